What follows belongs to an exercise in optimizing a design on an open flow for small area; a production flow would make more cautious choices.
Only simulation tests tie the RTL to the original design; equivalence was not proved.
Order is by start time. A run may have started before the one above it ended, and the first run may already hold edits.
Not every run is shown, and edits may drop behaviour that the tests do not exercise.
Power and IR drop assume default switching activity. The clock port is modelled as an ideal driver; clocking choices that lean on that would not hold on a real chip.

==> run.sh <==
#!/bin/bash
# synth_recipe.tcl (not shown) runs the flow's synth.tcl, then flattens the netlist and writes it again
# the make line also repeats each setting of config.mk as NAME=value (left out here)
make -C /OpenROAD-flow-scripts/flow DESIGN_CONFIG=/design/flow/config.mk WORK_HOME=/design/flow/orfs CLKGATE_MAP_FILE= SYNTH_SCRIPT=/design/flow/synth_recipe.tcl finish
==> config.mk <==
export PLATFORM = sky130hd
export DESIGN_NAME = axi_lite_template
export DESIGN_NICKNAME = axi_lite_template
export VERILOG_FILES = /design/flow/design.v
export SDC_FILE = /design/flow/constraint.sdc
export NUM_CORES = 4
export LEC_CHECK = 0
export CAP_MARGIN = 20
export CORE_MARGIN = 2
export CORE_UTILIZATION = 40
export SLEW_MARGIN = 20
==> constraint.sdc <==
create_clock -name core_clock -period 5.0 [get_ports {clk}]
set_input_delay 1.0000 -clock core_clock [delete_from_list [all_inputs] [get_ports {clk}]]
set_output_delay 1.0000 -clock core_clock [all_outputs]
set_load 0.01 [all_outputs]
==> design.v <==
module axi_lite_template #(
  parameter int C_DATA_WIDTH = 32,
  parameter int C_ADDR_WIDTH = 32
) (
  input  logic                      clk,
  input  logic                      rst,
  input  logic [C_ADDR_WIDTH-1:0]   awaddr,
  input  logic [2:0]                awprot,
  input  logic                      awvalid,
  output logic                      awready,
  input  logic [C_DATA_WIDTH-1:0]   wdata,
  input  logic [C_DATA_WIDTH/8-1:0] wstrb,
  input  logic                      wvalid,
  output logic                      wready,
  output logic [1:0]                bresp,
  output logic                      bvalid,
  input  logic                      bready,
  input  logic [C_ADDR_WIDTH-1:0]   araddr,
  input  logic [2:0]                arprot,
  input  logic                      arvalid,
  output logic                      arready,
  output logic [C_DATA_WIDTH-1:0]   rdata,
  output logic [1:0]                rresp,
  output logic                      rvalid,
  input  logic                      rready
);
  localparam int STRB_W = C_DATA_WIDTH / 8;
  localparam int N_REGS = 32;
  localparam logic [1:0] RESP_OKAY = 2'b00;
  logic [C_DATA_WIDTH-1:0] regs [N_REGS];
  logic                    aw_held;
  logic                    w_held;
  logic [4:0]              aw_idx;
  logic [C_DATA_WIDTH-1:0] w_data;
  logic [STRB_W-1:0]       w_strb;
  logic aw_hs, w_hs, ar_hs;
  logic commit, b_done, r_done;
  logic aw_held_nxt, w_held_nxt, bvalid_nxt, rvalid_nxt;
  logic unused_inputs;
  assign unused_inputs = ^{awprot, arprot, awaddr, araddr};
  always_comb begin
    aw_hs       = awvalid & awready;
    w_hs        = wvalid & wready;
    ar_hs       = arvalid & arready;
    commit      = aw_held & w_held & ~bvalid;
    b_done      = bvalid & bready;
    r_done      = rvalid & rready;
    aw_held_nxt = aw_held;
    w_held_nxt  = w_held;
    bvalid_nxt  = bvalid;
    rvalid_nxt  = rvalid;
    if (aw_hs)  aw_held_nxt = 1'b1;
    if (w_hs)   w_held_nxt  = 1'b1;
    if (commit) bvalid_nxt  = 1'b1;
    if (b_done) begin
      bvalid_nxt  = 1'b0;
      aw_held_nxt = 1'b0;
      w_held_nxt  = 1'b0;
    end
    if (ar_hs)       rvalid_nxt = 1'b1;
    else if (r_done) rvalid_nxt = 1'b0;
  end
  always_ff @(posedge clk) begin
    if (rst) begin
      aw_held <= 1'b0;
      w_held  <= 1'b0;
      aw_idx  <= '0;
      w_data  <= '0;
      w_strb  <= '0;
      awready <= 1'b0;
      wready  <= 1'b0;
      bvalid  <= 1'b0;
      bresp   <= RESP_OKAY;
      arready <= 1'b0;
      rvalid  <= 1'b0;
      rresp   <= RESP_OKAY;
      rdata   <= '0;
      for (int i = 0; i < N_REGS; i++) regs[i] <= '0;
    end else begin
      aw_held <= aw_held_nxt;
      w_held  <= w_held_nxt;
      bvalid  <= bvalid_nxt;
      rvalid  <= rvalid_nxt;
      awready <= ~aw_held_nxt & ~bvalid_nxt;
      wready  <= ~w_held_nxt & ~bvalid_nxt;
      arready <= ~rvalid_nxt;
      bresp   <= RESP_OKAY;
      rresp   <= RESP_OKAY;
      if (aw_hs) aw_idx <= awaddr[6:2];
      if (w_hs) begin
        w_data <= wdata;
        w_strb <= wstrb;
      end
      if (commit) begin
        for (int b = 0; b < STRB_W; b++) begin
          if (w_strb[b]) regs[aw_idx][8*b +: 8] <= w_data[8*b +: 8];
        end
      end
      if (ar_hs) rdata <= regs[araddr[6:2]];
    end
  end
endmodule
==> results of run 1 <==
-- power groups by stage --
stage          logic (W)  clock network, W  registers (W)
3_5_place_dp     0.00143                 0         0.0107
5_1_grt          0.00152           0.00915         0.0105
2_1_floorplan   0.000884                 0         0.0107
3_3_place_gp     0.00142                 0         0.0107
4_1_cts          0.00144           0.00879         0.0105
6_report         0.00142           0.00867         0.0105
-- synth_stat cells --
| cell | count | area [um^2] |
|---|---|---|
| and2_1 | 1028 | 6430 |
| edfxtp_1 | 1024 | 30700 |
| mux2i_1 | 512 | 5120 |
| a22oi_1 | 256 | 1920 |
| clkbuf_1 | 208 | 781 |
| a21oi_1 | 173 | 866 |
| nor2_1 | 167 | 627 |
| nand2_1 | 118 | 443 |
| dfxtp_1 | 80 | 1600 |
| or2_1 | 69 | 432 |
| or2_2 | 60 | 375 |
| buf_4 | 35 | 263 |
| a211oi_2 | 32 | 400 |
| or4_1 | 32 | 240 |
| buf_1 | 12 | 45.0 |
| buf_6 | 12 | 135 |
| buf_8 | 9 | 135 |
| nand3_1 | 5 | 25.0 |
| nor2b_1 | 5 | 31.3 |
| nand2b_1 | 4 | 25.0 |
| nor3b_1 | 4 | 30.0 |
| clkbuf_4 | 3 | 22.5 |
| and3b_1 | 2 | 17.5 |
| buf_12 | 2 | 40.0 |
| nor3_1 | 2 | 10.0 |
| a211oi_1 | 1 | 7.51 |
| and3_1 | 1 | 6.26 |
| conb_1 | 1 | 3.75 |
| nand3b_1 | 1 | 7.51 |
| or3_1 | 1 | 6.26 |
-- metal layers --
| metal | wire length (um) | global-route usage (%) | vias to the layer above |
|---|---|---|---|
| li1 | - | - | 13900 |
| met1 | 60100 | 29.0 | 14900 |
| met2 | 62200 | 32.5 | 799 |
| met3 | 7790 | 2.58 | 169 |
| met4 | 3010 | 5.32 | 2 |
| met5 | 12 | 0 | - |
-- per-stage QoR --
step / total power [W] / hold slack (ps)
final: 0.0206 / 460
after global routing: 0.0212 / 490
after CTS: 0.0207 / 462
after detailed placement: 0.0121 / 448
after global placement: 0.0121 / 450
after floorplan: 0.0115 / 437
-- cell type report --
class | count | area (um^2) | area share, %
Sequential cell | 1104 | 32400 | 56.6
Multi-Input combinational cell | 2477 | 17100 | 29.9
Clock buffer | 169 | 3330 | 5.82
Tap cell | 1650 | 2060 | 3.61
Timing Repair Buffer | 187 | 1820 | 3.19
Clock inverter | 53 | 526 | 0.919
Antenna cell | 2 | 5.00 | 0.00875
-- kinds of logic after synthesis --
| group | count (synthesis) | synth area share [%] |
|---|---|---|
| other cells | 1 | 0.00738 |
| compound gates | 462 | 6.29 |
| mux | 512 | 10.1 |
| simple gates | 1499 | 17.1 |
| flops | 1104 | 63.7 |
| buf+inv | 281 | 2.80 |
-- worst reg2reg max path, cell delays in order, from the launching register on --
cell,delay (ps)
dfxtp_1,350
nand3b_1,260
nor2_1,620
nand2_1,120
buf_4,290
nor2_1,550
or2_1,440
-- sequential cells by signal, indices dropped and copies added (netlist names) --
register  count
bvalid        1
arready       1
wready        1
rdata        32
awready       1
w_strb        4
w_data       32
aw_held       1
rvalid        1
w_held        1
regs       1024
aw_idx        5
-- worst paths after layout --
check	start	endpoint	slack, ps	cells after the start
worst max register to register	bvalid	regs[20][31]	2020	6
worst min-delay path	w_data[21]	w_data[21]	460	2
worst max-delay path	araddr[4]	rdata[7]	1800	7
worst min register to register	w_data[21]	w_data[21]	460	2
-- cell usage in the layout, fill, tap and decap left out, drive strengths merged --
cell type and instances:
and2 1028, edfxtp 1024, mux2i 512, a22oi 256, a21oi 173, clkbuf 170, nor2 167, or2 129
nand2 118, buf 99, clkdlybuf4s50 87, dfxtp 80, clkinv 39, a211oi 33, or4 32, bufinv 8
nand3 5, nor2b 5, nor3b 4, conb 4, inv 4, nand2b 4, diode 2, and3b 2
nor3 2, clkinvlp 2, nand3b 1, and3 1, or3 1
==> flow_summary.toml, run 1 <==
[timing]
fin_worst_skew_ps = 30.8
max_freq_ghz = 0.313
fin_setup_tns_ps = 0
min_period_ps = 3200
worst_pin_slew_ps = 1100
relSlewSlack_pct = 26.7
grt_setup_unrepaired = "false"
period_share_pct = 64.0
finalHoldViolations = 0
setup_slack_ps = 1800
setup_violations = 0
slew_violations = 0

[route]
route.detailed.drc = 0
initialDrtViolationCount = 2945
wire_per_inst_um = 23.6
drtPass1Iterations = 6
wirelength_um = 133000
dr_total_vias = 29800
detail-route-antenna-nets = 0
vias_per_cell = 5.28

[setup_path]
end_kind = "flop"
crit_family = "buffers and inverters"
cp_num_buf_inv = 2
worst-path-max-fanout = 49
arrival_ps = 3750
cp-start-kind = "primary input"
cp_slowest_cell = "and2_4"
cp_cell_sequence = "clkdlybuf4s50_1 -> and2_4 -> buf_4 -> a22oi_1 -> a21oi_1 -> or4_1 -> a211oi_2"
crit_required_ps = 5550
cpPeakStageDelay_ps = 650
crit_type = "primary input to flop"

[cts]
htree_levels = 3
cts_made_buffers = 116
cts_tree = "done"
insertion_delay_ps = 720
clkTransAtPathRegs_ps = 60
postCtsSetupBuffers = 0
cts_resized = 0
cts_hold_buf = 0
root_buffer = "clkbuf_16"
cts_sinks = 1104
clk_path_buf_depth = 3

[global_route]
gr-usage-all-layers_pct = 20.2
grt_max_degree = 170
grt_remaining_overflow = 0
grt_pass1_wl_um = 195000
antenna_found_initial = 4
grt_pass1_vias = 29700

[placed_design]
place_area_mm2 = 0.0533
port_buffers = 89
gp_congestion = 0.771
pre_cts_ws_ps = 1110
dp_hpwl_um = 80400
dp.cells = 5418

[floorplanning]
fp.dieW_um = 360
core-area_mm2 = 0.126
rows = 130
die_area_mm2 = 0.130
fp.dieH_um = 360
io_pins = 154
initial_core_util_pct = 40.4

[finish]
syn_to_final_growth_pct = 12.5
design_area_mm2 = 0.0572
drive_gt1_share_pct = 9.42
stdcell_count = 5642
nNetsFinal = 3999
fill_cells = 11200
final_core_util_pct = 45.4

[pwr]
seq_power_share_pct = 51.0
leakagePower_nw = 21.6
power.share.combinational_pct = 6.9
clkPwrFrac_pct = 42.1
switching_power_w = 0.00469
peakVddDrop_mv = 0.321
p_per_area_mw_per_mm2 = 360
switching_share_pct = 22.8
internal_power_w = 0.0159

[logic_synthesis]
ys_seq_area_share_pct = 63.7
ys_ff_latch = 1104
ys_types = 30
yosysWarningCount = 1
synth_area_per_cell_um2 = 13.2
syn-cell-area_mm2 = 0.0508
synthCells = 3859

[worst_hold_path]
hold_path_class = "flop to flop"

[status]
status = "finished clean"

[job]
cap_viol_max_count = 0
==> run 2, diff against run 1 <==
==> design.v (replaced) <==
module axi_lite_template #(
  parameter int C_DATA_WIDTH = 32,
  parameter int C_ADDR_WIDTH = 32
) (
  input  logic                      clk,
  input  logic                      rst,
  input  logic [C_ADDR_WIDTH-1:0]   awaddr,
  input  logic [2:0]                awprot,
  input  logic                      awvalid,
  output logic                      awready,
  input  logic [C_DATA_WIDTH-1:0]   wdata,
  input  logic [C_DATA_WIDTH/8-1:0] wstrb,
  input  logic                      wvalid,
  output logic                      wready,
  output logic [1:0]                bresp,
  output logic                      bvalid,
  input  logic                      bready,
  input  logic [C_ADDR_WIDTH-1:0]   araddr,
  input  logic [2:0]                arprot,
  input  logic                      arvalid,
  output logic                      arready,
  output logic [C_DATA_WIDTH-1:0]   rdata,
  output logic [1:0]                rresp,
  output logic                      rvalid,
  input  logic                      rready
);
  localparam int STRB_W = C_DATA_WIDTH / 8;
  localparam int N_REGS = 32;
  logic [C_DATA_WIDTH-1:0] regs [N_REGS];
  logic [4:0]              aw_idx;
  logic [C_DATA_WIDTH-1:0] w_data;
  logic [STRB_W-1:0]       w_strb;
  logic unused_inputs;
  assign unused_inputs = ^{awprot, arprot, awaddr, araddr};
  assign bresp = 2'b00;
  assign rresp = 2'b00;
  logic post_rst, aw_held, w_held;
  assign post_rst = ~arready & ~rvalid;
  assign aw_held  = ~awready & ~post_rst;
  assign w_held   = ~wready & ~post_rst;
  logic aw_hs, w_hs, ar_hs, commit, b_done;
  assign aw_hs  = awvalid & awready;
  assign w_hs   = wvalid & wready;
  assign ar_hs  = arvalid & arready;
  assign commit = aw_held & w_held & ~bvalid;
  assign b_done = bvalid & bready;
  always_ff @(posedge clk) begin
    if (rst) begin
      awready <= 1'b0;
      wready  <= 1'b0;
      arready <= 1'b0;
      bvalid  <= 1'b0;
      rvalid  <= 1'b0;
    end else begin
      awready <= b_done | ~(aw_held | aw_hs);
      wready  <= b_done | ~(w_held | w_hs);
      bvalid  <= commit | (bvalid & ~bready);
      rvalid  <= ar_hs | (rvalid & ~rready);
      arready <= ~ar_hs & (~rvalid | rready);
    end
  end
  always_ff @(posedge clk) begin
    if (aw_hs) aw_idx <= awaddr[6:2];
    if (w_hs) begin
      w_data <= wdata;
      w_strb <= wstrb;
    end
  end
  logic [N_REGS-1:0]       row_en;
  logic [STRB_W-1:0]       col_en;
  logic [C_DATA_WIDTH-1:0] wr_val;
  always_comb begin
    for (int r = 0; r < N_REGS; r++) row_en[r] = rst | (commit & (aw_idx == r[4:0]));
    for (int b = 0; b < STRB_W; b++) col_en[b] = rst | w_strb[b];
    wr_val = rst ? '0 : w_data;
  end
  always_ff @(posedge clk) begin
    for (int r = 0; r < N_REGS; r++)
      for (int b = 0; b < STRB_W; b++)
        if (row_en[r] & col_en[b]) regs[r][8*b +: 8] <= wr_val[8*b +: 8];
  end
  logic [N_REGS-1:0]       rd_sel;
  logic [C_DATA_WIDTH-1:0] rd_val;
  always_comb
    for (int r = 0; r < N_REGS; r++) rd_sel[r] = (araddr[6:2] == r[4:0]);
  for (genvar i = 0; i < C_DATA_WIDTH; i++) begin : g_rd
    logic [N_REGS-1:0] col;
    for (genvar r = 0; r < N_REGS; r++) begin : g_col
      assign col[r] = regs[r][i];
    end
    axi_lite_rd_bit u_bit (.d(col), .s(rd_sel), .y(rd_val[i]));
  end
  always_ff @(posedge clk) begin
    if (ar_hs) rdata <= rd_val;
  end
endmodule
module axi_lite_aoi222 (
  input  logic a0, b0, a1, b1, a2, b2,
  output logic y
);
  assign y = ~((a0 & b0) | (a1 & b1) | (a2 & b2));
endmodule
module axi_lite_aoi22 (
  input  logic a0, b0, a1, b1,
  output logic y
);
  assign y = ~((a0 & b0) | (a1 & b1));
endmodule
module axi_lite_rd_bit (
  input  logic [31:0] d,
  input  logic [31:0] s,
  output logic        y
);
  logic [10:0] n;
  for (genvar g = 0; g < 10; g++) begin : g_t
    axi_lite_aoi222 u_t (
      .a0(d[3*g]),   .b0(s[3*g]),
      .a1(d[3*g+1]), .b1(s[3*g+1]),
      .a2(d[3*g+2]), .b2(s[3*g+2]),
      .y(n[g])
    );
  end
  axi_lite_aoi22 u_l (.a0(d[30]), .b0(s[30]), .a1(d[31]), .b1(s[31]), .y(n[10]));
  assign y = ~&n;
endmodule
--- a/config.mk
+++ b/config.mk
@@ -11 +11,2 @@
 export SLEW_MARGIN = 20
+export SYNTH_HIERARCHICAL = 1
==> flow_summary.toml, run 2 <==
[cts]
clkTransAtPathRegs_ps = 60
htree_levels = 3
cts_tree = "done"
cts_made_buffers = 102
postCtsSetupBuffers = 0
root_buffer = "clkbuf_16"
cts_resized = 0
cts_hold_buf = 0
insertion_delay_ps = 670
cts_sinks = 1102
clk_path_buf_depth = 3

[floorplanning]
die_area_mm2 = 0.101
fp.dieH_um = 318
initial_core_util_pct = 40.2
io_pins = 154
fp.dieW_um = 318
core-area_mm2 = 0.0978
rows = 115

[pwr]
peakVddDrop_mv = 0.277
internal_power_w = 0.0157
leakagePower_nw = 15.7
power.share.combinational_pct = 4.7
switching_power_w = 0.00409
power.total_w = 0.0198
p_per_area_mw_per_mm2 = 425
switching_share_pct = 20.6
seq_power_share_pct = 55.3
clkPwrFrac_pct = 40.1

[route]
detail-route-antenna-nets = 0
route.detailed.drc = 0
vias_per_cell = 6.09
dr_total_vias = 21800
drtPass1Iterations = 10
wirelength_um = 103000
wire_per_inst_um = 28.8
initialDrtViolationCount = 3527

[setup_path]
end_kind = "flop"
cpPeakStageDelay_ps = 880
worst-path-max-fanout = 15
cp-start-kind = "primary input"
crit_required_ps = 5510
crit_type = "primary input to flop"
cp_slowest_cell = "nor2_2"
cp_cell_sequence = "clkdlybuf4s50_1 -> or3b_2 -> nor2_2 -> buf_4 -> a222oi_1 -> nand4_1 -> or3_1"
arrival_ps = 4150

[global_route]
grt_pass1_vias = 21600
grt_max_degree = 115
grt_remaining_overflow = 0
grt_pass1_wl_um = 147000
antenna_found_initial = 1
gr-usage-all-layers_pct = 19.9

[timing]
max_freq_ghz = 0.275
fin_hold_ws_ps = 570
relSlewSlack_pct = 21.1
period_share_pct = 72.6
setup_violations = 0
finalHoldViolations = 0
min_period_ps = 3630
grt_setup_unrepaired = "false"
fin_worst_skew_ps = 28.8
slew_violations = 0
fin_setup_tns_ps = 0
worst_pin_slew_ps = 1180

[status]
status = "finished clean"

[logic_synthesis]
synth_flop_cell = "edfxtp_1"
synth_area_leaders = "edfxtp_1, a222oi_1, o21bai_1"
yosys.area.top_type = "edfxtp_1"
yosys-top-cells-count = "edfxtp_1, a222oi_1, o21bai_1, nand4_1, nand3_1"
ys_ff_latch = 1102
synth_edf_count = 1097
yosysMostFrequentCell = "edfxtp_1"
ys_seq_area_share_pct = 84.0
ys_types = 28
yosysWarningCount = 8
syn-cell-area_mm2 = 0.0393
synth_top_area_share_pct = 83.8
synth_area_per_cell_um2 = 20.8
synthArstFlopShare_pct = 0
synthCells = 1894

[finish]
reg.largest.list = "regs (1024), rdata (32), w_data (32)"
final_common_cell = "edfxtp_1"
largest_reg_flops = 1024
final_cell_mix = "edfxtp_1, a222oi_1, buf_4, o21bai_1, clkbuf_16"
stdcell_count = 3584
syn_to_final_growth_pct = 18.6
drive_gt1_share_pct = 19.1
top_register = "regs"
nNetsFinal = 2324
fill_cells = 8007

[placed_design]
gp_congestion = 0.828
dp_hpwl_um = 65100
port_buffers = 89
dp.cells = 3394

[worst_hold_path]
hold_path_class = "flop to flop"

[job]
cap_viol_max_count = 0
[run 2: routing by layer]
| layer | routed length (um) | track usage (%) | vias up | share of wire [%] |
|---|---|---|---|---|
| met5 | 13 | 0 | - | 0.013 |
| met4 | 2940 | 6.95 | 2 | 2.8 |
| met3 | 9920 | 3.82 | 146 | 9.6 |
| met2 | 49900 | 32.9 | 1104 | 48 |
| met1 | 40300 | 26.6 | 11300 | 39 |
| li1 | - | - | 9239 | - |
[run 2: cell type report]
class,instances,area (um^2),area share [%]
antenna,1,2.50,0.00537
clock buffer,117,2670,5.73
clock inverter,72,777,1.67
inverter,1,3.75,0.00805
multi-input combinational,754,6400,13.7
sequential,1102,33000,70.9
tap,1287,1610,3.45
timing repair buffer,250,2130,4.56
[run 2: modules after synthesis (local to each module, per instance)]
| module | flip-flops and latches | area, um^2 | cells | times used |
|---|---|---|---|---|
| axi_lite_aoi22 | 0 | 12.5 | 1 | 32 |
| axi_lite_aoi222 | 0 | 10.0 | 1 | 320 |
| axi_lite_rd_bit | 0 | 23.8 | 4 | 32 |
| axi_lite_template | 1102 | 35000 | 1414 | 1 |
[run 2: worst paths after layout]
| check | slack, ps | cells past startpoint | from | endpoint |
|---|---|---|---|---|
| setup / recovery | 1370 | 7 | araddr[5] | rdata[27] |
| hold / removal | 570 | 2 | rvalid | rvalid |
| setup reg to reg | 1660 | 4 | awready | regs[29][22] |
| hold reg to reg | 570 | 2 | rvalid | rvalid |
[run 2: critical path, delay by kind of cell]
| family | cells | cell delay, ps |
|---|---|---|
| AO/OA/AOI/OAI | 1 | 200 |
| AND/OR/NAND/NOR | 4 | 1960 |
| buffers and inverters | 2 | 970 |
[run 2: metrics by stage]
stage	worst slack (ps)	util [%]	instance area, um^2
after floorplan	1350	-	39300
after global placement	851	44.0	43100
after detailed placement	732	44.0	43100
after CTS	1410	47.6	46500
after global routing	1330	47.7	46600
final	1370	47.7	46600
[run 2: power by group through the flow]
stage | Combinational (W) | Clock (W) | Sequential [W]
4_1_cts | 0.000929 | 0.00804 | 0.0109
6_report | 0.000927 | 0.00794 | 0.0109
3_3_place_gp | 0.000895 | 0 | 0.0111
3_5_place_dp | 0.000926 | 0 | 0.0111
2_1_floorplan | 0.000420 | 0 | 0.0111
5_1_grt | 0.000983 | 0.00840 | 0.0110
[run 2: cells by family after synthesis]
| logic type | share of synthesized area (%) |
|---|---|
| DFF | 84.0 |
| AOI/OAI and AO/OA | 11.7 |
| and+or+nand+nor | 3.76 |
| buffers and inverters | 0.458 |
| other | 0.00954 |
==> run 3, diff against run 2 <==
--- a/config.mk
+++ b/config.mk
@@ -9,3 +9,4 @@
 export CORE_MARGIN = 2
-export CORE_UTILIZATION = 40
+export CORE_UTILIZATION = 60
+export CTS_BUF_LIST = sky130_fd_sc_hd__clkbuf_4
 export SLEW_MARGIN = 20
==> flow_summary.toml, run 3 <==
[status]
status = "finished clean"

[finish]
largest_reg_flops = 1024
design_area_mm2 = 0.0458
reg.largest.list = "regs (1024), rdata (32), w_data (32)"
drive_gt1_share_pct = 27.0
final_common_cell = "edfxtp_1"
syn_to_final_growth_pct = 16.5
top_register = "regs"
final_core_util_pct = 70.9
nNetsFinal = 2496
final_cell_mix = "edfxtp_1, clkbuf_4, a222oi_1, buf_4, o21bai_1"

[timing]
fin_worst_skew_ps = 59.0
worst_pin_slew_ps = 1290
grt_setup_unrepaired = "false"
slew_violations = 0
min_period_ps = 3460
finalHoldViolations = 0
fin_hold_ws_ps = 448
setup_slack_ps = 1540
relSlewSlack_pct = 14.0
max_freq_ghz = 0.289
setup_violations = 0
fin_setup_tns_ps = 0
period_share_pct = 69.2

[setup_path]
cp_num_buf_inv = 0
cp-start-kind = "flop"
rr_startpoint = "awready"
cp_cell_sequence = "nor4_4 -> nand3_1 -> o21bai_1"
r2r_cells = 3
end_kind = "flop"
arrival_ps = 4180
rrSetupSlack_ps = 1540
critPathLaunch = "awready"
r2r_end = "regs[2][20]"
crit_type = "flop to flop"
crit_family = "simple AND/OR/NAND/NOR gates"
cp_slowest_cell = "o21bai_1"
worst-path-max-fanout = 16
cp-endpoint = "regs[2][20]"
crit_required_ps = 5720
crit_cells = 3
cpPeakStageDelay_ps = 1240

[logic_synthesis]
yosys-top-cells-count = "edfxtp_1, a222oi_1, o21bai_1, nand4_1, nand3_1"
yosys.area.top_type = "edfxtp_1"
yosysMostFrequentCell = "edfxtp_1"
synth_area_per_cell_um2 = 20.8
syn-cell-area_mm2 = 0.0393
synth_area_leaders = "edfxtp_1, a222oi_1, o21bai_1"
ys_types = 28
synthArstFlopShare_pct = 0
synth_edf_count = 1097
ys_ff_latch = 1102
synth_flop_cell = "edfxtp_1"
synthCells = 1894
yosysWarningCount = 8
ys_seq_area_share_pct = 84.0
synth_top_area_share_pct = 83.8

[floorplanning]
fp.dieW_um = 260
initial_core_util_pct = 60.9
fp.dieH_um = 260
die_area_mm2 = 0.0676
rows = 93
core-area_mm2 = 0.0646
io_pins = 154

[placed_design]
gp_congestion = 0.832
port_buffers = 89
pre_cts_ws_ps = 802
dp_hpwl_um = 62600
place_area_mm2 = 0.0425

[cts]
root_buffer = "clkbuf_4"
postCtsSetupBuffers = 0
cts_resized = 0
clkTransAtPathRegs_ps = 70
insertion_delay_ps = 1120
clk_path_buf_depth = 4
cts_sinks = 1102
cts_tree = "done"
cts_hold_buf = 0
htree_levels = 5
cts_made_buffers = 287

[route]
dr.max_layer_used = "met5"
drtPass1Iterations = 10
vias_per_cell = 6.71
wl_met1_um = 38800
initialDrtViolationCount = 3742
detail-route-antenna-nets = 0
route.detailed.drc = 0
wl_met2_um = 48500
wirelength_um = 102000
wire_per_inst_um = 29.8
wl_met3_um = 11400
dr_total_vias = 22800

[global_route]
antenna_found_initial = 4
grt_remaining_overflow = 0
grt_max_degree = 96
grt_pass1_vias = 22900
gr-usage-all-layers_pct = 30.5
grt_pass1_wl_um = 146000

[pwr]
p_per_area_mw_per_mm2 = 414
leakagePower_nw = 16.0
peakVddDrop_mv = 0.258

[job]
cap_viol_max_count = 0

[worst_hold_path]
hold_path_class = "primary input to flop"
==> run 3: how the worst min path moves through the flow <==
| stage | startpoint | endpoint | slack [ps] | cells past startpoint |
|---|---|---|---|---|
| 5_1_grt | wdata[3] | w_data[3] | 380 | 1 |
| 3_5_place_dp | bvalid | wready | 600 | 2 |
| 2_1_floorplan | rvalid | rvalid | 570 | 2 |
| 6_report | wdata[9] | w_data[9] | 450 | 1 |
| 3_3_place_gp | rvalid | rvalid | 570 | 2 |
| 4_1_cts | wdata[0] | w_data[0] | 370 | 1 |
==> run 3: where the power goes <==
group / internal (W) / total (W) / switching [W]
logic: 0.000274 / 0.000908 / 0.000634
clock network: 0.00378 / 0.00710 / 0.00332
registers: 0.0108 / 0.0109 / 0.000160
==> run 3: logic make-up after synthesis <==
kind of cell | count (synthesis) | synth area share (%)
flip-flops | 1102 | 84.0
AO/OA/AOI/OAI | 486 | 11.7
AND/OR/NAND/NOR | 264 | 3.76
buffers and inverters | 41 | 0.458
other | 1 | 0.00954
==> run 3: area by class of cell <==
class                   instances  area, um^2
flip-flops and latches       1102       33000
clock buffers                 405        3040
well taps                     855        1070
clock inverters                41         208
repair buffers                237        2020
diodes                          6        15.0
multi-input cells             754        6410
inverters                       1        3.75
fillers                      4156       18800
==> run 3: per-layer routing <==
metal | vias up | GRT usage [%]
met4 | 6 | 10.8
met5 | - | 0.641
li1 | 9736 | -
met1 | 11500 | 41.8
met2 | 1390 | 47.5
met3 | 166 | 8.67
==> run 3: through the flow <==
step | power (W) | instances
floorplan | 0.0115 | 1897
global placement | 0.0120 | 2949
detailed placement | 0.0120 | 2949
CTS | 0.0191 | 3395
global route | 0.0197 | 3396
finish | 0.0189 | 3401
==> run 3: per-module statistics from Yosys (local to each module, per instance) <==
module | copies in the design | area, um^2 | cells
axi_lite_rd_bit | 32 | 23.8 | 4
axi_lite_aoi222 | 320 | 10.0 | 1
axi_lite_template | 1 | 35000 | 1414
axi_lite_aoi22 | 32 | 12.5 | 1
==> run 4, diff against run 3 <==
--- a/design.v
+++ b/design.v
@@ -68,25 +68,66 @@
   end
-  logic [N_REGS-1:0]       row_en;
-  logic [STRB_W-1:0]       col_en;
-  logic [C_DATA_WIDTH-1:0] wr_val;
+  localparam int PORT_STEP = 3;
+  logic [4:0]                          t;
+  logic [N_REGS-1:0][C_DATA_WIDTH-1:0] slot_d;
+  logic [N_REGS-1:0]                   slot_v;
+  logic                                pending;
+  logic [4:0]        wpos;
+  logic              wr_go, wr_now;
+  logic [N_REGS-1:0] wr_here;
   always_comb begin
-    for (int r = 0; r < N_REGS; r++) row_en[r] = rst | (commit & (aw_idx == r[4:0]));
-    for (int b = 0; b < STRB_W; b++) col_en[b] = rst | w_strb[b];
-    wr_val = rst ? '0 : w_data;
+    wpos  = aw_idx + t;
+    wr_go = commit | pending;
+    for (int k = 0; k < N_REGS; k++)
+      wr_here[k] = (k % PORT_STEP == 0) && wr_go && (wpos == 5'(k - 1));
+    wr_now = |wr_here;
   end
   always_ff @(posedge clk) begin
-    for (int r = 0; r < N_REGS; r++)
-      for (int b = 0; b < STRB_W; b++)
-        if (row_en[r] & col_en[b]) regs[r][8*b +: 8] <= wr_val[8*b +: 8];
+    if (rst) begin
+      t       <= '0;
+      pending <= 1'b0;
+      slot_v  <= '0;
+    end else begin
+      t       <= t + 5'd1;
+      pending <= wr_go & ~wr_now;
+      for (int k = 0; k < N_REGS; k++)
+        slot_v[k] <= slot_v[(k + N_REGS - 1) % N_REGS] | wr_here[k];
+    end
   end
+  for (genvar k = 0; k < N_REGS; k++) begin : g_slot
+    localparam int PREV = (k + N_REGS - 1) % N_REGS;
+    if (k % PORT_STEP == 0) begin : g_port
+      for (genvar b = 0; b < STRB_W; b++) begin : g_byte
+        always_ff @(posedge clk) begin
+          if (wr_here[k] & w_strb[b])
+            slot_d[k][8*b +: 8] <= w_data[8*b +: 8];
+          else if (wr_here[k] & ~slot_v[PREV])
+            slot_d[k][8*b +: 8] <= '0;
+          else
+            slot_d[k][8*b +: 8] <= slot_d[PREV][8*b +: 8];
+        end
+      end
+    end else begin : g_shift
+      always_ff @(posedge clk) slot_d[k] <= slot_d[PREV];
+    end
+  end
+  logic [4:0]              rpos;
   logic [N_REGS-1:0]       rd_sel;
-  logic [C_DATA_WIDTH-1:0] rd_val;
-  always_comb
-    for (int r = 0; r < N_REGS; r++) rd_sel[r] = (araddr[6:2] == r[4:0]);
+  logic [C_DATA_WIDTH-1:0] rd_raw, rd_val;
+  logic                    rd_v, byp;
+  always_comb begin
+    rpos = araddr[6:2] + t;
+    for (int r = 0; r < N_REGS; r++) rd_sel[r] = (rpos == r[4:0]);
+  end
   for (genvar i = 0; i < C_DATA_WIDTH; i++) begin : g_rd
     logic [N_REGS-1:0] col;
-    for (genvar r = 0; r < N_REGS; r++) begin : g_col
-      assign col[r] = regs[r][i];
+    for (genvar k = 0; k < N_REGS; k++) begin : g_col
+      assign col[k] = slot_d[k][i];
     end
-    axi_lite_rd_bit u_bit (.d(col), .s(rd_sel), .y(rd_val[i]));
+    axi_lite_rd_bit u_bit (.d(col), .s(rd_sel), .y(rd_raw[i]));
+  end
+  axi_lite_rd_bit u_vbit (.d(slot_v), .s(rd_sel), .y(rd_v));
+  always_comb begin
+    byp = pending & (araddr[6:2] == aw_idx);
+    for (int b = 0; b < STRB_W; b++)
+      rd_val[8*b +: 8] = (byp & w_strb[b]) ? w_data[8*b +: 8] : (rd_raw[8*b +: 8] & {8{rd_v}});
   end
--- a/config.mk
+++ b/config.mk
@@ -9,4 +9,3 @@
 export CORE_MARGIN = 2
-export CORE_UTILIZATION = 60
-export CTS_BUF_LIST = sky130_fd_sc_hd__clkbuf_4
+export CORE_UTILIZATION = 40
 export SLEW_MARGIN = 20
==> flow_summary.toml, run 4 <==
[status]
status = "finished clean"

[setup_path]
cp_slowest_cell = "clkdlybuf4s50_1"
rr_startpoint = "aw_idx[0]"
rrSetupSlack_ps = 630
crit_type = "primary input to flop"
cpPeakStageDelay_ps = 480
r2r_cells = 7
arrival_ps = 4980
end_kind = "flop"
r2r_end = "slot_d[401]"
cpMostUsedCell = "nand2_1"
critPathLaunch = "araddr[2]"
cp-endpoint = "rdata[7]"
worst-path-max-fanout = 18
cp-start-kind = "primary input"
crit_required_ps = 5440
cp_cell_sequence = "clkdlybuf4s50_1 -> ha_1 -> fa_1 -> a21o_1 -> a21oi_1 -> xnor2_1 -> nand2_1 -> buf_4 -> nor2_4 -> a222oi_1 -> nand4_1 -> or3_2 -> buf_12 -> nand2_1 -> mux2i_1"

[pwr]
peakVddDrop_mv = 0.301
p_per_area_mw_per_mm2 = 498
leakagePower_nw = 14.9
power.total_w = 0.0203

[finish]
largest_reg_flops = 1024
num_antenna_cells = 0
nNetsFinal = 2882
final_common_cell = "dfxtp_1"
final_cell_mix = "dfxtp_1, a222oi_1, o2bb2ai_1, nand2_1, clkbuf_16"
top_register = "slot_d"
drive_gt1_share_pct = 13.4
syn_to_final_growth_pct = 20.1

[cts]
root_buffer = "clkbuf_16"
htree_levels = 3
clk_path_buf_depth = 3
cts_sinks = 1140
cts_hold_buf = 0
cts_made_buffers = 110
insertion_delay_ps = 700
cts_tree = "done"
cts_resized = 0
postCtsSetupBuffers = 0
clkTransAtPathRegs_ps = 60

[timing]
period_share_pct = 90.8
max_freq_ghz = 0.220
min_period_ps = 4540
setup_slack_ps = 462
setup_violations = 0
slew_violations = 0
finalHoldViolations = 0
relSlewSlack_pct = 19.7
grt_setup_unrepaired = "false"
worst_pin_slew_ps = 1210
fin_worst_skew_ps = 33.3

[logic_synthesis]
synth_flop_cell = "dfxtp_1"
synthAdderAreaFrac_pct = 0.449
synth_top_area_share_pct = 62.8
yosysWarningCount = 7
synth_area_per_cell_um2 = 13.4
yosysMostFrequentCell = "dfxtp_1"
yosys-top-cells-count = "dfxtp_1, a222oi_1, o2bb2ai_1, nand2_1, clkbuf_1"
synthCells = 2543
yosys.area.top_type = "dfxtp_1"
ys_seq_area_share_pct = 69.3
synth_simple_gate_area_share_pct = 6.06
synth_area_leaders = "dfxtp_1, a222oi_1, o2bb2ai_1"
ys_types = 47
synth_compound_area_share_pct = 20.7
synthArstFlopShare_pct = 0
synth_edf_count = 73
muxShareOfSynthArea_pct = 0.971
synth_comb_area_leader = "compound AO/OA/AOI/OAI gates"
ys_ff_latch = 1140
syn-cell-area_mm2 = 0.0340
synthXorXnorAreaFrac_pct = 0.489

[placed_design]
gp_congestion = 0.955
port_buffers = 89
pre_cts_ws_ps = -171
dp_hpwl_um = 71000

[floorplanning]
fp.dieW_um = 296
die_area_mm2 = 0.0874
io_pins = 154
rows = 106
core-area_mm2 = 0.0840
fp.dieH_um = 296
initial_core_util_pct = 40.5

[global_route]
grt_pass1_vias = 25100
gr-usage-all-layers_pct = 26.7
grt_pass1_wl_um = 170000
grt_max_degree = 44
grt_remaining_overflow = 0
antenna_found_initial = 1

[job]
cap_viol_max_count = 0

[worst_hold_path]
hold_path_class = "flop to flop"
hold_depth = 0

[route]
route.detailed.drc = 0
drtPass1Iterations = 9
detail-route-antenna-nets = 0
wirelength_um = 119000
wire_per_inst_um = 29.9
vias_per_cell = 6.29
initialDrtViolationCount = 4262
dr_total_vias = 25000
==> run 4: changes by cell type after synthesis, moves of 54 or more <==
cell and delta:
inv_1 +74, o21bai_1 -113, nand2_1 +97, dfxtp_1 +1062, edfxtp_1 -1024, clkbuf_1 +54
o2bb2ai_1 +320
==> run 4: critical path: cells and delay by family <==
kind,cells,cell delay [ps]
mux,1,360
simple gates,5,1060
xor+xnor,1,250
compound gates,3,710
buf+inv,3,910
fa+ha+maj,2,660
==> run 4: logic make-up (layout without fill, tap and decap cells) <==
family | after synthesis | count (layout)
compound gates | 758 | 758
xor+xnor | 19 | 19
fa+ha+maj | 11 | 11
buf+inv | 173 | 473
flops | 1140 | 1140
mux | 33 | 33
other cells | 1 | 4
simple gates | 408 | 408
==> run 4: cell type report <==
type                    count  area [um^2]
clock inverters            41          449
clock buffers             159         3240
well taps                1134         1420
multi-input cells        1233        10100
flip-flops and latches   1140        23600
inverters                  75          282
repair buffers            198         1820
fillers                  7229        43100
==> run 4: Yosys stat by module (local to each module, per instance) <==
module             flip-flops and latches  area (um^2)  copies in the design
axi_lite_template                    1140        29500                     1
axi_lite_rd_bit                         0         23.8                    33
axi_lite_aoi22                          0         12.5                    33
axi_lite_aoi222                         0         10.0                   330
==> run 4: metrics by stage <==
stage | cell area [um^2] | setup TNS (ps) | instances | util (%) | hold WS [ps]
6_report | 40900 | 0 | 3980 | 48.7 | 334
2_1_floorplan | 34000 | 0 | 2546 | - | 330
3_5_place_dp | 37200 | -1740 | 3780 | 44.3 | 335
5_1_grt | 40900 | 0 | 3980 | 48.7 | 348
3_3_place_gp | 37200 | -214 | 3780 | 44.3 | 332
4_1_cts | 40800 | 0 | 3980 | 48.7 | 335
==> run 4: worst min-delay path by stage <==
stage | to | slack, ps | from
floorplan | slot_d[128] | 330 | slot_d[96]
CTS | slot_d[142] | 340 | slot_d[110]
global route | slot_d[328] | 350 | slot_d[296]
global placement | slot_d[714] | 330 | slot_d[682]
finish | slot_d[142] | 330 | slot_d[110]
detailed placement | slot_d[632] | 330 | slot_d[600]
==> run 4: layer usage <==
metal  global-route usage [%]  vias to the layer above  wire, um
met5                        0                        -         0
met3                     5.92                      378     12900
met2                     40.3                     1615     51600
li1                         -                    10700         -
met4                     15.2                        0      6680
met1                     35.4                    12400     47700
==> run 4: report_power, final <==
part	switching [W]	internal, W	leakage (nW)
Sequential	0.000506	0.0101	9.38
Clock	0.00356	0.00484	1.82
Combinational	0.000849	0.000506	3.70
Total	0.00491	0.0154	14.9
==> run 5, diff against run 4 <==
--- a/config.mk
+++ b/config.mk
@@ -9,3 +9,5 @@
 export CORE_MARGIN = 2
-export CORE_UTILIZATION = 40
+export CORE_UTILIZATION = 65
+export CTS_CLUSTER_DIAMETER = 80
+export CTS_CLUSTER_SIZE = 25
 export SLEW_MARGIN = 20
==> flow_summary.toml, run 5 <==
[cts]
clk_path_buf_depth = 3
insertion_delay_ps = 650
cts_tree = "done"
cts_made_buffers = 51
cts_resized = 0
htree_levels = 2
cts_sinks = 1140
clkTransAtPathRegs_ps = 100
root_buffer = "clkbuf_16"
postCtsSetupBuffers = 0
cts_hold_buf = 0

[setup_path]
cp_slowest_cell = "buf_4"
crit_required_ps = 5430
crit_family = "buffers and inverters"
cp-start-kind = "primary input"
critPathLaunch = "araddr[2]"
crit_type = "primary input to flop"
worst-path-max-fanout = 22
cpMostUsedCell = "nand2_1"
crit_cells = 15
cp_cell_sequence = "clkdlybuf4s50_1 -> ha_1 -> fa_1 -> a21o_1 -> a21oi_1 -> xnor2_1 -> nand2_1 -> buf_12 -> nor2_4 -> buf_4 -> a222oi_1 -> nand4_1 -> or3_1 -> nand2_1 -> mux2i_1"
r2r_cells = 14
rr_startpoint = "t[0]"
end_kind = "flop"
cpPeakStageDelay_ps = 590
arrival_ps = 5060
cp_num_buf_inv = 3
rrSetupSlack_ps = 860

[timing]
max_freq_ghz = 0.216
min_period_ps = 4620
finalHoldViolations = 0
relSlewSlack_pct = 20.4
fin_worst_skew_ps = 27.8
slew_violations = 0
setup_violations = 0
worst_pin_slew_ps = 1190
grt_setup_unrepaired = "false"
period_share_pct = 92.5

[global_route]
grt_max_degree = 33
gr-usage-all-layers_pct = 41.9
grt_remaining_overflow = 0
antenna_found_initial = 1
grt_pass1_vias = 25200
grt_pass1_wl_um = 164000

[logic_synthesis]
synthCells = 2543
ys_ff_latch = 1140
yosysWarningCount = 7
synth_edf_count = 73
synth_top_area_share_pct = 62.8
ys_types = 47
yosys.area.top_type = "dfxtp_1"
yosys-top-cells-count = "dfxtp_1, a222oi_1, o2bb2ai_1, nand2_1, clkbuf_1"
syn-cell-area_mm2 = 0.0340
yosysMostFrequentCell = "dfxtp_1"
synthArstFlopShare_pct = 0
ys_seq_area_share_pct = 69.3
synth_flop_cell = "dfxtp_1"
synth_area_per_cell_um2 = 13.4
synth_area_leaders = "dfxtp_1, a222oi_1, o2bb2ai_1"

[finish]
syn_to_final_growth_pct = 11.5
final_cell_mix = "dfxtp_1, a222oi_1, o2bb2ai_1, nand2_1, buf_4"
top_register = "slot_d"
drive_gt1_share_pct = 9.22
final_common_cell = "dfxtp_1"
fill_cells = 3557
design_area_mm2 = 0.0379
largest_reg_flops = 1024
nNetsFinal = 2815

[floorplanning]
initial_core_util_pct = 66.0
fp.dieW_um = 233
fp.dieH_um = 233
io_pins = 154
core-area_mm2 = 0.0515
die_area_mm2 = 0.0542
rows = 83

[route]
drtPass1Iterations = 12
wirelength_um = 115000
vias_per_cell = 7.40
route.detailed.drc = 0
dr_total_vias = 25100
initialDrtViolationCount = 4718
detail-route-antenna-nets = 0
wire_per_inst_um = 33.9

[placed_design]
place_area_mm2 = 0.0365
port_buffers = 89
gp_congestion = 0.952
dp_hpwl_um = 65200

[status]
status = "finished clean"

[pwr]
p_per_area_mw_per_mm2 = 439
leakagePower_nw = 13.7
power.total_w = 0.0166
peakVddDrop_mv = 0.387

[worst_hold_path]
hold_path_class = "flop to flop"
min_from = "slot_d[253]"
hold_depth = 0

[job]
cap_viol_max_count = 0
[run 5: worst reg2reg max path: stages, from the launching register on]
cell and delay [ps]:
dfxtp_1 370, ha_1 230, fa_1 390, a21o_1 170
a21oi_1 260, xnor2_1 250, nand2_1 160, buf_12 170
nor2_4 510, buf_4 600, a222oi_1 240, nand4_1 150
or3_1 110, nand2_1 50, mux2i_1 280
[run 5: through the flow]
step	hold slack, ps	setup TNS [ps]	std cells	setup WS (ps)	utilization, %
final	334	0	3396	375	73.6
after CTS	333	0	3392	520	73.6
after detailed placement	335	-528	3318	-145	70.8
after floorplan	330	0	2546	358	-
after global routing	335	0	3392	346	73.6
after global placement	334	-129	3318	-68.0	70.8
[run 5: area by class of cell]
| class | instances | area [um^2] | area share [%] |
|---|---|---|---|
| Antenna cell | 4 | 10.0 | 0.0264 |
| Clock buffer | 73 | 1400 | 3.70 |
| Clock inverter | 1 | 11.3 | 0.0297 |
| Inverter | 75 | 282 | 0.742 |
| Multi-Input combinational cell | 1233 | 10100 | 26.6 |
| Sequential cell | 1140 | 23600 | 62.1 |
| Tap cell | 680 | 851 | 2.24 |
| Timing Repair Buffer | 190 | 1720 | 4.55 |
[run 5: power by group]
| part | internal, W | switching [W] |
|---|---|---|
| Combinational | 0.000501 | 0.000838 |
| Sequential | 0.0101 | 0.000518 |
| Clock | 0.00196 | 0.00274 |
[run 5: Yosys stat by module (local to each module, per instance)]
| module | cells | cell area, um^2 |
|---|---|---|
| axi_lite_aoi222 | 1 | 10.0 |
| axi_lite_rd_bit | 4 | 23.8 |
| axi_lite_template | 2048 | 29500 |
| axi_lite_aoi22 | 1 | 12.5 |
[run 5: cell families after synthesis]
family          share of synthesized area (%)
flops                                    69.3
compound gates                           20.7
simple gates                             6.06
buf+inv                                  2.05
mux                                     0.971
xor+xnor                                0.489
fa+ha+maj                               0.449
other cells                            0.0110
[run 5: worst paths after layout]
check                              endpoint
worst max register to register     rdata[7]
worst min-delay path            slot_d[285]
worst max-delay path               rdata[7]
worst min register to register  slot_d[285]
[run 5: routing by layer]
layer | global-route usage (%) | vias to the layer above | part of all wire, %
li1 | - | 10500 | -
met1 | 53.9 | 12400 | 37
met2 | 64.2 | 1825 | 44
met3 | 10.4 | 507 | 13
met4 | 25.1 | 0 | 6.7
met5 | 0 | - | 0
==> run 6, diff against run 5 <==
--- a/design.v
+++ b/design.v
@@ -28,6 +28,2 @@
   localparam int N_REGS = 32;
-  logic [C_DATA_WIDTH-1:0] regs [N_REGS];
-  logic [4:0]              aw_idx;
-  logic [C_DATA_WIDTH-1:0] w_data;
-  logic [STRB_W-1:0]       w_strb;
   logic unused_inputs;
@@ -61,2 +57,5 @@
   end
+  logic [4:0]              aw_idx;
+  logic [C_DATA_WIDTH-1:0] w_data;
+  logic [STRB_W-1:0]       w_strb;
   always_ff @(posedge clk) begin
@@ -68,5 +67,10 @@
   end
-  localparam int PORT_STEP = 3;
+  function automatic logic is_port(input int k);
+    is_port = (k % 3 == 0);
+  endfunction
+  function automatic logic inv_slot(input int k);
+    inv_slot = ((k / 3) % 2 == 1);
+  endfunction
   logic [4:0]                          t;
-  logic [N_REGS-1:0][C_DATA_WIDTH-1:0] slot_d;
+  logic [N_REGS-1:0][C_DATA_WIDTH-1:0] slot_q;
   logic [N_REGS-1:0]                   slot_v;
@@ -80,3 +84,3 @@
     for (int k = 0; k < N_REGS; k++)
-      wr_here[k] = (k % PORT_STEP == 0) && wr_go && (wpos == 5'(k - 1));
+      wr_here[k] = is_port(k) && wr_go && (wpos == 5'(k - 1));
     wr_now = |wr_here;
@@ -97,41 +101,60 @@
     localparam int PREV = (k + N_REGS - 1) % N_REGS;
-    if (k % PORT_STEP == 0) begin : g_port
+    if (is_port(k)) begin : g_port
       for (genvar b = 0; b < STRB_W; b++) begin : g_byte
-        always_ff @(posedge clk) begin
-          if (wr_here[k] & w_strb[b])
-            slot_d[k][8*b +: 8] <= w_data[8*b +: 8];
-          else if (wr_here[k] & ~slot_v[PREV])
-            slot_d[k][8*b +: 8] <= '0;
-          else
-            slot_d[k][8*b +: 8] <= slot_d[PREV][8*b +: 8];
-        end
+        logic       sel, keep;
+        logic [7:0] prev_val, new_val;
+        assign sel      = wr_here[k] & w_strb[b];
+        assign keep     = ~(wr_here[k] & (w_strb[b] | ~slot_v[PREV]));
+        assign prev_val = inv_slot(PREV) ? ~slot_q[PREV][8*b +: 8] : slot_q[PREV][8*b +: 8];
+        assign new_val  = ({8{sel}} & w_data[8*b +: 8]) | ({8{keep}} & prev_val);
+        always_ff @(posedge clk) slot_q[k][8*b +: 8] <= inv_slot(k) ? ~new_val : new_val;
       end
     end else begin : g_shift
-      always_ff @(posedge clk) slot_d[k] <= slot_d[PREV];
-    end
-  end
-  logic [4:0]              rpos;
-  logic [N_REGS-1:0]       rd_sel;
-  logic [C_DATA_WIDTH-1:0] rd_raw, rd_val;
-  logic                    rd_v, byp;
+      always_ff @(posedge clk) slot_q[k] <= slot_q[PREV];
+    end
+  end
+  logic [4:0]        rpos;
+  logic [N_REGS-1:0] rd_sel;
+  logic              byp;
+  logic [STRB_W-1:0] byp_b;
   always_comb begin
     rpos = araddr[6:2] + t;
-    for (int r = 0; r < N_REGS; r++) rd_sel[r] = (rpos == r[4:0]);
-  end
+    for (int k = 0; k < N_REGS; k++)
+      rd_sel[k] = ar_hs & slot_v[k] & (rpos == k[4:0]);
+    byp = ar_hs & pending & (araddr[6:2] == aw_idx);
+    for (int b = 0; b < STRB_W; b++) byp_b[b] = byp & w_strb[b];
+  end
+  localparam int N_TRUE = 17;
+  localparam int N_INV  = 15;
+  logic [N_TRUE:0]         ps;
+  logic [N_INV-1:0]        ns;
+  logic [C_DATA_WIDTH-1:0] pd [N_TRUE+1];
+  logic [C_DATA_WIDTH-1:0] nd [N_INV];
+  for (genvar k = 0; k < N_REGS; k++) begin : g_pick
+    if (inv_slot(k)) begin : g_inv
+      assign ns[(k / 6) * 3 + k % 3] = ~rd_sel[k];
+      assign nd[(k / 6) * 3 + k % 3] = slot_q[k];
+    end else begin : g_true
+      assign ps[(k / 6) * 3 + k % 3] = rd_sel[k];
+      assign pd[(k / 6) * 3 + k % 3] = slot_q[k];
+    end
+  end
+  assign ps[N_TRUE] = ~ar_hs;
+  assign pd[N_TRUE] = rdata;
+  logic [C_DATA_WIDTH-1:0] rd_val;
   for (genvar i = 0; i < C_DATA_WIDTH; i++) begin : g_rd
-    logic [N_REGS-1:0] col;
-    for (genvar k = 0; k < N_REGS; k++) begin : g_col
-      assign col[k] = slot_d[k][i];
-    end
-    axi_lite_rd_bit u_bit (.d(col), .s(rd_sel), .y(rd_raw[i]));
-  end
-  axi_lite_rd_bit u_vbit (.d(slot_v), .s(rd_sel), .y(rd_v));
-  always_comb begin
-    byp = pending & (araddr[6:2] == aw_idx);
-    for (int b = 0; b < STRB_W; b++)
-      rd_val[8*b +: 8] = (byp & w_strb[b]) ? w_data[8*b +: 8] : (rd_raw[8*b +: 8] & {8{rd_v}});
-  end
-  always_ff @(posedge clk) begin
-    if (ar_hs) rdata <= rd_val;
-  end
+    logic [N_TRUE:0]  pd_i;
+    logic [N_INV-1:0] nd_i;
+    for (genvar j = 0; j <= N_TRUE; j++) begin : g_p
+      assign pd_i[j] = pd[j][i];
+    end
+    for (genvar j = 0; j < N_INV; j++) begin : g_n
+      assign nd_i[j] = nd[j][i];
+    end
+    axi_lite_rd_bit u_bit (
+      .pd(pd_i), .ps(ps), .nd(nd_i), .ns(ns),
+      .byp(byp_b[i / 8]), .wd(w_data[i]), .y(rd_val[i])
+    );
+  end
+  always_ff @(posedge clk) rdata <= rd_val;
 endmodule
@@ -143,3 +166,3 @@
 endmodule
-module axi_lite_aoi22 (
+module axi_lite_oai22 (
   input  logic a0, b0, a1, b1,
@@ -147,15 +170,20 @@
 );
-  assign y = ~((a0 & b0) | (a1 & b1));
+  assign y = ~((a0 | b0) & (a1 | b1));
 endmodule
 module axi_lite_rd_bit (
-  input  logic [31:0] d,
-  input  logic [31:0] s,
+  input  logic [17:0] pd,
+  input  logic [17:0] ps,
+  input  logic [14:0] nd,
+  input  logic [14:0] ns,
+  input  logic        byp,
+  input  logic        wd,
   output logic        y
 );
-  logic [10:0] n;
-  for (genvar g = 0; g < 10; g++) begin : g_t
+  logic [5:0] n;
+  logic [7:0] p;
+  for (genvar g = 0; g < 6; g++) begin : g_t
     axi_lite_aoi222 u_t (
-      .a0(d[3*g]),   .b0(s[3*g]),
-      .a1(d[3*g+1]), .b1(s[3*g+1]),
-      .a2(d[3*g+2]), .b2(s[3*g+2]),
+      .a0(pd[3*g]),   .b0(ps[3*g]),
+      .a1(pd[3*g+1]), .b1(ps[3*g+1]),
+      .a2(pd[3*g+2]), .b2(ps[3*g+2]),
       .y(n[g])
@@ -163,4 +191,40 @@
   end
-  axi_lite_aoi22 u_l (.a0(d[30]), .b0(s[30]), .a1(d[31]), .b1(s[31]), .y(n[10]));
-  assign y = ~&n;
-endmodule
+  for (genvar g = 0; g < 7; g++) begin : g_i
+    axi_lite_oai22 u_i (
+      .a0(ns[2*g]),   .b0(nd[2*g]),
+      .a1(ns[2*g+1]), .b1(nd[2*g+1]),
+      .y(p[g])
+    );
+  end
+  assign p[7] = ~(ns[14] | nd[14]);
+  logic a, b, c, d;
+  axi_lite_nand4 u_a (.a(n[3:0]), .y(a));
+  axi_lite_nand2 u_b (.a(n[5:4]), .y(b));
+  axi_lite_or4   u_c (.a(p[3:0]), .y(c));
+  axi_lite_or4   u_d (.a(p[7:4]), .y(d));
+  axi_lite_rd_out u_o (.a(a), .b(b), .c(c), .d(d), .byp(byp), .wd(wd), .y(y));
+endmodule
+module axi_lite_nand4 (
+  input  logic [3:0] a,
+  output logic       y
+);
+  assign y = ~&a;
+endmodule
+module axi_lite_nand2 (
+  input  logic [1:0] a,
+  output logic       y
+);
+  assign y = ~&a;
+endmodule
+module axi_lite_or4 (
+  input  logic [3:0] a,
+  output logic       y
+);
+  assign y = |a;
+endmodule
+module axi_lite_rd_out (
+  input  logic a, b, c, d, byp, wd,
+  output logic y
+);
+  assign y = byp ? wd : (a | b | c | d);
+endmodule
==> flow_summary.toml, run 6 <==
[cts]
cts_sinks = 1140
htree_levels = 2
cts_resized = 0
clkTransAtPathRegs_ps = 90
root_buffer = "clkbuf_16"
postCtsSetupBuffers = 0
cts_made_buffers = 51
cts_hold_buf = 0
insertion_delay_ps = 650
cts_tree = "done"
clk_path_buf_depth = 3

[finish]
drive_gt1_share_pct = 8.78
final_common_cell = "dfxtp_1"
top_register = "slot_q"
stdcell_count = 3431
largest_reg_flops = 1024
syn_to_final_growth_pct = 11.9
nNetsFinal = 2861
final_cell_mix = "dfxtp_1, o22ai_1, a222oi_1, a22oi_1, nand2_1"
design_area_mm2 = 0.0370

[floorplanning]
initial_core_util_pct = 65.9
fp.dieH_um = 230
rows = 82
fp.dieW_um = 230
die_area_mm2 = 0.0527
io_pins = 154
core-area_mm2 = 0.0502

[setup_path]
arrival_ps = 4770
end_kind = "flop"
worst-path-max-fanout = 12
cp-start-kind = "primary input"
crit_type = "primary input to flop"
crit_required_ps = 5530

[route]
route.detailed.drc = 0
wirelength_um = 113000
wire_per_inst_um = 32.9
dr_total_vias = 25100
drtPass1Iterations = 10
detail-route-antenna-nets = 0
initialDrtViolationCount = 4417
vias_per_cell = 7.31

[logic_synthesis]
syn-cell-area_mm2 = 0.0331
synthCells = 2599
yosys-top-cells-count = "dfxtp_1, o22ai_1, a222oi_1, a22oi_1, nand2_1"
yosys.area.top_type = "dfxtp_1"
synth_flop_cell = "dfxtp_1"
yosysWarningCount = 9
synthArstFlopShare_pct = 0
ys_ff_latch = 1140
yosysMostFrequentCell = "dfxtp_1"
synth_area_per_cell_um2 = 12.7
ys_seq_area_share_pct = 70.2
synth_edf_count = 41
synth_top_area_share_pct = 66.5
synth_area_leaders = "dfxtp_1, o22ai_1, a222oi_1"
ys_types = 48

[timing]
setup_violations = 0
slew_violations = 0
max_freq_ghz = 0.236
min_period_ps = 4240
fin_hold_ws_ps = 335
finalHoldViolations = 0
fin_setup_tns_ps = 0
grt_setup_unrepaired = "false"
worst_pin_slew_ps = 1260
relSlewSlack_pct = 15.7
fin_worst_skew_ps = 25.4
period_share_pct = 84.8

[pwr]
peakVddDrop_mv = 0.461
leakagePower_nw = 14.9
power.total_w = 0.0171
p_per_area_mw_per_mm2 = 462

[global_route]
antenna_found_initial = 2
grt_pass1_wl_um = 161000
grt_remaining_overflow = 0
grt_util_met3_pct = 13.2
use_met1_pct = 55.7
gr-usage-all-layers_pct = 41.8
use_met2_pct = 60.8
grt-busiest-layer = "met2"
grt_pass1_vias = 24700
grt_max_degree = 44

[placed_design]
dp_hpwl_um = 67100
port_buffers = 89
gp_congestion = 0.952
place_area_mm2 = 0.0356
dp.cells = 3356

[worst_hold_path]
hold_path_class = "flop to flop"

[job]
cap_viol_max_count = 0

[status]
status = "finished clean"
[run 6: worst max-delay path: stages]
cell	delay, ps
clkdlybuf4s50_1	500
ha_1	270
fa_1	440
a21o_1	180
a21oi_1	270
xor2_1	280
nor3_1	150
and3_2	380
buf_12	220
a222oi_1	490
nand4_1	190
nor4_1	300
o21ai_1	90
[run 6: logic make-up (layout without fill, tap and decap cells)]
family | Yosys count | in the layout | share of synthesized area (%)
compound gates | 865 | 865 | 19.5
xor+xnor | 23 | 23 | 0.677
fa+ha+maj | 11 | 11 | 0.461
buf+inv | 135 | 290 | 2.08
flops | 1140 | 1140 | 70.2
other cells | 1 | 6 | 0.0113
simple gates | 424 | 424 | 7.06
[run 6: Yosys stat by module (local to each module, per instance)]
module             cells  flops+latches  cell area [um^2]  copies in the design
axi_lite_aoi222        1              0              10.0                   192
axi_lite_rd_out        3              0              15.0                    32
axi_lite_template   1927           1140             28400                     1
axi_lite_nand4         1              0              6.26                    32
axi_lite_oai22         1              0              6.26                   224
axi_lite_nand2         1              0              3.75                    32
axi_lite_or4           1              0              7.51                    64
axi_lite_rd_bit        1              0              3.75                    32
[run 6: final cells by class]
class,instances,area [um^2]
well taps,672,841
flip-flops and latches,1140,23200
clock inverters,1,11.3
fillers,3387,13100
multi-input cells,1327,9330
diodes,2,5.00
inverters,15,56.3
repair buffers,202,2150
clock buffers,72,1400
[run 6: through the flow]
step | utilization, % | setup WS [ps]
floorplan | - | 1000
global placement | 71.0 | 275
detailed placement | 71.0 | 245
CTS | 73.8 | 914
global route | 73.8 | 701
finish | 73.8 | 762
[run 6: per-layer routing]
metal / wire (um) / vias to the layer above / part of all wire [%]
met5: 0 / - / 0
met4: 6790 / 0 / 6.0
met3: 16800 / 484 / 15
met2: 47500 / 2043 / 42
met1: 41600 / 12100 / 37
li1: - / 10500 / -
[run 6: final timing paths]
kind | from | end | slack (ps) | cells past startpoint
worst max register to register | aw_idx[0] | slot_q[576] | 1040 | 8
worst max-delay path | araddr[2] | rdata[10] | 760 | 13
worst min register to register | slot_q[611] | slot_q[643] | 330 | 0
worst min-delay path | slot_q[611] | slot_q[643] | 330 | 0
[run 6: where the power goes]
group          switching, W  internal, W  total, W
sequential         0.000885       0.0108    0.0116
combinational      0.000427     0.000367  0.000793
clock               0.00273      0.00196   0.00469
total               0.00404       0.0131    0.0171
==> run 7, diff against run 6 <==
--- a/design.v
+++ b/design.v
@@ -58,4 +58,7 @@
   logic [4:0]              aw_idx;
-  logic [C_DATA_WIDTH-1:0] w_data;
+  logic [C_DATA_WIDTH-1:0] w_data, w_data_n;
   logic [STRB_W-1:0]       w_strb;
+  for (genvar i = 0; i < C_DATA_WIDTH; i++) begin : g_wdn
+    axi_lite_inv u_inv (.a(w_data[i]), .y(w_data_n[i]));
+  end
   always_ff @(posedge clk) begin
@@ -75,4 +78,4 @@
   logic [N_REGS-1:0][C_DATA_WIDTH-1:0] slot_q;
-  logic [N_REGS-1:0]                   slot_v;
   logic                                pending;
+  logic                                rst_q2, clear;
   logic [4:0]        wpos;
@@ -82,3 +85,3 @@
     wpos  = aw_idx + t;
-    wr_go = commit | pending;
+    wr_go = (commit | pending) & ~rst;
     for (int k = 0; k < N_REGS; k++)
@@ -87,2 +90,4 @@
   end
+  always_ff @(posedge clk) rst_q2 <= post_rst;
+  assign clear = rst | post_rst | rst_q2;
   always_ff @(posedge clk) begin
@@ -91,3 +96,2 @@
       pending <= 1'b0;
-      slot_v  <= '0;
     end else begin
@@ -95,4 +99,2 @@
       pending <= wr_go & ~wr_now;
-      for (int k = 0; k < N_REGS; k++)
-        slot_v[k] <= slot_v[(k + N_REGS - 1) % N_REGS] | wr_here[k];
     end
@@ -104,8 +106,17 @@
         logic       sel, keep;
-        logic [7:0] prev_val, new_val;
-        assign sel      = wr_here[k] & w_strb[b];
-        assign keep     = ~(wr_here[k] & (w_strb[b] | ~slot_v[PREV]));
-        assign prev_val = inv_slot(PREV) ? ~slot_q[PREV][8*b +: 8] : slot_q[PREV][8*b +: 8];
-        assign new_val  = ({8{sel}} & w_data[8*b +: 8]) | ({8{keep}} & prev_val);
-        always_ff @(posedge clk) slot_q[k][8*b +: 8] <= inv_slot(k) ? ~new_val : new_val;
+        axi_lite_port_ctl u_ctl (
+          .wr(wr_here[k]), .strb(w_strb[b]), .clear(clear), .sel(sel), .keep(keep)
+        );
+        if (inv_slot(PREV)) begin : g_restore
+          logic nsel, nkeep;
+          axi_lite_inv u_ns (.a(sel),  .y(nsel));
+          axi_lite_inv u_nk (.a(keep), .y(nkeep));
+          always_ff @(posedge clk)
+            slot_q[k][8*b +: 8] <= ~(({8{nsel}} | w_data_n[8*b +: 8]) &
+                                     ({8{nkeep}} | slot_q[PREV][8*b +: 8]));
+        end else begin : g_fwd
+          logic [7:0] new_val;
+          assign new_val = ({8{sel}} & w_data[8*b +: 8]) | ({8{keep}} & slot_q[PREV][8*b +: 8]);
+          always_ff @(posedge clk) slot_q[k][8*b +: 8] <= inv_slot(k) ? ~new_val : new_val;
+        end
       end
@@ -122,3 +133,3 @@
     for (int k = 0; k < N_REGS; k++)
-      rd_sel[k] = ar_hs & slot_v[k] & (rpos == k[4:0]);
+      rd_sel[k] = ar_hs & (rpos == k[4:0]) & ~(rst_q2 & is_port((k + 1) % N_REGS));
     byp = ar_hs & pending & (araddr[6:2] == aw_idx);
@@ -160,2 +171,15 @@
 endmodule
+module axi_lite_port_ctl (
+  input  logic wr, strb, clear,
+  output logic sel, keep
+);
+  assign sel  = wr & strb;
+  assign keep = ~(sel | clear);
+endmodule
+module axi_lite_inv (
+  input  logic a,
+  output logic y
+);
+  assign y = ~a;
+endmodule
 module axi_lite_aoi222 (
--- a/config.mk
+++ b/config.mk
@@ -9,3 +9,3 @@
 export CORE_MARGIN = 2
-export CORE_UTILIZATION = 65
+export CORE_UTILIZATION = 75
 export CTS_CLUSTER_DIAMETER = 80
==> flow_summary.toml, run 7 <==
[route]
wire_per_inst_um = 33.4
vias_per_cell = 7.80
drtPass1Iterations = 15
detail-route-antenna-nets = 0
route.detailed.drc = 0
initialDrtViolationCount = 5556
dr_total_vias = 25600
wirelength_um = 110000

[timing]
slew_violations = 0
setup_slack_ps = 502
min_period_ps = 4500
worst_pin_slew_ps = 1030
period_share_pct = 90.0
finalHoldViolations = 0
setup_violations = 0
fin_worst_skew_ps = 19.5
relSlewSlack_pct = 31.4
max_freq_ghz = 0.222
grt_setup_unrepaired = "false"
fin_setup_tns_ps = 0

[finish]
largest_reg_flops = 1024
final_core_util_pct = 83.7
nNetsFinal = 2833
drive_gt1_share_pct = 6.88
final_common_cell = "dfxtp_1"
fill_cells = 2378
reg.largest.list = "slot_q (1024), rdata (32), w_data (32)"
top_register = "slot_q"
final_cell_mix = "dfxtp_1, o22ai_1, a222oi_1, a22oi_1, clkdlybuf4s50_1"
syn_to_final_growth_pct = 10.9

[floorplanning]
rows = 76
die_area_mm2 = 0.0447
fp.dieW_um = 211
fp.dieH_um = 211
io_pins = 154
initial_core_util_pct = 75.4
core-area_mm2 = 0.0428

[setup_path]
crit_type = "primary input to flop"
worst-path-max-fanout = 23
end_kind = "flop"
cp-start-kind = "primary input"
rr_startpoint = "t[0]"
crit_required_ps = 5550
rrSetupSlack_ps = 1040
cp_cell_sequence = "clkdlybuf4s50_1 -> ha_1 -> fa_1 -> a21o_1 -> a21oi_1 -> xnor2_1 -> nand3_1 -> nor2_4 -> buf_4 -> a222oi_1 -> nand4_1 -> nor4_1 -> o21ai_1"
cp_slowest_cell = "nor2_4"
r2r_cells = 12
r2r_end = "rdata[8]"
cpPeakStageDelay_ps = 880
arrival_ps = 5050

[logic_synthesis]
ys_ff_latch = 1109
ys_types = 47
yosys-top-cells-count = "dfxtp_1, o22ai_1, a222oi_1, a22oi_1, nand2_1"
synthCells = 2594
synth_edf_count = 41
ys_seq_area_share_pct = 70.0
yosysWarningCount = 9
yosys.area.top_type = "dfxtp_1"
synth_area_per_cell_um2 = 12.4
synthArstFlopShare_pct = 0
synth_flop_cell = "dfxtp_1"
yosysMostFrequentCell = "dfxtp_1"
syn-cell-area_mm2 = 0.0323
synth_top_area_share_pct = 66.2
synth_area_leaders = "dfxtp_1, o22ai_1, a222oi_1"

[cts]
cts_resized = 0
insertion_delay_ps = 640
cts_made_buffers = 50
cts_tree = "done"
cts_sinks = 1109
htree_levels = 2
clk_path_buf_depth = 3
clkTransAtPathRegs_ps = 100
root_buffer = "clkbuf_16"
cts_hold_buf = 0
postCtsSetupBuffers = 0

[pwr]
switching_share_pct = 21.9
internal_power_w = 0.0110
clkPwrFrac_pct = 32.8
peakVddDrop_mv = 0.351
power.share.combinational_pct = 3.5
seq_power_share_pct = 63.6
leakagePower_nw = 13.0
switching_power_w = 0.00310
p_per_area_mw_per_mm2 = 395

[placed_design]
port_buffers = 89
dp_hpwl_um = 63900
gp_congestion = 0.952
pre_cts_ws_ps = 2.82

[job]
cap_viol_max_count = 0

[global_route]
grt_pass1_vias = 25100
grt_pass1_wl_um = 157000
grt_remaining_overflow = 0
grt_max_degree = 33
antenna_found_initial = 0
gr-usage-all-layers_pct = 48.3

[worst_hold_path]
hold_path_class = "flop to flop"
min_from = "slot_q[827]"
hold_depth = 0
min_to = "slot_q[859]"

[status]
status = "finished clean"
==> run 7: cell types whose count changed in the layout (fill, tap and decap cells not counted), sizes merged, moves of 7 or more <==
cell   change
inv       +59
dfxtp     -31
o21ai     -22
a21oi     +20
nand2     -19
nor2b     -19
and2      +16
and3      -16
buf       -13
nand3     -11
nor2       +8
nor3       +7
==> run 7: cell families after synthesis <==
kind of cell,synth area share (%)
and+or+nand+nor,6.32
other,0.0116
xor gates and xnor gates,0.663
adders and majority gates,0.473
buffers and inverters,2.84
DFF,70.0
AOI/OAI and AO/OA,19.7
==> run 7: worst max-delay path by stage <==
stage                    from   endpoint  slack [ps]
global route        araddr[2]  rdata[21]         380
global placement    araddr[2]  rdata[16]          90
CTS                 araddr[2]   rdata[6]         640
detailed placement  araddr[2]  rdata[24]           3
floorplan           araddr[2]   rdata[0]         140
finish              araddr[2]   rdata[8]         500
==> run 7: area by class of cell <==
cell class	instances	area (um^2)	area share (%)
flip-flops and latches	1109	22600	63.1
multi-input cells	1284	8920	24.9
clock buffers	74	1410	3.92
repair buffers	189	1880	5.26
well taps	546	683	1.91
clock inverters	2	23.8	0.0664
inverters	75	282	0.786
diodes	2	5.00	0.0140
==> run 7: routing by layer <==
layer  vias up  GRT usage (%)  part of all wire, %
met4         0           28.8                  7.2
li1      10300              -                    -
met1     12100           63.8                   35
met5         -              0                    0
met2      2495           67.9                   41
met3       644           18.2                   17
==> run 7: power groups by stage <==
stage	registers (W)	logic [W]	clock network (W)
after floorplan	0.00918	0.000231	0
after global placement	0.00920	0.000446	0
after detailed placement	0.00920	0.000461	0
after CTS	0.00900	0.000464	0.00458
after global routing	0.00901	0.000503	0.00491
final	0.00900	0.000501	0.00464
==> run 7: worst max-delay path: cells and delay by family <==
family / cells / cell delay, ps
buffers and inverters: 2 / 910
adder cells (fa/ha/maj): 2 / 670
XOR/XNOR: 1 / 240
AND/OR/NAND/NOR: 4 / 1440
AO/OA/AOI/OAI: 4 / 760
==> run 7: per-module statistics from Yosys, one instance, submodules excluded, a selection <==
module	flops+latches	times used	cells inside	cell area [um^2]
axi_lite_aoi222	0	192	1	10.0
axi_lite_inv	0	72	1	3.75
axi_lite_nand2	0	32	1	3.75
axi_lite_oai22	0	224	1	6.26
axi_lite_rd_bit	0	32	1	3.75
axi_lite_template	1109	1	1762	26800
axi_lite_rd_out	0	32	3	15.0
axi_lite_or4	0	64	1	7.51
axi_lite_port_ctl	0	44	2	11.3
==> run 7: metrics by stage <==
step	total power [W]	hold WS [ps]	cells	cell area (um^2)
floorplan	0.00941	330	2597	32300
global placement	0.00965	332	3199	34300
detailed placement	0.00967	336	3200	34300
CTS	0.0140	346	3276	35700
global route	0.0144	341	3279	35800
finish	0.0141	345	3281	35800
==> run 8, diff against run 7 <==
==> flow/run.sh (new file) <==
#!/bin/bash
# The standard layout (standard.sh, with its standard synthesis), changed in two ways:
# - the port buffers that global placement adds to every input and output are buf_1 cells
#   rather than the flow's default choice;
# - clock tree synthesis clusters 25 sinks within 80 um per leaf buffer (the same as the
#   CTS_CLUSTER_* settings) and adds no dummy loads.
# Each step's full output goes to a log file of its own in the folder this runs in; ORFS also
# keeps its per-step logs under orfs/logs/.
set -euo pipefail
export BUFFER_PORTS_ARGS="-buffer_cell sky130_fd_sc_hd__buf_1"
export CTS_ARGS="-sink_clustering_enable -repair_clock_nets -sink_clustering_size 25 -sink_clustering_max_diameter 80 -dont_use_dummy_load"
bash standard.sh synth > flow_synth.log 2>&1
bash standard.sh floorplan > flow_floorplan.log 2>&1
bash standard.sh place > flow_place.log 2>&1
bash standard.sh cts > flow_cts.log 2>&1
bash standard.sh route > flow_route.log 2>&1
bash standard.sh finish > flow_finish.log 2>&1
test -s out/final.def
==> standard.sh (new file) <==
#!/bin/bash
# synth_recipe.tcl (not shown) runs the flow's synth.tcl, then flattens the netlist and writes it again
# the make line also repeats each setting of config.mk as NAME=value (left out here)
make -C /OpenROAD-flow-scripts/flow DESIGN_CONFIG=/design/flow/config.mk WORK_HOME=/design/flow/orfs CLKGATE_MAP_FILE= SYNTH_SCRIPT=/design/flow/synth_recipe.tcl "${@:-finish}"
removed: run.sh
==> flow_summary.toml, run 8 <==
[pwr]
leakagePower_nw = 12.5
peakVddDrop_mv = 0.389
p_per_area_mw_per_mm2 = 397
power.total_w = 0.0138

[logic_synthesis]
synth_comb_area_leader = "compound AO/OA/AOI/OAI gates"
synthCells = 2594
synth_top_area_share_pct = 66.2
synth_simple_gate_area_share_pct = 6.32
ys_seq_area_share_pct = 70.0
muxShareOfSynthArea_pct = 0
yosys-top-cells-count = "dfxtp_1, o22ai_1, a222oi_1, a22oi_1, nand2_1"
synthArstFlopShare_pct = 0
yosys.area.top_type = "dfxtp_1"
synth_area_leaders = "dfxtp_1, o22ai_1, a222oi_1"
ys_types = 47
synth_edf_count = 41
ys_ff_latch = 1109
syn-cell-area_mm2 = 0.0323
synth_compound_area_share_pct = 19.7
synthAdderAreaFrac_pct = 0.473
yosysMostFrequentCell = "dfxtp_1"
synth_flop_cell = "dfxtp_1"
synthXorXnorAreaFrac_pct = 0.663
yosysWarningCount = 9
synth_area_per_cell_um2 = 12.4

[cts]
insertion_delay_ps = 640
cts_hold_buf = 0
cts_tree = "done"
cts_resized = 0
cts_sinks = 1109
root_buffer = "clkbuf_16"
htree_levels = 2
postCtsSetupBuffers = 0
clkTransAtPathRegs_ps = 100
cts_made_buffers = 50
clk_path_buf_depth = 3

[global_route]
grt_pass1_vias = 24300
grt_pass1_wl_um = 151000
grt-busiest-layer = "met2"
use_met1_pct = 59.6
grt_max_degree = 37
use_met2_pct = 68.4
grt_remaining_overflow = 0
gr-usage-all-layers_pct = 46.6
antenna_found_initial = 1
grt_util_met3_pct = 17.0

[setup_path]
crit_family = "simple AND/OR/NAND/NOR gates"
cp_slowest_cell = "nor3b_2"
arrival_ps = 4910
cpPeakStageDelay_ps = 1020
end_kind = "flop"
cp_num_buf_inv = 2
cp_cell_sequence = "buf_1 -> ha_1 -> fa_1 -> a21o_1 -> a21oi_1 -> xor2_1 -> nor3_1 -> nor3b_2 -> buf_4 -> a222oi_1 -> nand4_1 -> nor4_1 -> o21ai_1"
crit_type = "primary input to flop"
cp-start-kind = "primary input"
crit_required_ps = 5550
worst-path-max-fanout = 11

[finish]
nNetsFinal = 2797
final_cell_mix = "dfxtp_1, o22ai_1, a222oi_1, a22oi_1, buf_1"
final_common_cell = "dfxtp_1"
reg.largest.list = "slot_q (1024), rdata (32), w_data (32)"
drive_gt1_share_pct = 5.62
largest_reg_flops = 1024
top_register = "slot_q"
final_core_util_pct = 81.3
syn_to_final_growth_pct = 7.75

[timing]
max_freq_ghz = 0.229
period_share_pct = 87.2
relSlewSlack_pct = 13.5
fin_setup_tns_ps = 0
setup_violations = 0
slew_violations = 0
min_period_ps = 4360
fin_worst_skew_ps = 24.8
worst_pin_slew_ps = 1300
finalHoldViolations = 0
grt_setup_unrepaired = "false"

[route]
wire_per_inst_um = 32.9
vias_per_cell = 7.71
initialDrtViolationCount = 4932
dr_total_vias = 24800
drtPass1Iterations = 10
wirelength_um = 106000
detail-route-antenna-nets = 0
route.detailed.drc = 0

[placed_design]
port_buffers = 89
dp_hpwl_um = 60800
gp_congestion = 0.947

[floorplanning]
io_pins = 154
die_area_mm2 = 0.0447
initial_core_util_pct = 75.4
fp.dieH_um = 211
rows = 76
core-area_mm2 = 0.0428
fp.dieW_um = 211

[worst_hold_path]
hold_path_class = "flop to flop"

[job]
cap_viol_max_count = 0

[status]
status = "finished clean"
[run 8: cell counts after synthesis]
Identical to the previous run, type by type.
[run 8: cell families (layout without fill, tap and decap cells)]
| logic type | after synthesis | in the layout |
|---|---|---|
| other | 1 | 5 |
| xor gates and xnor gates | 22 | 22 |
| and+or+nand+nor | 379 | 379 |
| buffers and inverters | 204 | 278 |
| adders and majority gates | 11 | 11 |
| DFF | 1109 | 1109 |
| AOI/OAI and AO/OA | 868 | 868 |
[run 8: Yosys stat by module (local to each module, per instance), excerpt]
module / area (um^2) / flops+latches / times used / cells inside
axi_lite_aoi222: 10.0 / 0 / 192 / 1
axi_lite_nand4: 6.26 / 0 / 32 / 1
axi_lite_template: 26800 / 1109 / 1 / 1762
axi_lite_rd_bit: 3.75 / 0 / 32 / 1
axi_lite_oai22: 6.26 / 0 / 224 / 1
axi_lite_or4: 7.51 / 0 / 64 / 1
axi_lite_rd_out: 15.0 / 0 / 32 / 3
axi_lite_inv: 3.75 / 0 / 72 / 1
axi_lite_nand2: 3.75 / 0 / 32 / 1
[run 8: routing by layer]
metal	routed length, um	vias up	part of all wire [%]
li1	-	10200	-
met3	17700	608	17
met2	44600	2233	42
met1	36600	11800	35
met4	7110	0	6.7
met5	0	-	0
[run 8: path summary, 6_finish.rpt]
kind         cells past startpoint  slack, ps        from         end
max                             13        640   araddr[2]   rdata[24]
min                              0        340  slot_q[62]  slot_q[94]
max reg2reg                     12        730        t[0]   rdata[24]
min reg2reg                      0        340  slot_q[62]  slot_q[94]
[run 8: power by group]
group	switching (W)	leakage, nW	internal, W
registers	0.0000748	9.00	0.00893
clock network	0.00257	0.616	0.00179
logic	0.000335	2.90	0.000107
total	0.00298	12.5	0.0108
[run 8: metrics by stage]
step | worst slack (ps) | instances | hold slack [ps] | cell area, um^2
2_1_floorplan | 144 | 2597 | 330 | 32300
3_3_place_gp | 239 | 3166 | 331 | 33500
3_5_place_dp | 126 | 3167 | 335 | 33500
4_1_cts | 762 | 3217 | 326 | 34800
5_1_grt | 545 | 3218 | 344 | 34800
6_report | 641 | 3218 | 341 | 34800
[run 8: cell type report]
class | instances | area, um^2
multi-input combinational | 1284 | 8930
fill | 2523 | 8010
timing repair buffer | 153 | 1020
tap | 546 | 683
inverter | 75 | 282
sequential | 1109 | 22600
clock buffer | 50 | 1250
antenna | 1 | 2.50
[run 8: worst reg2reg max path: cells and delay by family, from the launching register on]
family                   cells  cell delay, ps
AND/OR/NAND/NOR              4            1720
AO/OA/AOI/OAI                4             800
adder cells (fa/ha/maj)      2             690
buffers and inverters        1             400
flip-flops                   1             390
XOR/XNOR                     1             190
==> run 9, diff against run 8 <==
--- a/design.v
+++ b/design.v
@@ -105,10 +105,7 @@
       for (genvar b = 0; b < STRB_W; b++) begin : g_byte
-        logic       sel, keep;
-        axi_lite_port_ctl u_ctl (
-          .wr(wr_here[k]), .strb(w_strb[b]), .clear(clear), .sel(sel), .keep(keep)
-        );
         if (inv_slot(PREV)) begin : g_restore
           logic nsel, nkeep;
-          axi_lite_inv u_ns (.a(sel),  .y(nsel));
-          axi_lite_inv u_nk (.a(keep), .y(nkeep));
+          axi_lite_port_ctl_n u_ctl (
+            .wr(wr_here[k]), .strb(w_strb[b]), .clear(clear), .nsel(nsel), .nkeep(nkeep)
+          );
           always_ff @(posedge clk)
@@ -117,3 +114,7 @@
         end else begin : g_fwd
+          logic       sel, keep;
           logic [7:0] new_val;
+          axi_lite_port_ctl u_ctl (
+            .wr(wr_here[k]), .strb(w_strb[b]), .clear(clear), .sel(sel), .keep(keep)
+          );
           assign new_val = ({8{sel}} & w_data[8*b +: 8]) | ({8{keep}} & slot_q[PREV][8*b +: 8]);
@@ -178,2 +179,9 @@
 endmodule
+module axi_lite_port_ctl_n (
+  input  logic wr, strb, clear,
+  output logic nsel, nkeep
+);
+  assign nsel  = ~(wr & strb);
+  assign nkeep = (wr & strb) | clear;
+endmodule
 module axi_lite_inv (
==> flow_summary.toml, run 9 <==
[cts]
cts_resized = 0
postCtsSetupBuffers = 0
cts_hold_buf = 0
clkTransAtPathRegs_ps = 90
root_buffer = "clkbuf_16"
cts_sinks = 1109
clk_path_buf_depth = 3
htree_levels = 2
cts_made_buffers = 50
insertion_delay_ps = 650
cts_tree = "done"

[setup_path]
r2r_end = "rdata[9]"
cp_num_buf_inv = 2
cp-start-kind = "primary input"
cpMostUsedCell = "nand2_1"
crit_family = "simple AND/OR/NAND/NOR gates"
cp_cell_sequence = "buf_1 -> ha_1 -> fa_1 -> a21o_1 -> a21oi_1 -> xnor2_1 -> nor2_1 -> nand2_1 -> nor3_2 -> buf_4 -> a222oi_1 -> nand2_1 -> nor4_1 -> o21ai_1"
rr_startpoint = "t[0]"
rrSetupSlack_ps = 810
crit_required_ps = 5570
worst-path-max-fanout = 24
cp_slowest_cell = "nor3_2"
r2r_cells = 13
arrival_ps = 4990
cpPeakStageDelay_ps = 990
crit_cells = 14
end_kind = "flop"
crit_type = "primary input to flop"

[global_route]
grt_remaining_overflow = 0
grt_pass1_vias = 24000
grt_pass1_wl_um = 148000
grt_max_degree = 45
gr-usage-all-layers_pct = 45.7
antenna_found_initial = 1

[route]
dr_total_vias = 24500
route.detailed.drc = 0
initialDrtViolationCount = 4491
vias_per_cell = 7.72
wire_per_inst_um = 32.6
drtPass1Iterations = 12
detail-route-antenna-nets = 0
wirelength_um = 103000

[pwr]
peakVddDrop_mv = 0.370
leakagePower_nw = 12.4
p_per_area_mw_per_mm2 = 400

[worst_hold_path]
hold_path_class = "flop to flop"
min_from = "slot_q[30]"
hold_depth = 0
min_to = "slot_q[62]"

[logic_synthesis]
ys_types = 47
ys_ff_latch = 1109
synth_area_leaders = "dfxtp_1, o22ai_1, a222oi_1"
synth_area_per_cell_um2 = 12.6
yosys-top-cells-count = "dfxtp_1, o22ai_1, a222oi_1, a22oi_1, nand2_1"
yosysWarningCount = 9
syn-cell-area_mm2 = 0.0321
synthArstFlopShare_pct = 0
synthCells = 2554
synth_flop_cell = "dfxtp_1"
ys_seq_area_share_pct = 70.4
yosys.area.top_type = "dfxtp_1"
synth_top_area_share_pct = 66.5
synth_edf_count = 41
yosysMostFrequentCell = "dfxtp_1"

[finish]
multiInputGateArea_mm2 = 0.00893
top_register = "slot_q"
syn_to_final_growth_pct = 7.44
num_antenna_cells = 0
largest_reg_flops = 1024
regArea_mm2 = 0.0226
reg.largest.list = "slot_q (1024), rdata (32), w_data (32)"
fill_cells = 2404
final_common_cell = "dfxtp_1"
final_core_util_pct = 81.9
final_cell_mix = "dfxtp_1, o22ai_1, a222oi_1, a22oi_1, nand2_1"
drive_gt1_share_pct = 5.84
nNetsFinal = 2761

[floorplanning]
io_pins = 154
fp.dieW_um = 211
fp.dieH_um = 211
core-area_mm2 = 0.0421
rows = 75
die_area_mm2 = 0.0445
initial_core_util_pct = 76.3

[timing]
relSlewSlack_pct = 12.9
grt_setup_unrepaired = "false"
finalHoldViolations = 0
period_share_pct = 88.5
max_freq_ghz = 0.226
worst_pin_slew_ps = 1310
setup_violations = 0
fin_setup_tns_ps = 0
min_period_ps = 4420
slew_violations = 0
fin_worst_skew_ps = 39.0

[status]
status = "finished clean"

[placed_design]
dp_hpwl_um = 62900
gp_congestion = 0.962
port_buffers = 89

[job]
cap_viol_max_count = 0
==> run 9: cell types whose count changed in the layout (fill, tap and decap cells not counted), sizes merged <==
cell    change
inv        -40
clkbuf      +1
diode       -1
a21o       +20
buf         +3
a21oi      -20
nand2      +20
and2       -20
==> run 9: worst max path at each step <==
stage	startpoint	end
finish	araddr[2]	rdata[9]
detailed placement	araddr[2]	rdata[14]
floorplan	araddr[2]	rdata[0]
global route	araddr[2]	rdata[25]
CTS	araddr[2]	rdata[4]
global placement	araddr[2]	rdata[4]
==> run 9: power by group <==
group	switching, W	total, W	internal [W]
logic	0.000330	0.000433	0.000104
clock network	0.00259	0.00438	0.00179
registers	0.0000704	0.00900	0.00893
==> run 9: per-layer routing <==
layer  GRT usage, %  vias up  part of all wire [%]
met1           57.2    11600                    34
met3           14.6      593                    15
met4           28.4        2                   7.5
met2           69.3     2157                    43
met5              0        -                 0.013
li1               -    10100                     -
==> run 9: cells by family (layout without fill, tap and decap cells) <==
family	Yosys count	after routing	share of synthesized area (%)
DFF	1109	1109	70.4
AOI/OAI and AO/OA	868	868	19.9
and+or+nand+nor	379	379	6.19
buffers and inverters	164	242	2.38
xor gates and xnor gates	22	22	0.666
adders and majority gates	11	11	0.475
other	1	4	0.0117
==> run 9: cell type report <==
cell class	count	share of cell area (%)
Sequential cell	1109	65.5
Clock buffer	50	3.62
Inverter	35	0.381
Timing Repair Buffer	157	2.70
Multi-Input combinational cell	1284	25.9
Tap cell	539	1.95
==> run 9: metrics by stage <==
| stage | power [W] | setup slack, ps | hold WS [ps] | area (um^2) | cells |
|---|---|---|---|---|---|
| finish | 0.0138 | 576 | 328 | 34500 | 3174 |
| global route | 0.0141 | 600 | 333 | 34500 | 3174 |
| CTS | 0.0137 | 815 | 327 | 34500 | 3173 |
| detailed placement | 0.00961 | 186 | 335 | 33300 | 3123 |
| global placement | 0.00960 | 344 | 333 | 33300 | 3123 |
| floorplan | 0.00941 | 144 | 330 | 32200 | 2557 |
==> run 9: per-module statistics from Yosys (local to each module, per instance) <==
module / flops+latches / times used / cells / area [um^2]
axi_lite_aoi222: 0 / 192 / 1 / 10.0
axi_lite_inv: 0 / 32 / 1 / 3.75
axi_lite_nand2: 0 / 32 / 1 / 3.75
axi_lite_nand4: 0 / 32 / 1 / 6.26
axi_lite_oai22: 0 / 224 / 1 / 6.26
axi_lite_or4: 0 / 64 / 1 / 7.51
axi_lite_port_ctl: 0 / 24 / 2 / 11.3
axi_lite_port_ctl_n: 0 / 20 / 2 / 11.3
axi_lite_rd_bit: 0 / 32 / 1 / 3.75
axi_lite_rd_out: 0 / 32 / 3 / 15.0
axi_lite_template: 1109 / 1 / 1762 / 26800
==> run 10, diff against run 9 <==
--- a/flow/run.sh
+++ b/flow/run.sh
@@ -4,4 +4,4 @@
 #   rather than the flow's default choice;
-# - clock tree synthesis clusters 25 sinks within 80 um per leaf buffer (the same as the
-#   CTS_CLUSTER_* settings) and adds no dummy loads.
+# - clock tree synthesis clusters up to 30 sinks within 80 um per leaf buffer and
+#   adds no dummy loads.
 # Each step's full output goes to a log file of its own in the folder this runs in; ORFS also
@@ -10,3 +10,3 @@
 export BUFFER_PORTS_ARGS="-buffer_cell sky130_fd_sc_hd__buf_1"
-export CTS_ARGS="-sink_clustering_enable -repair_clock_nets -sink_clustering_size 25 -sink_clustering_max_diameter 80 -dont_use_dummy_load"
+export CTS_ARGS="-sink_clustering_enable -repair_clock_nets -sink_clustering_size 30 -sink_clustering_max_diameter 80 -dont_use_dummy_load"
 bash standard.sh synth > flow_synth.log 2>&1
--- a/config.mk
+++ b/config.mk
@@ -11,3 +11,3 @@
 export CTS_CLUSTER_DIAMETER = 80
-export CTS_CLUSTER_SIZE = 25
+export CTS_CLUSTER_SIZE = 30
 export SLEW_MARGIN = 20
==> flow_summary.toml, run 10 <==
[setup_path]
cp_slowest_cell = "nor3_2"
cp_cell_sequence = "buf_1 -> ha_1 -> fa_1 -> a21o_1 -> a21oi_1 -> xor2_1 -> nor2_1 -> nand2_1 -> nor3_2 -> buf_12 -> a222oi_1 -> nand4_1 -> nor4_1 -> o21ai_1"
rr_startpoint = "t[0]"
arrival_ps = 4750
crit_required_ps = 5550
crit_type = "primary input to flop"
worst-path-max-fanout = 24
crit_family = "simple AND/OR/NAND/NOR gates"
end_kind = "flop"
cpPeakStageDelay_ps = 950
r2r_cells = 13
cp_num_buf_inv = 2
r2r_end = "rdata[27]"
cp-start-kind = "primary input"
rrSetupSlack_ps = 1050

[global_route]
antenna_found_initial = 0
grt_pass1_wl_um = 148000
grt_remaining_overflow = 0
grt_max_degree = 45
grt_pass1_vias = 23800
gr-usage-all-layers_pct = 45.5

[cts]
htree_levels = 2
insertion_delay_ps = 640
clk_path_buf_depth = 3
cts_resized = 0
cts_made_buffers = 43
root_buffer = "clkbuf_16"
cts_hold_buf = 0
clkTransAtPathRegs_ps = 110
cts_sinks = 1109
postCtsSetupBuffers = 0
cts_tree = "done"

[logic_synthesis]
synthArstFlopShare_pct = 0
yosys.area.top_type = "dfxtp_1"
yosysWarningCount = 9
ys_ff_latch = 1109
synth_area_leaders = "dfxtp_1, o22ai_1, a222oi_1"
yosys-top-cells-count = "dfxtp_1, o22ai_1, a222oi_1, a22oi_1, nand2_1"
ys_types = 47
ys_seq_area_share_pct = 70.4
synth_flop_cell = "dfxtp_1"
syn-cell-area_mm2 = 0.0321
yosysMostFrequentCell = "dfxtp_1"
synthCells = 2554
synth_edf_count = 41
synth_area_per_cell_um2 = 12.6
synth_top_area_share_pct = 66.5

[worst_hold_path]
hold_path_class = "flop to flop"
hold_depth = 0
min_to = "slot_q[730]"
min_from = "slot_q[698]"

[route]
initialDrtViolationCount = 4592
wirelength_um = 103000
detail-route-antenna-nets = 0
vias_per_cell = 7.73
wire_per_inst_um = 32.5
route.detailed.drc = 0
drtPass1Iterations = 13
dr_total_vias = 24500

[floorplanning]
fp.dieH_um = 211
rows = 75
io_pins = 154
core-area_mm2 = 0.0421
die_area_mm2 = 0.0445
initial_core_util_pct = 76.3
fp.dieW_um = 211

[timing]
grt_setup_unrepaired = "false"
period_share_pct = 83.9
min_period_ps = 4190
fin_worst_skew_ps = 53.8
fin_setup_tns_ps = 0
setup_violations = 0
max_freq_ghz = 0.238
worst_pin_slew_ps = 1200
relSlewSlack_pct = 20.1
fin_hold_ws_ps = 298
slew_violations = 0
finalHoldViolations = 0

[finish]
final_common_cell = "dfxtp_1"
syn_to_final_growth_pct = 6.92
nNetsFinal = 2754
stdcell_count = 3167
final_cell_mix = "dfxtp_1, o22ai_1, a222oi_1, a22oi_1, nand2_1"
num_antenna_cells = 0
reg.largest.list = "slot_q (1024), rdata (32), w_data (32)"
top_register = "slot_q"
drive_gt1_share_pct = 5.67
largest_reg_flops = 1024
design_area_mm2 = 0.0344

[pwr]
p_per_area_mw_per_mm2 = 393
seq_power_share_pct = 66.7
power.share.combinational_pct = 3.2
power.total_w = 0.0135
switching_share_pct = 21.6
switching_power_w = 0.00291
clkPwrFrac_pct = 30.1
peakVddDrop_mv = 0.363
internal_power_w = 0.0106
leakagePower_nw = 12.3

[placed_design]
port_buffers = 89
dp_hpwl_um = 62900
place_area_mm2 = 0.0333
dp.cells = 3123
gp_congestion = 0.962

[job]
cap_viol_max_count = 0

[status]
status = "finished clean"
run 10: cell types whose count changed in the layout (fill, tap and decap cells not counted), sizes merged:
cell / change
buf: +1
clkbuf: -8
run 10: cell type report:
type,instances,area (um^2)
repair buffers,157,932
multi-input cells,1284,8930
clock buffers,43,1080
flip-flops and latches,1109,22600
well taps,539,674
fillers,2448,7770
inverters,35,131
run 10: metrics by stage:
| stage | worst slack [ps] | utilization, % |
|---|---|---|
| floorplan | 144 | - |
| global placement | 344 | 78.9 |
| detailed placement | 186 | 78.9 |
| CTS | 806 | 81.5 |
| global route | 705 | 81.5 |
| finish | 806 | 81.5 |
run 10: kinds of logic (layout without fill, tap and decap cells):
kind of cell	Yosys count	after routing	synth area share, %
adder cells (fa/ha/maj)	11	11	0.475
XOR/XNOR	22	22	0.666
AND/OR/NAND/NOR	379	379	6.19
buffers and inverters	164	235	2.38
other	1	4	0.0117
AO/OA/AOI/OAI	868	868	19.9
flip-flops	1109	1109	70.4
run 10: per-layer routing:
layer	up-vias	global-route usage (%)	part of all wire, %
li1	10100	-	-
met1	11700	58.5	35
met2	2061	69.2	43
met3	569	12.4	15
met4	0	27.5	7.2
met5	-	0	0
run 10: how the worst max path moves through the flow:
stage / startpoint / to / slack [ps] / depth (start not counted)
floorplan: araddr[2] / rdata[0] / 140 / 11
CTS: araddr[2] / rdata[1] / 810 / 14
finish: araddr[2] / rdata[27] / 810 / 14
global route: araddr[2] / rdata[27] / 710 / 14
detailed placement: araddr[2] / rdata[14] / 190 / 14
global placement: araddr[2] / rdata[4] / 340 / 14
run 10: power groups by stage:
stage,registers (W),clock network [W],logic [W]
6_report,0.00901,0.00407,0.000432
5_1_grt,0.00902,0.00435,0.000436
4_1_cts,0.00900,0.00405,0.000405
3_5_place_dp,0.00920,0,0.000404
3_3_place_gp,0.00920,0,0.000395
2_1_floorplan,0.00918,0,0.000231
run 10: modules after synthesis (local to each module, per instance):
| module | cells inside | area [um^2] | flip-flops and latches |
|---|---|---|---|
| axi_lite_nand4 | 1 | 6.26 | 0 |
| axi_lite_aoi222 | 1 | 10.0 | 0 |
| axi_lite_port_ctl_n | 2 | 11.3 | 0 |
| axi_lite_inv | 1 | 3.75 | 0 |
| axi_lite_oai22 | 1 | 6.26 | 0 |
| axi_lite_rd_out | 3 | 15.0 | 0 |
| axi_lite_nand2 | 1 | 3.75 | 0 |
| axi_lite_port_ctl | 2 | 11.3 | 0 |
| axi_lite_or4 | 1 | 7.51 | 0 |
| axi_lite_rd_bit | 1 | 3.75 | 0 |
| axi_lite_template | 1762 | 26800 | 1109 |
==> run 11, diff against run 10 <==
--- a/flow/run.sh
+++ b/flow/run.sh
@@ -4,3 +4,3 @@
 #   rather than the flow's default choice;
-# - clock tree synthesis clusters up to 30 sinks within 80 um per leaf buffer and
+# - clock tree synthesis clusters up to 20 sinks within 60 um per clkbuf_8 leaf buffer and
 #   adds no dummy loads.
@@ -10,3 +10,3 @@
 export BUFFER_PORTS_ARGS="-buffer_cell sky130_fd_sc_hd__buf_1"
-export CTS_ARGS="-sink_clustering_enable -repair_clock_nets -sink_clustering_size 30 -sink_clustering_max_diameter 80 -dont_use_dummy_load"
+export CTS_ARGS="-sink_clustering_enable -repair_clock_nets -sink_clustering_size 20 -sink_clustering_max_diameter 60 -dont_use_dummy_load -sink_clustering_buffer sky130_fd_sc_hd__clkbuf_8"
 bash standard.sh synth > flow_synth.log 2>&1
--- a/config.mk
+++ b/config.mk
@@ -10,4 +10,4 @@
 export CORE_UTILIZATION = 75
-export CTS_CLUSTER_DIAMETER = 80
-export CTS_CLUSTER_SIZE = 30
+export CTS_CLUSTER_DIAMETER = 60
+export CTS_CLUSTER_SIZE = 20
 export SLEW_MARGIN = 20
==> flow_summary.toml, run 11 <==
[status]
status = "finished clean"

[timing]
fin_hold_ws_ps = 309
max_freq_ghz = 0.237
grt_setup_unrepaired = "false"
min_period_ps = 4220
worst_pin_slew_ps = 1230
period_share_pct = 84.4
fin_setup_tns_ps = 0
finalHoldViolations = 0
slew_violations = 0
relSlewSlack_pct = 18.1
setup_violations = 0
setup_slack_ps = 779
fin_worst_skew_ps = 47.8

[floorplanning]
core-area_mm2 = 0.0421
initial_core_util_pct = 76.3
io_pins = 154
fp.dieW_um = 211
rows = 75
fp.dieH_um = 211
die_area_mm2 = 0.0445

[cts]
clk_path_buf_depth = 3
cts_sinks = 1109
postCtsSetupBuffers = 0
root_buffer = "clkbuf_16"
cts_hold_buf = 0
cts_tree = "done"
htree_levels = 3
clkTransAtPathRegs_ps = 120
cts_made_buffers = 66
cts_resized = 0
insertion_delay_ps = 620

[logic_synthesis]
synth_flop_cell = "dfxtp_1"
ys_types = 47
yosys.area.top_type = "dfxtp_1"
yosysMostFrequentCell = "dfxtp_1"
ys_seq_area_share_pct = 70.4
yosysWarningCount = 9
synth_edf_count = 41
synth_area_per_cell_um2 = 12.6
synthArstFlopShare_pct = 0
synth_area_leaders = "dfxtp_1, o22ai_1, a222oi_1"
synthCells = 2554
syn-cell-area_mm2 = 0.0321
synth_top_area_share_pct = 66.5
ys_ff_latch = 1109
yosys-top-cells-count = "dfxtp_1, o22ai_1, a222oi_1, a22oi_1, nand2_1"

[setup_path]
end_kind = "flop"
cp-start-kind = "primary input"
arrival_ps = 4750
r2r_cells = 13
crit_type = "primary input to flop"
crit_required_ps = 5530
worst-path-max-fanout = 24

[global_route]
gr-usage-all-layers_pct = 45.5
grt_remaining_overflow = 0
grt_pass1_vias = 24000
antenna_found_initial = 0
grt_pass1_wl_um = 147000
grt_max_degree = 45

[worst_hold_path]
hold_path_class = "flop to flop"
hold_depth = 0

[finish]
final_common_cell = "dfxtp_1"
final_cell_mix = "dfxtp_1, o22ai_1, a222oi_1, a22oi_1, nand2_1"
design_area_mm2 = 0.0343
reg.largest.list = "slot_q (1024), rdata (32), w_data (32)"
num_antenna_cells = 0
drive_gt1_share_pct = 6.45
top_register = "slot_q"
largest_reg_flops = 1024
final_core_util_pct = 81.4
syn_to_final_growth_pct = 6.74
nNetsFinal = 2778

[route]
initialDrtViolationCount = 4829
vias_per_cell = 7.69
wire_per_inst_um = 32.2
route.detailed.drc = 0
dr_total_vias = 24500
detail-route-antenna-nets = 0
wirelength_um = 103000
drtPass1Iterations = 9

[pwr]
leakagePower_nw = 12.3
p_per_area_mw_per_mm2 = 389
peakVddDrop_mv = 0.303

[placed_design]
dp_hpwl_um = 62900
pre_cts_ws_ps = 186
port_buffers = 89
place_area_mm2 = 0.0333
gp_congestion = 0.962

[job]
cap_viol_max_count = 0
[run 11: cell count changes in the layout (fill, tap and decap cells not counted), sizes merged]
cell,previous run,this run
clkbuf,43,67
[run 11: cells by family (layout without fill, tap and decap cells)]
family / Yosys count / in the layout / synth area share (%)
fa+ha+maj: 11 / 11 / 0.475
compound gates: 868 / 868 / 19.9
simple gates: 379 / 379 / 6.19
xor+xnor: 22 / 22 / 0.666
buf+inv: 164 / 259 / 2.38
other cells: 1 / 4 / 0.0117
flops: 1109 / 1109 / 70.4
[run 11: per-stage QoR]
stage / instances / power (W)
final: 3191 / 0.0133
after global routing: 3191 / 0.0136
after CTS: 3189 / 0.0133
after detailed placement: 3123 / 0.00961
after global placement: 3123 / 0.00960
after floorplan: 2557 / 0.00941
[run 11: worst paths after layout]
path	end	start	slack (ps)
worst min-delay path	slot_q[705]	slot_q[673]	310
worst max register to register	rdata[27]	t[0]	1050
worst max-delay path	rdata[27]	araddr[2]	780
worst min register to register	slot_q[705]	slot_q[673]	310
[run 11: metal layers]
metal  vias to the layer above  GRT usage, %  wire, um
met4                         0          26.8      7650
li1                      10200             -         -
met1                     11600          57.3     35500
met5                         -             0         0
met2                      2121          69.6     44500
met3                       596          14.2     14900
[run 11: worst max-delay path: stages]
cell and delay, ps:
buf_1 160, ha_1 260, fa_1 430, a21o_1 200
a21oi_1 260, xor2_1 190, nor2_1 220, nand2_1 200
nor3_2 930, buf_12 350, a222oi_1 200, nand4_1 150
nor4_1 60, o21ai_1 110
[run 11: power breakdown]
part | internal, W | switching, W | total [W]
clock | 0.00137 | 0.00253 | 0.00390
sequential | 0.00894 | 0.0000706 | 0.00901
combinational | 0.000104 | 0.000329 | 0.000433
[run 11: cell type report]
type	instances	area [um^2]
clock buffers	66	1010
multi-input cells	1284	8930
flip-flops and latches	1109	22600
well taps	539	674
inverters	35	131
repair buffers	158	940
fillers	2460	7840
[run 11: Yosys stat by module, one instance, submodules excluded]
module | flip-flops and latches | copies in the design
axi_lite_rd_bit | 0 | 32
axi_lite_template | 1109 | 1
axi_lite_nand2 | 0 | 32
axi_lite_inv | 0 | 32
axi_lite_aoi222 | 0 | 192
axi_lite_or4 | 0 | 64
axi_lite_oai22 | 0 | 224
axi_lite_rd_out | 0 | 32
axi_lite_port_ctl | 0 | 24
axi_lite_port_ctl_n | 0 | 20
axi_lite_nand4 | 0 | 32
==> run 12, diff against run 11 <==
==> run.sh (new file) <==
#!/bin/bash
# synth_recipe.tcl (not shown) runs the flow's synth.tcl, then flattens the netlist and writes it again
# the make line also repeats each setting of config.mk as NAME=value (left out here)
make -C /OpenROAD-flow-scripts/flow DESIGN_CONFIG=/design/flow/config.mk WORK_HOME=/design/flow/orfs CLKGATE_MAP_FILE= SYNTH_SCRIPT=/design/flow/synth_recipe.tcl finish
--- a/config.mk
+++ b/config.mk
@@ -10,4 +10,4 @@
 export CORE_UTILIZATION = 75
-export CTS_CLUSTER_DIAMETER = 60
-export CTS_CLUSTER_SIZE = 20
+export CTS_CLUSTER_DIAMETER = 80
+export CTS_CLUSTER_SIZE = 30
 export SLEW_MARGIN = 20
removed: flow/run.sh
removed: standard.sh
==> flow_summary.toml, run 12 <==
[route]
detail-route-antenna-nets = 0
route.detailed.drc = 0
dr_total_vias = 25000
wire_per_inst_um = 33.3
vias_per_cell = 7.76
drtPass1Iterations = 14
wirelength_um = 107000
initialDrtViolationCount = 4483

[setup_path]
end_kind = "flop"
crit_required_ps = 5550
crit_type = "primary input to flop"
worst-path-max-fanout = 26
cp-start-kind = "primary input"
arrival_ps = 4850
rrSetupSlack_ps = 1160

[global_route]
gr-usage-all-layers_pct = 47.6
grt_remaining_overflow = 0
grt_pass1_vias = 25300
grt_pass1_wl_um = 155000
grt_max_degree = 45
antenna_found_initial = 1

[pwr]
p_per_area_mw_per_mm2 = 390
power.total_w = 0.0138
peakVddDrop_mv = 0.368
leakagePower_nw = 12.9

[finish]
multiInputGateArea_mm2 = 0.00892
fill_cells = 2243
final_cell_mix = "dfxtp_1, o22ai_1, a222oi_1, a22oi_1, nand2_1"
final_core_util_pct = 84.3
largest_reg_flops = 1024
reg.largest.list = "slot_q (1024), rdata (32), w_data (32)"
final_common_cell = "dfxtp_1"
drive_gt1_share_pct = 6.61
nNetsFinal = 2781
syn_to_final_growth_pct = 10.5
top_register = "slot_q"
regArea_mm2 = 0.0226

[placed_design]
dp_hpwl_um = 64400
gp_congestion = 0.960
pre_cts_ws_ps = 146
port_buffers = 89

[status]
status = "finished clean"

[logic_synthesis]
ys_ff_latch = 1109
syn-cell-area_mm2 = 0.0321
yosys.area.top_type = "dfxtp_1"
ys_seq_area_share_pct = 70.4
ys_types = 47
yosysWarningCount = 9
yosysMostFrequentCell = "dfxtp_1"
synth_area_leaders = "dfxtp_1, o22ai_1, a222oi_1"
synth_flop_cell = "dfxtp_1"
synth_edf_count = 41
synth_top_area_share_pct = 66.5
synth_area_per_cell_um2 = 12.6
synthArstFlopShare_pct = 0
synthCells = 2554
yosys-top-cells-count = "dfxtp_1, o22ai_1, a222oi_1, a22oi_1, nand2_1"

[timing]
worst_pin_slew_ps = 1270
slew_violations = 0
fin_worst_skew_ps = 38.2
fin_setup_tns_ps = 0
fin_hold_ws_ps = 340
setup_violations = 0
grt_setup_unrepaired = "false"
period_share_pct = 86.0
setup_slack_ps = 700
finalHoldViolations = 0
relSlewSlack_pct = 15.5
max_freq_ghz = 0.233
min_period_ps = 4300

[floorplanning]
core-area_mm2 = 0.0421
die_area_mm2 = 0.0445
fp.dieW_um = 211
fp.dieH_um = 211
initial_core_util_pct = 76.3
rows = 75
io_pins = 154

[job]
cap_viol_max_count = 0

[worst_hold_path]
hold_path_class = "flop to flop"

[cts]
cts_tree = "done"
cts_made_buffers = 43
htree_levels = 2
cts_resized = 0
insertion_delay_ps = 640
root_buffer = "clkbuf_16"
clk_path_buf_depth = 3
cts_hold_buf = 0
cts_sinks = 1109
postCtsSetupBuffers = 0
clkTransAtPathRegs_ps = 110
## run 12: cell counts after synthesis
No cell type changed its count.
## run 12: cell type report
cell class,count,area share (%)
multi-input cells,1284,25.1
clock inverters,2,0.0881
inverters,35,0.370
repair buffers,184,5.43
diodes,1,0.00705
flip-flops and latches,1109,63.7
clock buffers,64,3.43
well taps,539,1.90
## run 12: through the flow
step,instances,cell area (um^2)
after floorplan,2557,32200
after global placement,3148,34200
after detailed placement,3150,34200
after CTS,3216,35500
after global routing,3217,35500
final,3218,35500
## run 12: layer usage
layer  vias up  wire [um]  GRT usage, %
li1      10200          -             -
met1     11800      35600          58.1
met2      2214      45800          72.3
met3       723      15900          13.6
met4         0       9770          35.1
met5         -          0             0
## run 12: modules after synthesis, one instance, submodules excluded, excerpt
module	flip-flops and latches	times used
axi_lite_or4	0	64
axi_lite_inv	0	32
axi_lite_aoi222	0	192
axi_lite_rd_out	0	32
axi_lite_nand4	0	32
axi_lite_template	1109	1
axi_lite_port_ctl	0	24
axi_lite_port_ctl_n	0	20
axi_lite_rd_bit	0	32
## run 12: logic make-up (layout without fill, tap and decap cells)
kind of cell	after synthesis	after routing	synth area share, %
compound gates	868	868	19.9
xor+xnor	22	22	0.666
fa+ha+maj	11	11	0.475
buf+inv	164	285	2.38
flops	1109	1109	70.4
other cells	1	5	0.0117
simple gates	379	379	6.19
## run 12: where the power goes
group | total [W] | leakage, nW | internal [W] | switching [W]
registers | 0.00901 | 9.00 | 0.00894 | 0.0000704
clock network | 0.00434 | 0.604 | 0.00173 | 0.00261
logic | 0.000497 | 3.26 | 0.000156 | 0.000341
## run 12: final timing paths
check / startpoint / endpoint / cells after the start
setup / recovery: araddr[2] / rdata[21] / 13
hold / removal: slot_q[124] / slot_q[156] / 0
setup reg to reg: arready / slot_q[98] / 7
hold reg to reg: slot_q[124] / slot_q[156] / 0
## run 12: critical path, cell delays in order
cell and delay (ps):
clkdlybuf4s50_1 540, ha_1 300, fa_1 390, a21o_1 180
a21oi_1 240, xor2_1 230, nand3_1 210, nor2_4 950
buf_4 350, a222oi_1 120, nand4_1 140, nor4_1 60
o21ai_1 110

## afterwards: timing with drivers on the ports
The results above use ideal ports. As a check the final layouts listed here were re-extracted and re-timed, cells and wires unchanged.
Step 1, drivers: a clkbuf_16 drives clk and a buf_2 each remaining input, both assumed.
Step 2 moves the port delays by t, midway between the first and last clock arrival at a register: inputs arrive t later, outputs are due t later. That takes back most of the time a late clock gives input paths.
a / b / c = ideal ports / drivers / drivers and shift; a / b = the first two.
run	shift t [ns]	setup slack, ns	worst setup path after step 2	clock arrival spread, ns	worst slew at a driven data input, ns
run 1	0.778	1.801 / 1.825 / 1.047	input to register	0.032 / 0.033	0.05
run 2	0.722	1.368 / 1.403 / 0.681	input to register	0.031 / 0.030	0.06
run 3	1.150	1.539 / 1.539 / 0.615	input to register	0.068 / 0.068	0.10
run 4	0.737	0.462 / 0.495 / -0.242	input to register	0.034 / 0.034	0.05
run 5	0.700	0.375 / 0.416 / -0.284	input to register	0.034 / 0.034	0.06
run 6	0.704	0.762 / 0.806 / 0.102	input to register	0.027 / 0.027	0.09
run 7	0.692	0.502 / 0.541 / -0.150	input to register	0.025 / 0.025	0.05
run 8	0.681	0.641 / 0.675 / -0.006	input to register	0.034 / 0.034	0.05
run 9	0.688	0.576 / 0.613 / -0.075	input to register	0.044 / 0.044	0.04
run 10	0.674	0.806 / 0.848 / 0.174	input to register	0.056 / 0.056	0.04
run 11	0.659	0.779 / 0.823 / 0.164	input to register	0.048 / 0.048	0.04
run 12	0.682	0.700 / 0.740 / 0.058	input to register	0.044 / 0.044	0.05
With both steps, setup timing fails in 5 of these runs, where it was met with ideal ports. For run 3, which loses most, drivers alone change the setup slack by 0.000 ns; drivers and shift together by -0.924 ns.
